From an optimization exercise on the open Yosys and OpenROAD flow, aimed at small area; shortcuts taken in it are not production practice.
In this exercise RTL edits were held to simulation tests only and were not proved equivalent to the original.
Order is by start time. A run may have started before the one above it ended, and the first run may already hold edits.
The series may have gaps, and a smaller design here may also do less where the tests do not look.
No activity file was given, so power comes from the tool's default toggle rates.

==> design.v <==
module pdp8_trace_capture #(
    parameter int unsigned DEPTH  = 64,
    parameter int unsigned WORD_W = 12,
    parameter int unsigned LOST_W = 16
) (
    input  logic                     clk,
    input  logic                     reset,
    input  logic                     trace_en,
    input  logic                     mode_wrap,
    input  logic                     inst_valid,
    input  logic [WORD_W-1:0]        inst_pc,
    input  logic [WORD_W-1:0]        inst_ir,
    input  logic [WORD_W-1:0]        inst_ac,
    input  logic                     inst_lk,
    input  logic                     mem_valid,
    input  logic [WORD_W-1:0]        mem_addr,
    input  logic [WORD_W-1:0]        mem_data,
    input  logic                     mem_we,
    input  logic                     mem_ifetch,
    input  logic                     br_valid,
    input  logic [WORD_W-1:0]        br_pc,
    input  logic [WORD_W-1:0]        br_target,
    input  logic [1:0]               br_kind,
    input  logic                     br_taken,
    output logic                     out_valid,
    input  logic                     out_ready,
    output logic [2+3*WORD_W+4-1:0]  out_data,
    output logic [$clog2(DEPTH):0]   count,
    output logic [LOST_W-1:0]        lost_count
);
    localparam int unsigned ENTRY_W = 2 + 3 * WORD_W + 4;
    localparam int unsigned PTR_W   = $clog2(DEPTH);
    localparam logic [PTR_W:0] FULL_CNT = (PTR_W + 1)'(DEPTH);
    localparam logic [1:0] CH_INST = 2'd0;
    localparam logic [1:0] CH_MEM  = 2'd1;
    localparam logic [1:0] CH_BR   = 2'd2;
    logic [2:0]         hold_v_q, hold_v_d;
    logic [2:0][ENTRY_W-1:0] hold_q;
    logic [2:0][ENTRY_W-1:0] hold_d;
    logic [1:0]         rr_q, rr_d;
    logic [PTR_W-1:0]   wr_ptr_q, wr_ptr_d, rd_ptr_q, rd_ptr_d;
    logic [PTR_W:0]     count_q, count_d;
    logic [LOST_W-1:0]  lost_q, lost_d;
    logic [ENTRY_W-1:0] fifo_mem [DEPTH];
    logic [2:0]         ev_valid;
    logic [2:0][ENTRY_W-1:0] ev_entry;
    logic               inst_ok, mem_ok;
    logic               full, pop, push_ok, push, overwrite;
    logic [5:0]         prio;
    logic [1:0]         gnt_ch;
    logic [2:0]         gnt_oh;
    logic [2:0]         lost_inc;
    logic [LOST_W:0]    lost_sum;
    assign inst_ok = 1'b1;
    assign mem_ok  = 1'b1;
    always_comb begin
        ev_valid[0] = inst_valid & trace_en & inst_ok;
        ev_valid[1] = mem_valid & trace_en & mem_ok;
        ev_valid[2] = br_valid & trace_en;
        ev_entry[0] = {2'd0, inst_pc, inst_ir, inst_ac, inst_lk, 3'b000};
        ev_entry[1] = {2'd1, mem_addr, mem_data, {WORD_W{1'b0}},
                       mem_we, mem_ifetch, 2'b00};
        ev_entry[2] = {2'd2, br_pc, br_target, {WORD_W{1'b0}},
                       br_taken, br_kind, 1'b0};
    end
    assign full    = (count_q == FULL_CNT);
    assign pop     = (count_q != '0) & out_ready;
    assign push_ok = ~full | pop | mode_wrap;
    always_comb begin
        case (rr_q)
            CH_INST: prio = {CH_BR, CH_MEM, CH_INST};
            CH_MEM:  prio = {CH_INST, CH_BR, CH_MEM};
            default: prio = {CH_MEM, CH_INST, CH_BR};
        endcase
        gnt_ch = prio[1:0];
        if (hold_v_q[prio[1:0]])      gnt_ch = prio[1:0];
        else if (hold_v_q[prio[3:2]]) gnt_ch = prio[3:2];
        else                          gnt_ch = prio[5:4];
        push      = push_ok & (|hold_v_q);
        gnt_oh    = push ? (3'b001 << gnt_ch) : 3'b000;
        overwrite = push & full & ~pop;
    end
    always_comb begin
        hold_v_d = hold_v_q;
        hold_d   = hold_q;
        lost_inc = overwrite ? 3'd1 : 3'd0;
        for (int i = 0; i < 3; i++) begin
            if (gnt_oh[i]) hold_v_d[i] = 1'b0;
            if (ev_valid[i]) begin
                if (!hold_v_q[i] || gnt_oh[i]) begin
                    hold_v_d[i] = 1'b1;
                    hold_d[i]   = ev_entry[i];
                end else begin
                    lost_inc = lost_inc + 3'd1;
                end
            end
        end
        rr_d     = push ? ((gnt_ch == CH_BR) ? CH_INST : gnt_ch + 2'd1) : rr_q;
        wr_ptr_d = wr_ptr_q + PTR_W'(push);
        rd_ptr_d = rd_ptr_q + PTR_W'(pop | overwrite);
        count_d  = count_q;
        if (push && !pop && !full) count_d = count_q + (PTR_W + 1)'(1);
        else if (pop && !push)     count_d = count_q - (PTR_W + 1)'(1);
        lost_sum = {1'b0, lost_q} + {{(LOST_W - 2){1'b0}}, lost_inc};
        lost_d   = lost_sum[LOST_W] ? {LOST_W{1'b1}} : lost_sum[LOST_W-1:0];
    end
    always_ff @(posedge clk) begin
        if (reset) begin
            hold_v_q <= '0;
            hold_q   <= '0;
            rr_q     <= CH_INST;
            wr_ptr_q <= '0;
            rd_ptr_q <= '0;
            count_q  <= '0;
            lost_q   <= '0;
        end else begin
            hold_v_q <= hold_v_d;
            hold_q   <= hold_d;
            rr_q     <= rr_d;
            wr_ptr_q <= wr_ptr_d;
            rd_ptr_q <= rd_ptr_d;
            count_q  <= count_d;
            lost_q   <= lost_d;
        end
    end
    always_ff @(posedge clk) begin
        if (push && !reset) fifo_mem[wr_ptr_q] <= hold_q[gnt_ch];
    end
    assign out_valid = (count_q != '0);
    assign out_data  = out_valid ? fifo_mem[rd_ptr_q] : '0;
    assign count         = count_q;
    assign lost_count    = lost_q;
endmodule
==> run.sh <==
#!/bin/bash
# synth_recipe.tcl (not shown) runs the flow's synth.tcl, then flattens the netlist and writes it again
# the make line also repeats each setting of config.mk as NAME=value (left out here)
make -C /OpenROAD-flow-scripts/flow DESIGN_CONFIG=/design/flow/config.mk WORK_HOME=/design/flow/orfs CLKGATE_MAP_FILE= SYNTH_SCRIPT=/design/flow/synth_recipe.tcl finish
==> config.mk <==
export PLATFORM = sky130hd
export DESIGN_NAME = pdp8_trace_capture
export DESIGN_NICKNAME = pdp8_trace_capture
export VERILOG_FILES = /design/flow/design.v
export SDC_FILE = /design/flow/constraint.sdc
export NUM_CORES = 4
export LEC_CHECK = 0
export CAP_MARGIN = 20
export CORE_MARGIN = 2
export CORE_UTILIZATION = 45
export PLACE_DENSITY = 0.6
export SLEW_MARGIN = 20
==> constraint.sdc <==
create_clock -name core_clock -period 6.0 [get_ports {clk}]
set_input_delay 1.2000 -clock core_clock [delete_from_list [all_inputs] [get_ports {clk}]]
set_output_delay 1.2000 -clock core_clock [all_outputs]
set_load 0.01 [all_outputs]
==> results of run 1 <==
==> critical path, stage by stage (launching register included) <==
cell	delay [ns]
dfxtp_1	0.94
buf_4	0.32
nor2b_4	0.72
buf_4	0.49
a32oi_1	0.13
nand3_1	0.28
nand2_1	0.23
clkdlybuf4s50_1	0.55
==> cells in the mapped netlist, types with 4 or more instances <==
cell         n  share of area (%)
edfxtp_1  2624                 74
mux4_2     703                 15
nand2_1    414                1.5
nor2_1     146               0.52
mux2i_1    137                1.3
dfxtp_1    132                2.5
clkbuf_1   127               0.45
a21oi_1    111               0.52
a22oi_1     81               0.57
buf_4       61               0.43
a32oi_1     60               0.50
buf_2       56               0.26
nand3_1     36               0.17
buf_1       31               0.11
nor2b_1     23               0.14
and2_1      20               0.12
xor2_1      17               0.14
ha_1        15               0.18
o21ai_0     15              0.071
inv_1       14              0.050
a211oi_1    13              0.092
or3_1       13              0.077
mux2_2      12               0.13
nor3_1      11              0.052
a31oi_1     10              0.059
nand4_1      8              0.047
xnor2_1      8              0.066
buf_6        7              0.074
o22ai_1      7              0.041
and3_1       6              0.035
nand3b_1     6              0.042
o21ai_1      5              0.024
a21o_1       4              0.028
nand2b_1     4              0.024
o211ai_1     4              0.028
o221ai_1     4              0.033
==> power by group through the flow <==
stage / clock network, mW / logic (mW) / registers (mW)
floorplan: 0 / 6.91 / 21.9
global placement: 0 / 9.97 / 22.0
detailed placement: 0 / 10.0 / 22.0
CTS: 17.2 / 10.0 / 21.6
global route: 18.0 / 10.6 / 21.6
finish: 17.0 / 9.91 / 21.6
==> flip-flops by register name, summed over array words and instances (netlist names) <==
name	count
hold_v_q	3
lost_q	16
fifo_mem	2624
rr_q	2
hold_q	92
wr_ptr_q	6
count_q	7
rd_ptr_q	6
==> per-stage QoR <==
stage | std cells | setup slack (ns) | cell area [um2] | hold WS (ns)
3_3_place_gp | 8254 | 0.189 | 113000 | 0.442
5_1_grt | 8758 | 0.137 | 122000 | 0.469
6_report | 8761 | 0.202 | 122000 | 0.454
4_1_cts | 8756 | 0.156 | 122000 | 0.455
3_5_place_dp | 8256 | 0.225 | 113000 | 0.447
2_1_floorplan | 4994 | 1.03 | 106000 | 0.432
==> worst max path at each step <==
stage	to	from	slack, ns	depth (start not counted)
final	out_data[3]	rd_ptr_q[4]	0.20	7
after global routing	out_data[40]	rd_ptr_q[0]	0.14	7
after CTS	out_data[40]	rd_ptr_q[0]	0.16	7
after detailed placement	lost_q[11]	out_ready	0.23	18
after global placement	lost_q[11]	out_ready	0.19	18
after floorplan	lost_q[10]	out_ready	1.03	17
==> metal layers <==
layer  part of all wire [%]  routed length (um)  global-route usage, %
met2                     47              137000                   38.2
met1                     41              118000                   34.9
met5                 0.0045                  13                      0
met4                    2.8                8170                   6.94
met3                    9.4               27300                   5.14
==> final cells by class <==
type / instances / area share (%)
antenna: 4 / 0.00819
clock buffer: 361 / 6.36
clock inverter: 139 / 0.853
inverter: 15 / 0.0522
multi-input combinational: 1941 / 19.5
sequential: 2756 / 66.7
tap: 3150 / 3.23
timing repair buffer: 395 / 3.33
==> logic make-up after synthesis <==
family / after synthesis / share of synthesized area [%]
AO/OA/AOI/OAI: 347 / 2.26
XOR/XNOR: 25 / 0.206
adder cells (fa/ha/maj): 17 / 0.215
buffers and inverters: 297 / 1.38
flip-flops: 2756 / 76.8
multiplexers: 852 / 16.4
other: 1 / 0.00354
AND/OR/NAND/NOR: 699 / 2.79
==> impl_metrics.toml, run 1 <==
[logic_synthesis]
postSynthAreaPerCell_um2 = 21.2
yosysWarnings = 1
synth_edf_count = 2624
seq_area_frac_synth_pct = 76.8
ys_types = 66
syn_nets = 5109
synth_seq_cells = 2756
synth.cell_area_um2 = 106000
synthFlopType = "edfxtp_1"
synth_cells = 4994
async_flop_share_pct = 0

[worst_hold_path]
hold_depth = 2
min-delay-start = "hold_q[104]"
worstHoldEndpoint = "hold_q[104]"
min_path_type = "register to register"

[sta]
slew_headroom_pct = 24.3
finalHoldViolCount = 0
min_period_ns = 5.80
setup_viol = 0
fin_skew_ns = 0.0479
tns_ns = 0
finalMaxSlewViolations = 0
rsz0062_at_grt = "false"
finalCritPeriodShare_pct = 96.6
tightestPinTransition_ns = 1.14
max_clock_freq_mhz = 172

[cts]
clock_sink_count = 2756
ctsHoldBuffers = 0
clk_path_buf_depth = 4
cts_tree = "done"
ctsResizeCount = 0
path_clk_slew_ns = 0.06
clk_latency_ns = 0.94
clock-root-buffer = "clkbuf_16"
cts_buffers = 296
cts_setup_buffers = 0
h-tree-depth = 5

[power_and_ir_drop]
p_seq_share_pct = 44.5
power.internal_mw = 35.9
powerDensity_nw_per_um2 = 397
combPwrFrac_pct = 20.4
peakVddDrop_v = 0.000381
clkPwrFrac_pct = 35.1
p_sw_mw = 12.6
p_total_mw = 48.5
p_leak_nw = 38.3
netSwitchingFraction_pct = 25.9

[die]
start_util_pct = 45.2
num_rows = 178
core_um2 = 235000
die_y_um = 489
ioPinCount = 164
die_x_um = 489
die-area_um2 = 240000

[cells_and_area]
multi_input_area_um2 = 23800
drive_gt1_share_pct = 25.9
n_fill_cell = 18300
mostFrequentLayoutCells = "2624 x edfxtp_1, 703 x mux4_2, 393 x nand2_1"
seqCellArea_um2 = 81500
syn_to_final_growth_pct = 15.2
final_nets = 5520
final_common_cell = "edfxtp_1"
final_util_pct = 52.1

[placement]
port_buffers = 162
post-dp-hpwl_um = 161000
gp_congestion = 0.804

[drt]
drtIter0Drc = 6622
vias_per_cell = 6.12
routed_wl_um = 290000
dr.pass1.iters = 5
vias = 53600
drc = 0
drtAntennaViolNets = 0
wire_per_inst_um = 33.1

[worst_setup_path]
critPathMaxFanout = 19
cp-end-kind = "primary output"
ff2ff_setup_slack_ns = 1.19
reg2reg_depth = 17
timing.rr.end = "lost_q[11]"
start_kind = "register"
path_class = "register to primary output"
cp_data_required_time_ns = 4.80
reg2reg_from = "count_q[0]"
critical_path_arrival_ns = 4.60

[grt]
grtUsageTotal_pct = 24.4
grt_pass1_vias = 53700
grt_antenna_before_repair = 9
grt_pass1_wl_um = 410000
grt_max_degree = 95
grt_overflow = 0

[status]
status = "no timing/DRC/antenna violations"

[run]
cap_violations = 0
==> run 2, diff against run 1 <==
==> design.v (replaced) <==
module pdp8_trace_capture #(
    parameter int unsigned DEPTH  = 64,
    parameter int unsigned WORD_W = 12,
    parameter int unsigned LOST_W = 16
) (
    input  logic                     clk,
    input  logic                     reset,
    input  logic                     trace_en,
    input  logic                     mode_wrap,
    input  logic                     inst_valid,
    input  logic [WORD_W-1:0]        inst_pc,
    input  logic [WORD_W-1:0]        inst_ir,
    input  logic [WORD_W-1:0]        inst_ac,
    input  logic                     inst_lk,
    input  logic                     mem_valid,
    input  logic [WORD_W-1:0]        mem_addr,
    input  logic [WORD_W-1:0]        mem_data,
    input  logic                     mem_we,
    input  logic                     mem_ifetch,
    input  logic                     br_valid,
    input  logic [WORD_W-1:0]        br_pc,
    input  logic [WORD_W-1:0]        br_target,
    input  logic [1:0]               br_kind,
    input  logic                     br_taken,
    output logic                     out_valid,
    input  logic                     out_ready,
    output logic [2+3*WORD_W+4-1:0]  out_data,
    output logic [$clog2(DEPTH):0]   count,
    output logic [LOST_W-1:0]        lost_count
);
    localparam int unsigned PTR_W = $clog2(DEPTH);
    localparam int unsigned NS    = DEPTH + 1;            
    localparam int unsigned POS_W = $clog2(NS);           
    localparam int unsigned W     = 2 + 3 * WORD_W;       
    localparam int unsigned HI_W  = 3 * WORD_W + 1;       
    localparam int unsigned HM_W  = 2 * WORD_W + 2;       
    localparam int unsigned HB_W  = 2 * WORD_W + 3;       
    localparam logic [PTR_W:0] FULL_CNT = (PTR_W + 1)'(DEPTH);
    localparam logic [1:0] CH_INST = 2'd0;
    localparam logic [1:0] CH_MEM  = 2'd1;
    localparam logic [1:0] CH_BR   = 2'd2;
    logic [2:0]         hold_v_q, hold_v_d;
    logic [HI_W-1:0]    hold_i_q;
    logic [HM_W-1:0]    hold_m_q;
    logic [HB_W-1:0]    hold_b_q;
    logic [1:0]         rr_q, rr_d;
    logic [PTR_W:0]     count_q, count_d;
    logic [LOST_W-1:0]  lost_q, lost_d;
    logic [POS_W-1:0]   rd_q, rd_d, wp_q, wp_d;
    logic               phase_q;
    logic [2:0]         ev_valid, load;
    logic               full, pop, push_ok, push, overwrite;
    logic [5:0]         prio;
    logic [1:0]         gnt_ch;
    logic [2:0]         gnt_oh;
    logic [2:0]         lost_inc;
    logic [LOST_W:0]    lost_sum;
    assign ev_valid = {br_valid & trace_en, mem_valid & trace_en, inst_valid & trace_en};
    assign full    = (count_q == FULL_CNT);
    assign pop     = (count_q != '0) & out_ready;
    assign push_ok = ~full | pop | mode_wrap;
    always_comb begin
        case (rr_q)
            CH_INST: prio = {CH_BR, CH_MEM, CH_INST};
            CH_MEM:  prio = {CH_INST, CH_BR, CH_MEM};
            default: prio = {CH_MEM, CH_INST, CH_BR};
        endcase
        gnt_ch = prio[1:0];
        if (hold_v_q[prio[1:0]])      gnt_ch = prio[1:0];
        else if (hold_v_q[prio[3:2]]) gnt_ch = prio[3:2];
        else                          gnt_ch = prio[5:4];
        push      = push_ok & (|hold_v_q);
        gnt_oh    = push ? (3'b001 << gnt_ch) : 3'b000;
        overwrite = push & full & ~pop;
    end
    always_comb begin
        hold_v_d = hold_v_q;
        lost_inc = overwrite ? 3'd1 : 3'd0;
        for (int i = 0; i < 3; i++) begin
            load[i] = 1'b0;
            if (gnt_oh[i]) hold_v_d[i] = 1'b0;
            if (ev_valid[i]) begin
                if (!hold_v_q[i] || gnt_oh[i]) begin
                    hold_v_d[i] = 1'b1;
                    load[i]     = 1'b1;
                end else begin
                    lost_inc = lost_inc + 3'd1;
                end
            end
        end
        rr_d    = push ? ((gnt_ch == CH_BR) ? CH_INST : gnt_ch + 2'd1) : rr_q;
        count_d = count_q;
        if (push && !pop && !full) count_d = count_q + (PTR_W + 1)'(1);
        else if (pop && !push)     count_d = count_q - (PTR_W + 1)'(1);
        lost_sum = {1'b0, lost_q} + {{(LOST_W - 2){1'b0}}, lost_inc};
        lost_d   = lost_sum[LOST_W] ? {LOST_W{1'b1}} : lost_sum[LOST_W-1:0];
    end
    function automatic logic [POS_W-1:0] step(input logic [POS_W-1:0] p, input logic two);
        logic [POS_W:0] s;
        s = {1'b0, p} + (POS_W + 1)'(1) + (POS_W + 1)'(two);
        if (s >= (POS_W + 1)'(NS)) s = s - (POS_W + 1)'(NS);
        step = s[POS_W-1:0];
    endfunction
    assign rd_d = step(rd_q, pop | overwrite);
    assign wp_d = step(wp_q, push);
    always_ff @(posedge clk) begin
        if (reset) begin
            hold_v_q <= '0;
            rr_q     <= CH_INST;
            count_q  <= '0;
            lost_q   <= '0;
            rd_q     <= '0;
            wp_q     <= POS_W'(1);
            phase_q  <= 1'b0;
        end else begin
            hold_v_q <= hold_v_d;
            rr_q     <= rr_d;
            count_q  <= count_d;
            lost_q   <= lost_d;
            rd_q     <= rd_d;
            wp_q     <= wp_d;
            phase_q  <= ~phase_q;
        end
    end
    always_ff @(posedge clk) begin
        if (load[0]) hold_i_q <= {inst_lk, inst_pc, inst_ir, inst_ac};
        if (load[1]) hold_m_q <= {mem_we, mem_addr, mem_data, mem_ifetch};
        if (load[2]) hold_b_q <= {br_taken, br_pc, br_target, br_kind};
    end
    logic [W-1:0] wdata, wbus;
    logic [2:0][W-1:0] bus;
    logic [NS-1:0] wdec, nwe;
    logic [NS-1:0][W-1:0] ring_q, ring_d;
    always_comb begin
        wdata = '0;
        if (gnt_oh[0]) wdata = wdata | {1'b1, hold_i_q};
        if (gnt_oh[1]) wdata = wdata | {1'b0, hold_m_q[HM_W-1:1], 8'b0, 2'd1, hold_m_q[0], 1'b0};
        if (gnt_oh[2]) wdata = wdata | {1'b0, hold_b_q[HB_W-1:2], 8'b0, 2'd2, hold_b_q[1:0]};
    end
    assign wbus = wdata ^ {W{phase_q}};
    function automatic int color(input int i);
        color = (i == NS - 1) ? 2 : (i % 2);
    endfunction
    always_comb begin
        for (int c = 0; c < 3; c++) bus[c] = '0;
        for (int i = 0; i < NS; i++) begin
            wdec[i] = (wp_q == POS_W'(i));
            if (push && wdec[i]) bus[color(i)] = wbus;
        end
        for (int i = 0; i < NS; i++)
            nwe[i] = ~(wdec[i] | (push & wdec[(i + NS - 1) % NS]));
        for (int i = 0; i < NS; i++)
            ring_d[i] = ~(({W{nwe[i]}} | bus[color(i)]) & ring_q[(i + NS - 1) % NS]);
    end
    always_ff @(posedge clk) begin
        ring_q <= ring_d;
    end
    logic [NS-1:0] rseln;
    logic [W-1:0]  z, rent;
    logic          pv;
    always_comb begin
        for (int i = 0; i < NS; i++)
            rseln[i] = ~(out_valid & (rd_q == POS_W'(i)));
    end
    for (genvar b = 0; b < W; b++) begin : g_col
        logic [NS-1:0] d;
        for (genvar i = 0; i < NS; i++) begin : g_d
            assign d[i] = ring_q[i][b];
        end
        pdp8_trace_rdcol u_col (.seln(rseln), .d(d), .z(z[b]));
    end
    assign pv   = ~phase_q & out_valid;
    assign rent = z ^ {W{pv}};
    assign out_valid  = (count_q != '0);
    assign out_data   = {rent[37] ? 2'b00 : rent[3:2],
                         rent[35:12],
                         rent[11:4], rent[37] ? rent[3:0] : 4'b0000,
                         rent[36], rent[37] ? 2'b00 : rent[1:0], 1'b0};
    assign count      = count_q;
    assign lost_count = lost_q;
endmodule
module pdp8_trace_rdcol (
    input  logic [64:0] seln,
    input  logic [64:0] d,
    output logic        z
);
    logic [31:0] p;
    logic [15:0] q;
    logic [3:0]  r;
    logic [2:0]  s;
    for (genvar j = 0; j < 32; j++) begin : g_p
        pdp8_trace_o22ai u_p (.a1(seln[2*j]), .a2(d[2*j]), .b1(seln[2*j+1]), .b2(d[2*j+1]), .y(p[j]));
    end
    for (genvar k = 0; k < 16; k++) begin : g_q
        pdp8_trace_nor2 u_q (.a(p[2*k]), .b(p[2*k+1]), .y(q[k]));
    end
    for (genvar m = 0; m < 4; m++) begin : g_r
        pdp8_trace_nand4 u_r (.a(q[4*m]), .b(q[4*m+1]), .c(q[4*m+2]), .d(q[4*m+3]), .y(r[m]));
    end
    pdp8_trace_nor2  u_s0 (.a(r[0]), .b(r[1]), .y(s[0]));
    pdp8_trace_nor2  u_s1 (.a(r[2]), .b(r[3]), .y(s[1]));
    pdp8_trace_or2   u_s2 (.a(seln[64]), .b(d[64]), .y(s[2]));
    pdp8_trace_nand3 u_z  (.a(s[0]), .b(s[1]), .c(s[2]), .y(z));
endmodule
module pdp8_trace_o22ai (input logic a1, a2, b1, b2, output logic y);
    assign y = ~((a1 | a2) & (b1 | b2));
endmodule
module pdp8_trace_nor2 (input logic a, b, output logic y);
    assign y = ~(a | b);
endmodule
module pdp8_trace_or2 (input logic a, b, output logic y);
    assign y = a | b;
endmodule
module pdp8_trace_nand3 (input logic a, b, c, output logic y);
    assign y = ~(a & b & c);
endmodule
module pdp8_trace_nand4 (input logic a, b, c, d, output logic y);
    assign y = ~(a & b & c & d);
endmodule
--- a/config.mk
+++ b/config.mk
@@ -7,6 +7,11 @@
 export LEC_CHECK = 0
 export CAP_MARGIN = 20
 export CORE_MARGIN = 2
-export CORE_UTILIZATION = 45
-export PLACE_DENSITY = 0.6
+export CORE_UTILIZATION = 40
+export CTS_BUF_LIST = sky130_fd_sc_hd__clkbuf_8
+export CTS_CLUSTER_DIAMETER = 60
+export CTS_CLUSTER_SIZE = 12
+export PLACE_DENSITY = 0.55
 export SLEW_MARGIN = 20
+export SYNTH_HIERARCHICAL = 1
+export SYNTH_MINIMUM_KEEP_SIZE = 0
==> impl_metrics.toml, run 2 <==
[worst_setup_path]
max_stage_delay_ns = 0.74
critPathTopFamily = "simple AND/OR/NAND/NOR gates"
path_class = "register to primary output"
reg2reg_depth = 16
start_kind = "register"
critPathMostFrequentCell = "nor2_1"
slowest_stage = "dfxtp_1"
cp.depth = 11
critPathMaxFanout = 16
path_buf_inv = 2
critical_path_arrival_ns = 4.99
cp-end-kind = "primary output"
cp_data_required_time_ns = 4.80
crit_path_cell_trace = "nand2_1 -> nor2_2 -> nand2_2 -> buf_4 -> o22ai_1 -> nor2_1 -> nand4_1 -> nor2_1 -> nand3_1 -> xnor2_1 -> clkdlybuf4s50_1"

[status]
failed_checks = "negative setup slack"
status = "complete, but fails checks"

[drt]
drc = 0
vias_per_cell = 6.20
drtIter0Drc = 7810
wire_per_inst_um = 27.7
routed_wl_um = 328000
drtAntennaViolNets = 0
dr.pass1.iters = 6
vias = 73400

[placement]
port_buffers = 162
gp_congestion = 0.922
postPlaceCellArea_um2 = 91700
post-dp-hpwl_um = 218000

[logic_synthesis]
synth_edf_count = 90
ys_types = 75
synthFlopType = "dfxtp_1"
yosysMostFrequentCell = "dfxtp_1"
synth_cells = 8712
syn_nets = 8831
synth_area_leaders = "dfxtp_1 59%, o21ai_0 11%, o22ai_1 8.9%"
synth_top_cell_by_area = "dfxtp_1"
postSynthAreaPerCell_um2 = 9.83
synth_seq_cells = 2603
synth_top_area_share_pct = 58.7
yosysWarnings = 7
synth.cell_area_um2 = 85600
async_flop_share_pct = 0
seq_area_frac_synth_pct = 61.9
synth_common_cells = "2513 x dfxtp_1, 1814 x o21ai_0, 1219 x o22ai_1"

[grt]
grtUsageTotal_pct = 29.0
grt_overflow = 0
grt_pass1_vias = 72600
grt_pass1_wl_um = 478000
grt_max_degree = 65
grt_antenna_before_repair = 13

[cells_and_area]
syn_to_final_growth_pct = 13.2
final_nets = 9085
finalInstanceArea_um2 = 96900
final_common_cell = "dfxtp_1"
mostFrequentLayoutCells = "2511 x dfxtp_1, 1814 x o21ai_0, 1219 x o22ai_1"
drive_gt1_share_pct = 11.4
regMostFlops = "ring_q"
reg_top3 = "ring_q (2470), hold_i_q (37), hold_b_q (27)"
largest_reg_flops = 2470
n_fill_cell = 20200

[sta]
min_period_ns = 6.19
fin_skew_ns = 0.0555
max_clock_freq_mhz = 162
rsz0062_at_grt = "true"
whs_ns = 0.357
setup_viol = 6
finalMaxSlewViolations = 0
tightestPinTransition_ns = 1.23
finalHoldViolCount = 0
finalCritPeriodShare_pct = 103
fin_ws_ns = -0.188
slew_headroom_pct = 17.5
tns_ns = -0.547

[cts]
h-tree-depth = 4
clock_sink_count = 2603
clk_path_buf_depth = 3
clk_latency_ns = 1.06
cts_buffers = 238
ctsHoldBuffers = 0
cts_tree = "done"
path_clk_slew_ns = 0.08
clock-root-buffer = "clkbuf_8"

[run]
cap_violations = 0

[power_and_ir_drop]
combPwrFrac_pct = 22.0
peakVddDrop_v = 0.000309
power.internal_mw = 32.2
p_seq_share_pct = 58.0
p_sw_mw = 15.8
clkPwrFrac_pct = 19.9
powerDensity_nw_per_um2 = 495
p_leak_nw = 36.1
netSwitchingFraction_pct = 33.0

[die]
ioPinCount = 164
die_y_um = 467
die-area_um2 = 218000
num_rows = 169
die_x_um = 467
core_um2 = 213000
start_util_pct = 40.3

[worst_hold_path]
min_path_type = "register to register"
hold_depth = 1
run 2: cell count changes in the layout (fill, tap and decap cells not counted), moves of 131 or more:
cell and change:
edfxtp_1 -2534, dfxtp_1 +2383, o21ai_0 +1800, o22ai_1 +1212, o21ai_1 +704, mux4_2 -703
nor2_1 +633, clkbuf_16 -300, nand2_1 -259, clkbuf_8 +238, buf_4 +182, nand4_1 +147
mux2i_1 -131
run 2: Yosys stat by module, one instance, submodules excluded, excerpt:
| module | flip-flops and latches | cells inside |
|---|---|---|
| pdp8_trace_capture | 2603 | 6584 |
| pdp8_trace_nand4 | 0 | 1 |
| pdp8_trace_o22ai | 0 | 1 |
| pdp8_trace_or2 | 0 | 1 |
| pdp8_trace_nand3 | 0 | 1 |
| pdp8_trace_nor2 | 0 | 1 |
run 2: metal layers:
metal  GRT usage [%]  share of wire, %  wire length (um)
met5               0                 0                 0
met4            14.6               5.5             18000
met3            4.72               7.9             25800
met2            45.7                45            146000
met1            38.4                42            138000
run 2: final cells by class:
type	count	area, um2	share of cell area, %
Sequential cell	2603	53000	54.7
Tap cell	2821	3530	3.64
Inverter	23	86.3	0.0891
Clock inverter	33	290	0.299
Antenna cell	16	40.0	0.0413
Timing Repair Buffer	598	5750	5.93
Multi-Input combinational cell	5502	30900	31.9
Clock buffer	242	3330	3.44
run 2: power by group through the flow:
stage	Combinational (mW)	Sequential (mW)	Clock (mW)
2_1_floorplan	6.06	26.9	0
3_3_place_gp	10.1	28.0	0
3_5_place_dp	10.3	28.1	0
4_1_cts	10.4	27.8	9.70
5_1_grt	11.5	28.6	10.4
6_report	10.6	27.9	9.57
run 2: logic make-up after synthesis:
family / after synthesis / share of synthesized area, %
xor+xnor: 68 / 0.695
flops: 2603 / 61.9
compound gates: 4028 / 26.4
mux: 9 / 0.110
other cells: 1 / 0.00438
simple gates: 1375 / 7.06
fa+ha+maj: 21 / 0.324
buf+inv: 607 / 3.47
run 2: final timing paths:
check	endpoint	from	slack [ns]
setup / recovery	out_data[37]	rd_q[2]	-0.19
hold / removal	ring_q[1205]	ring_q[1167]	0.36
hold reg to reg	ring_q[1205]	ring_q[1167]	0.36
setup reg to reg	lost_q[1]	hold_v_q[1]	0.97
run 2: timing repair:
action / in CTS / in global routing
endpoints found under the setup margin: 41 / 40
setup buffers: 34 / 7
pin swaps: 75 / 22
hold endpoints to repair: 0 / 0
gates resized for setup: 162 / 71
cloned: 12 / 0
run 2: metrics by stage:
| step | total power, mW | cells | util, % | worst slack, ns |
|---|---|---|---|---|
| after floorplan | 32.9 | 8712 | - | 0.770 |
| after global placement | 38.1 | 11500 | 43.2 | 0.133 |
| after detailed placement | 38.5 | 11500 | 43.2 | 0.120 |
| after CTS | 47.9 | 11800 | 45.5 | -0.244 |
| after global routing | 50.5 | 11800 | 45.6 | -0.319 |
| final | 48.0 | 11800 | 45.6 | -0.188 |
==> run 3, diff against run 2 <==
--- a/design.v
+++ b/design.v
@@ -48,6 +48,8 @@
     logic [LOST_W-1:0]  lost_q, lost_d;
     logic [POS_W-1:0]   rd_q, rd_d, wp_q, wp_d;
     logic               phase_q;
+    logic [7:0]         rlo_q, rlo_d;             
+    logic [8:0]         rhi_q, rhi_d;             
     logic [2:0]         ev_valid, load;
     logic               full, pop, push_ok, push, overwrite;
     logic [5:0]         prio;
@@ -103,6 +105,8 @@
     endfunction
     assign rd_d = step(rd_q, pop | overwrite);
     assign wp_d = step(wp_q, push);
+    assign rlo_d = 8'b1 << rd_d[2:0];
+    assign rhi_d = (count_d != '0) ? (9'b1 << rd_d[POS_W-1:3]) : 9'b0;
     always_ff @(posedge clk) begin
         if (reset) begin
             hold_v_q <= '0;
@@ -110,6 +114,8 @@
             count_q  <= '0;
             lost_q   <= '0;
             rd_q     <= '0;
+            rlo_q    <= '0;
+            rhi_q    <= '0;
             wp_q     <= POS_W'(1);
             phase_q  <= 1'b0;
         end else begin
@@ -118,6 +124,8 @@
             count_q  <= count_d;
             lost_q   <= lost_d;
             rd_q     <= rd_d;
+            rlo_q    <= rlo_d;
+            rhi_q    <= rhi_d;
             wp_q     <= wp_d;
             phase_q  <= ~phase_q;
         end
@@ -160,7 +168,7 @@
     logic          pv;
     always_comb begin
         for (int i = 0; i < NS; i++)
-            rseln[i] = ~(out_valid & (rd_q == POS_W'(i)));
+            rseln[i] = ~(rlo_q[i % 8] & rhi_q[i / 8]);
     end
     for (genvar b = 0; b < W; b++) begin : g_col
         logic [NS-1:0] d;
--- a/config.mk
+++ b/config.mk
@@ -12,6 +12,7 @@
 export CTS_CLUSTER_DIAMETER = 60
 export CTS_CLUSTER_SIZE = 12
 export PLACE_DENSITY = 0.55
+export SETUP_SLACK_MARGIN = 0.2
 export SLEW_MARGIN = 20
 export SYNTH_HIERARCHICAL = 1
 export SYNTH_MINIMUM_KEEP_SIZE = 0
==> impl_metrics.toml, run 3 <==
[drt]
drc = 0
drtAntennaViolNets = 0
dr.pass1.iters = 8
vias_per_cell = 6.19
wire_per_inst_um = 27.9
routed_wl_um = 326000
drtIter0Drc = 7886
vias = 72400

[cells_and_area]
syn_to_final_growth_pct = 11.0
mostFrequentLayoutCells = "2517 x dfxtp_1, 1346 x o21ai_0, 1217 x o22ai_1"
reg_top3 = "ring_q (2470), hold_i_q (37), hold_b_q (27)"
regMostFlops = "ring_q"
drive_gt1_share_pct = 9.94
final_cells = 11700
final_common_cell = "dfxtp_1"
final_nets = 8939
largest_reg_flops = 2470
finalInstanceArea_um2 = 95000

[run]
cap_violations = 0

[worst_setup_path]
reg2reg_from = "count_q[0]"
reg2reg_depth = 22
crit_end = "out_data[5]"
timing.rr.end = "lost_q[1]"
path_class = "register to primary output"
ff2ff_setup_slack_ns = 0.81
slowest_stage = "clkdlybuf4s50_1"
start_kind = "register"
path_buf_inv = 2
cp-end-kind = "primary output"
critPathTopFamily = "simple AND/OR/NAND/NOR gates"
critPathMostFrequentCell = "nor2_1"
cp.depth = 10
crit_path_cell_trace = "buf_4 -> nand2_8 -> o22ai_1 -> nor2_1 -> nand4_1 -> nor2_1 -> nand3_1 -> or3_1 -> o21ai_0 -> clkdlybuf4s50_1"
max_stage_delay_ns = 0.58
critical_path_arrival_ns = 4.53
cp_data_required_time_ns = 4.80
critPathMaxFanout = 15
startpoint = "rlo_q[3]"

[logic_synthesis]
seq_area_frac_synth_pct = 62.4
ys_types = 72
syn_nets = 8766
synth_edf_count = 90
synth_seq_cells = 2620
postSynthAreaPerCell_um2 = 9.89
synth_common_cells = "2530 x dfxtp_1, 1347 x o21ai_0, 1217 x o22ai_1"
synth_cells = 8651
synth_top_cell_by_area = "dfxtp_1"
async_flop_share_pct = 0
synth_area_leaders = "dfxtp_1 59%, o22ai_1 8.9%, o21ai_0 7.9%"
synth_top_area_share_pct = 59.2
yosysMostFrequentCell = "dfxtp_1"
yosysWarnings = 7
synth.cell_area_um2 = 85600
synthFlopType = "dfxtp_1"

[sta]
tightestPinTransition_ns = 1.18
setup_viol = 0
tns_ns = 0
fin_skew_ns = 0.0457
rsz0062_at_grt = "false"
finalHoldViolCount = 0
max_clock_freq_mhz = 175
finalMaxSlewViolations = 0
fin_ws_ns = 0.270
min_period_ns = 5.73
slew_headroom_pct = 21.0
finalCritPeriodShare_pct = 95.5

[cts]
clk_latency_ns = 1.05
clk_path_buf_depth = 3
h-tree-depth = 4
clock-root-buffer = "clkbuf_8"
clock_sink_count = 2620
cts_buffers = 239
path_clk_slew_ns = 0.09
cts_tree = "done"
ctsHoldBuffers = 0

[grt]
grt_pass1_wl_um = 471000
grtUsageTotal_pct = 28.8
grt_antenna_before_repair = 11
grt_pass1_vias = 69800
grt_use_met1_pct = 39.6
grt_overflow = 0
grtUsageMet3_pct = 4.83
grt_busiest_layer = "met2"
grtUsageMet2_pct = 44.1
grt_max_degree = 43

[power_and_ir_drop]
p_leak_nw = 35.2
peakVddDrop_v = 0.000388
powerDensity_nw_per_um2 = 491
p_total_mw = 46.6

[die]
start_util_pct = 40.3
die_x_um = 467
die_y_um = 467
core_um2 = 212000
die-area_um2 = 218000
num_rows = 169
ioPinCount = 164

[worst_hold_path]
min_path_type = "register to register"

[placement]
postPlaceCellArea_um2 = 90600
dpl.cell_count = 11400
post-dp-hpwl_um = 210000
gp_congestion = 0.900
dp_slack_ns = 0.346
port_buffers = 162

[status]
status = "no timing/DRC/antenna violations"
-- run 3: cell types whose count changed in the layout (fill, tap and decap cells not counted), sizes merged, moves of 34 or more --
cell,previous run,this run
a21oi,118,34
buf,433,345
clkdlybuf4s50,127,161
inv,41,96
nand4,155,190
o21ai,2534,2487
-- run 3: Yosys stat by module (local to each module, per instance), a selection --
| module | flops+latches | area [um2] | cells inside |
|---|---|---|---|
| pdp8_trace_nand3 | 0 | 5.00 | 1 |
| pdp8_trace_capture | 2620 | 74000 | 6523 |
| pdp8_trace_nand4 | 0 | 6.26 | 1 |
| pdp8_trace_or2 | 0 | 6.26 | 1 |
| pdp8_trace_o22ai | 0 | 6.26 | 1 |
| pdp8_trace_nor2 | 0 | 3.75 | 1 |
-- run 3: repair_timing --
item	4_1_cts	5_1_grt
resized for setup	84	16
endpoints found under the setup margin	37	22
pin swaps	0	2
cloned	1	0
setup buffers	4	6
-- run 3: worst min-delay path by stage --
stage	start	cells past startpoint	to
2_1_floorplan	ring_q[2394]	1	ring_q[2432]
3_3_place_gp	ring_q[2412]	1	ring_q[2450]
3_5_place_dp	ring_q[2412]	1	ring_q[2450]
4_1_cts	ring_q[164]	1	ring_q[202]
5_1_grt	ring_q[2355]	1	ring_q[2393]
6_report	ring_q[2355]	1	ring_q[2393]
-- run 3: cell families (layout without fill, tap and decap cells) --
logic type,count (synthesis),count (layout),share of synthesized area (%)
xor gates and xnor gates,101,101,1.20
AOI/OAI and AO/OA,3818,3818,24.6
muxes,11,11,0.135
adders and majority gates,17,17,0.257
buffers and inverters,651,860,3.97
DFF,2620,2620,62.4
other,1,15,0.00438
and+or+nand+nor,1432,1433,7.51
-- run 3: metal layers --
metal  part of all wire, %  up-vias
met5                0.0040        -
met4                   5.1        2
met3                   8.4      795
met2                    44     3687
met1                    43    36100
li1                      -    31900
-- run 3: cell type report --
| cell class | count | area (um2) |
|---|---|---|
| Inverter | 76 | 289 |
| Clock buffer | 246 | 3390 |
| Multi-Input combinational cell | 5381 | 29800 |
| Tap cell | 2821 | 3530 |
| Timing Repair Buffer | 506 | 4310 |
| Sequential cell | 2620 | 53400 |
| Antenna cell | 14 | 35.0 |
| Clock inverter | 32 | 223 |
| Fill cell | 20300 | 117000 |
-- run 3: report_power, final --
| group | switching (mW) | leakage (nW) | internal (mW) | total (mW) |
|---|---|---|---|---|
| logic | 5.15 | 10.5 | 3.65 | 8.81 |
| clock network | 5.84 | 1.91 | 3.71 | 9.55 |
| registers | 3.68 | 22.7 | 24.6 | 28.3 |
| total | 14.7 | 35.2 | 32.0 | 46.6 |
-- run 3: through the flow --
stage | hold slack (ns) | utilization, %
final | 0.374 | 44.7
after global routing | 0.372 | 44.7
after CTS | 0.365 | 44.6
after detailed placement | 0.366 | 42.7
after global placement | 0.368 | 42.7
after floorplan | 0.359 | -
==> run 4, diff against run 3 <==
==> flow/run.sh (new file) <==
#!/bin/bash
# The standard layout, with the smallest plain buffer for the port buffers
# (one buffer on every input and output port, as the standard flow places them).
set -euo pipefail
bash standard.sh BUFFER_PORTS_ARGS="-buffer_cell sky130_fd_sc_hd__buf_1" finish > standard_make.log 2>&1
==> standard.sh (new file) <==
#!/bin/bash
# synth_recipe.tcl (not shown) runs the flow's synth.tcl, then flattens the netlist and writes it again
# the make line also repeats each setting of config.mk as NAME=value (left out here)
make -C /OpenROAD-flow-scripts/flow DESIGN_CONFIG=/design/flow/config.mk WORK_HOME=/design/flow/orfs CLKGATE_MAP_FILE= SYNTH_SCRIPT=/design/flow/synth_recipe.tcl "${@:-finish}"
--- a/config.mk
+++ b/config.mk
@@ -12,7 +12,6 @@
 export CTS_CLUSTER_DIAMETER = 60
 export CTS_CLUSTER_SIZE = 12
 export PLACE_DENSITY = 0.55
-export SETUP_SLACK_MARGIN = 0.2
 export SLEW_MARGIN = 20
 export SYNTH_HIERARCHICAL = 1
 export SYNTH_MINIMUM_KEEP_SIZE = 0
removed: run.sh
==> impl_metrics.toml, run 4 <==
[status]
status = "no timing/DRC/antenna violations"

[worst_setup_path]
critPathMaxFanout = 21
cp_data_required_time_ns = 4.80
critical_path_arrival_ns = 4.62
cp-end-kind = "primary output"
path_class = "register to primary output"
start_kind = "register"

[drt]
vias = 72000
drtAntennaViolNets = 0
vias_per_cell = 6.19
drc = 0
dr.pass1.iters = 5
wire_per_inst_um = 27.6
drtIter0Drc = 8222
routed_wl_um = 321000

[sta]
min_period_ns = 5.82
slew_headroom_pct = 20.6
tightestPinTransition_ns = 1.19
fin_skew_ns = 0.0522
finalHoldViolCount = 0
max_clock_freq_mhz = 172
finalCritPeriodShare_pct = 97.0
finalMaxSlewViolations = 0
rsz0062_at_grt = "false"
tns_ns = 0
setup_viol = 0

[logic_synthesis]
synth_top_cell_by_area = "dfxtp_1"
synth_top_area_share_pct = 59.2
synth_common_cells = "2530 x dfxtp_1, 1347 x o21ai_0, 1217 x o22ai_1"
async_flop_share_pct = 0
syn_nets = 8766
synth.cell_area_um2 = 85600
synth_edf_count = 90
synth_seq_cells = 2620
synthFlopType = "dfxtp_1"
yosysMostFrequentCell = "dfxtp_1"
postSynthAreaPerCell_um2 = 9.89
seq_area_frac_synth_pct = 62.4
synth_area_leaders = "dfxtp_1 59%, o22ai_1 8.9%, o21ai_0 7.9%"
synth_cells = 8651
yosysWarnings = 7
ys_types = 72

[cts]
ctsHoldBuffers = 0
cts_buffers = 241
cts_setup_buffers = 0
clk_latency_ns = 1.05
cts_tree = "done"
path_clk_slew_ns = 0.09
clock-root-buffer = "clkbuf_8"
clock_sink_count = 2620
ctsResizeCount = 0
clk_path_buf_depth = 3
h-tree-depth = 4

[grt]
grt_pass1_wl_um = 467000
grtUsageMet3_pct = 5.50
grt_busiest_layer = "met2"
grt_use_met1_pct = 39.0
grtUsageMet2_pct = 43.2
grt_antenna_before_repair = 7
grt_max_degree = 43
grt_overflow = 0
grtUsageTotal_pct = 28.4
grt_pass1_vias = 69800

[power_and_ir_drop]
p_leak_nw = 34.4
powerDensity_nw_per_um2 = 491
peakVddDrop_v = 0.000342
p_total_mw = 45.7

[placement]
gp_congestion = 0.908
port_buffers = 162
post-dp-hpwl_um = 208000

[die]
ioPinCount = 164
start_util_pct = 40.3
num_rows = 169
core_um2 = 212000
die_y_um = 467
die-area_um2 = 218000
die_x_um = 467

[cells_and_area]
syn_to_final_growth_pct = 8.90
final_common_cell = "dfxtp_1"
regMostFlops = "ring_q"
largest_reg_flops = 2470
drive_gt1_share_pct = 9.02
final_nets = 8880
mostFrequentLayoutCells = "2529 x dfxtp_1, 1346 x o21ai_0, 1217 x o22ai_1"
reg_top3 = "ring_q (2470), hold_i_q (37), hold_b_q (27)"

[run]
cap_violations = 0

[worst_hold_path]
min_path_type = "input pin to register"
[run 4: cell counts after synthesis]
No cell type changed its count.
[run 4: area by class of cell]
| class | instances | area [um2] |
|---|---|---|
| timing repair buffer | 446 | 2980 |
| sequential | 2620 | 53400 |
| tap | 2821 | 3530 |
| clock inverter | 42 | 330 |
| clock buffer | 245 | 3370 |
| antenna | 14 | 35.0 |
| fill | 20600 | 119000 |
| inverter | 76 | 285 |
| multi-input combinational | 5380 | 29300 |
[run 4: per-stage QoR]
step	instance area [um2]	util (%)	std cells	hold slack [ns]	setup slack [ns]
after floorplan	85600	-	8651	0.359	0.333
after global placement	89400	42.1	11300	0.370	0.252
after detailed placement	89400	42.1	11300	0.371	0.303
after CTS	93100	43.9	11600	0.233	0.255
after global routing	93200	43.9	11600	0.265	0.133
final	93200	43.9	11600	0.321	0.179
[run 4: kinds of logic (layout without fill, tap and decap cells)]
| family | after synthesis | after routing | share of synthesized area (%) |
|---|---|---|---|
| XOR/XNOR | 101 | 101 | 1.20 |
| buffers and inverters | 651 | 809 | 3.97 |
| flip-flops | 2620 | 2620 | 62.4 |
| multiplexers | 11 | 11 | 0.135 |
| AND/OR/NAND/NOR | 1432 | 1432 | 7.51 |
| other | 1 | 15 | 0.00438 |
| AO/OA/AOI/OAI | 3818 | 3818 | 24.6 |
| adder cells (fa/ha/maj) | 17 | 17 | 0.257 |
[run 4: power breakdown]
group          leakage [nW]  switching (mW)  internal [mW]
clock network          1.98            5.90           3.78
logic                  9.71            4.91           2.92
registers              22.7            3.61           24.6
[run 4: layer usage]
layer,routed length [um],up-vias
met1,137000,35800
li1,-,31700
met4,15400,0
met3,29300,723
met5,0,-
met2,140000,3718
[run 4: worst paths after layout]
| check | cells after the start | from | endpoint | slack, ns |
|---|---|---|---|---|
| max | 9 | rlo_q[2] | out_data[40] | 0.18 |
| min | 1 | inst_pc[0] | hold_i_q[24] | 0.32 |
| max reg2reg | 21 | count_q[0] | lost_q[2] | 0.51 |
| min reg2reg | 1 | ring_q[800] | ring_q[838] | 0.37 |
[run 4: worst max-delay path, stage by stage (launching register included)]
cell	delay (ns)
dfxtp_1	0.93
nand2_2	0.86
o22ai_1	0.44
nor2_1	0.11
nand4_1	0.21
nor2_1	0.13
nand3_1	0.40
nand2_1	0.08
o21ai_0	0.24
buf_1	0.18
[run 4: per-module statistics from Yosys (local to each module, per instance), excerpt]
module | cell area [um2] | flops+latches
pdp8_trace_capture | 74000 | 2620
pdp8_trace_nor2 | 3.75 | 0
pdp8_trace_o22ai | 6.26 | 0
pdp8_trace_nand4 | 6.26 | 0
pdp8_trace_or2 | 6.26 | 0
pdp8_trace_nand3 | 5.00 | 0
==> run 5, diff against run 4 <==
==> run.sh (new file) <==
#!/bin/bash
# synth_recipe.tcl (not shown) runs the flow's synth.tcl, then flattens the netlist and writes it again
# the make line also repeats each setting of config.mk as NAME=value (left out here)
make -C /OpenROAD-flow-scripts/flow DESIGN_CONFIG=/design/flow/config.mk WORK_HOME=/design/flow/orfs CLKGATE_MAP_FILE= SYNTH_SCRIPT=/design/flow/synth_recipe.tcl finish
--- a/config.mk
+++ b/config.mk
@@ -9,9 +9,10 @@
 export CORE_MARGIN = 2
 export CORE_UTILIZATION = 40
 export CTS_BUF_LIST = sky130_fd_sc_hd__clkbuf_8
-export CTS_CLUSTER_DIAMETER = 60
-export CTS_CLUSTER_SIZE = 12
+export CTS_CLUSTER_DIAMETER = 80
+export CTS_CLUSTER_SIZE = 14
 export PLACE_DENSITY = 0.55
+export SETUP_SLACK_MARGIN = 0.1
 export SLEW_MARGIN = 20
 export SYNTH_HIERARCHICAL = 1
 export SYNTH_MINIMUM_KEEP_SIZE = 0
removed: flow/run.sh
removed: standard.sh
==> impl_metrics.toml, run 5 <==
[cells_and_area]
syn_to_final_growth_pct = 9.88
n_fill_cell = 20400
largest_reg_flops = 2470
seqCellArea_um2 = 53400
multi_input_area_um2 = 29600
regMostFlops = "ring_q"
mostFrequentLayoutCells = "2523 x dfxtp_1, 1346 x o21ai_0, 1217 x o22ai_1"
final_cells = 11600
final_util_pct = 44.3
final_nets = 8897
drive_gt1_share_pct = 9.28
final_common_cell = "dfxtp_1"
reg_top3 = "ring_q (2470), hold_i_q (37), hold_b_q (27)"

[drt]
vias_per_cell = 6.21
routed_wl_um = 325000
drtIter0Drc = 7738
drtAntennaViolNets = 0
drc = 0
dr.pass1.iters = 6
vias = 72300
wire_per_inst_um = 28.0

[die]
die_x_um = 467
die_y_um = 467
ioPinCount = 164
num_rows = 169
die-area_um2 = 218000
start_util_pct = 40.3
core_um2 = 212000

[sta]
tns_ns = 0
rsz0062_at_grt = "true"
slew_headroom_pct = 18.8
whs_ns = 0.377
max_clock_freq_mhz = 167
min_period_ns = 6.00
finalHoldViolCount = 0
finalMaxSlewViolations = 0
finalCritPeriodShare_pct = 100
setup_viol = 0
tightestPinTransition_ns = 1.22
fin_skew_ns = 0.0533

[grt]
grt_antenna_before_repair = 11
grt_overflow = 0
grtUsageTotal_pct = 28.7
grt_max_degree = 43
grt_pass1_wl_um = 470000
grt_pass1_vias = 69500

[logic_synthesis]
muxShareOfSynthArea_pct = 0.135
synth_fa_ha_area_share_pct = 0.257
ys_types = 72
synth_top_area_share_pct = 59.2
synth_compound_area_share_pct = 24.6
yosysMostFrequentCell = "dfxtp_1"
synth_edf_count = 90
syn_nets = 8766
yosysWarnings = 7
synth_comb_area_leader = "compound AO/OA/AOI/OAI gates"
async_flop_share_pct = 0
synth.cell_area_um2 = 85600
yosys.area_share.simple_pct = 7.51
synth_top_cell_by_area = "dfxtp_1"
synth_area_leaders = "dfxtp_1 59%, o22ai_1 8.9%, o21ai_0 7.9%"
synth_seq_cells = 2620
synth_cells = 8651
synth_xor_area_share_pct = 1.20
postSynthAreaPerCell_um2 = 9.89
seq_area_frac_synth_pct = 62.4
synthFlopType = "dfxtp_1"
synth_common_cells = "2530 x dfxtp_1, 1347 x o21ai_0, 1217 x o22ai_1"

[placement]
port_buffers = 162
gp_congestion = 0.900
post-dp-hpwl_um = 210000
dpl.cell_count = 11400

[worst_setup_path]
slowest_stage = "dfxtp_1"
critical_path_arrival_ns = 4.80
critPathMaxFanout = 14
cp_data_required_time_ns = 4.80
path_buf_inv = 1
reg2reg_depth = 22
startpoint = "rlo_q[5]"
max_stage_delay_ns = 0.68
path_class = "register to primary output"
start_kind = "register"
critPathTopFamily = "simple AND/OR/NAND/NOR gates"
cp-end-kind = "primary output"
crit_path_cell_trace = "nand2_2 -> o22ai_1 -> nor2_1 -> nand4_1 -> nor2_1 -> nand3_1 -> or3_1 -> o21ai_0 -> clkdlybuf4s50_1"
ff2ff_setup_slack_ns = 0.81
reg2reg_from = "count_q[0]"
timing.rr.end = "lost_q[1]"
critPathMostFrequentCell = "nor2_1"

[cts]
ctsHoldBuffers = 0
h-tree-depth = 4
clock_sink_count = 2620
path_clk_slew_ns = 0.09
clock-root-buffer = "clkbuf_8"
clk_latency_ns = 1.02
cts_buffers = 205
clk_path_buf_depth = 3
cts_tree = "done"

[power_and_ir_drop]
clkPwrFrac_pct = 19.2
p_sw_mw = 14.4
power.internal_mw = 31.3
combPwrFrac_pct = 19.0
powerDensity_nw_per_um2 = 486
netSwitchingFraction_pct = 31.6
peakVddDrop_v = 0.000395
p_total_mw = 45.7
p_seq_share_pct = 61.8
p_leak_nw = 35.1

[worst_hold_path]
min_path_type = "register to register"
min-delay-start = "ring_q[844]"
worstHoldEndpoint = "ring_q[882]"
hold_depth = 1

[run]
cap_violations = 0

[status]
status = "no timing/DRC/antenna violations"
[run 5: changes by cell type in the layout (fill, tap and decap cells not counted), moves of 7 or more]
cell,delta
nand2_2,-28
nand2_1,-7
inv_1,-7
clkdlybuf4s50_1,+161
buf_12,-12
nand2_4,+30
buf_4,+64
clkbuf_8,-37
buf_1,-161
[run 5: how the worst max path moves through the flow]
stage,end,slack (ns),cells past startpoint
2_1_floorplan,lost_q[10],0.33,21
3_3_place_gp,lost_q[1],0.28,20
3_5_place_dp,lost_q[1],0.35,20
4_1_cts,out_data[24],0.02,9
5_1_grt,out_data[5],-0.01,9
6_report,out_data[5],0.0007,9
[run 5: final cells by class]
| type | count | share of cell area, % |
|---|---|---|
| clock inverters | 24 | 0.169 |
| well taps | 2821 | 3.75 |
| flip-flops and latches | 2620 | 56.8 |
| multi-input cells | 5381 | 31.4 |
| inverters | 76 | 0.303 |
| diodes | 10 | 0.0266 |
| repair buffers | 498 | 4.50 |
| clock buffers | 208 | 3.04 |
[run 5: worst reg2reg max path: cells and delay by family (launching register included)]
| family | cells | cell delay [ns] |
|---|---|---|
| AOI/OAI and AO/OA | 3 | 0.43 |
| muxes | 2 | 0.55 |
| adders and majority gates | 5 | 1.23 |
| xor gates and xnor gates | 1 | 0.17 |
| and+or+nand+nor | 6 | 1.76 |
| buffers and inverters | 5 | 0.59 |
| DFF | 1 | 0.39 |
[run 5: cell families (layout without fill, tap and decap cells)]
logic type               count (synthesis)  after routing
AO/OA/AOI/OAI                         3818           3818
other                                    1             11
AND/OR/NAND/NOR                       1432           1433
adder cells (fa/ha/maj)                 17             17
multiplexers                            11             11
flip-flops                            2620           2620
buffers and inverters                  651            806
XOR/XNOR                               101            101
[run 5: per-module statistics from Yosys, one instance, submodules excluded, excerpt]
module / times used / cells / flops+latches / cell area (um2)
pdp8_trace_capture: 1 / 6523 / 2620 / 74000
pdp8_trace_o22ai: 1216 / 1 / 0 / 6.26
pdp8_trace_nand3: 38 / 1 / 0 / 5.00
pdp8_trace_nand4: 152 / 1 / 0 / 6.26
pdp8_trace_or2: 38 / 1 / 0 / 6.26
pdp8_trace_nor2: 684 / 1 / 0 / 3.75
[run 5: metrics by stage]
step | setup WS [ns] | area (um2)
6_report | 0.000653 | 94000
5_1_grt | -0.0140 | 94000
4_1_cts | 0.0180 | 93800
3_5_place_dp | 0.346 | 90600
3_3_place_gp | 0.282 | 90600
2_1_floorplan | 0.333 | 85600
[run 5: layer usage]
metal / GRT usage (%) / share of wire [%]
met1: 39.6 / 43
met2: 44.1 / 44
met3: 4.58 / 8.5
met4: 13.4 / 4.8
met5: 0 / 0.0040
[run 5: power by group through the flow]
stage / registers, mW / clock network (mW) / logic (mW)
3_5_place_dp: 28.5 / 0 / 8.42
5_1_grt: 29.0 / 9.54 / 9.40
2_1_floorplan: 27.3 / 0 / 5.29
6_report: 28.2 / 8.80 / 8.68
3_3_place_gp: 28.3 / 0 / 8.21
4_1_cts: 28.1 / 8.92 / 8.53
[run 5: what timing repair did]
| action | in CTS | in global routing |
|---|---|---|
| setup buffers | 2 | 0 |
| gates cloned | 1 | 0 |
| resized for setup | 18 | 43 |
| setup endpoints to repair | 16 | 21 |
| pin swaps | 0 | 0 |
==> run 6, diff against run 5 <==
==> flow/run.sh (new file) <==
#!/bin/bash
# The standard layout, with the smallest plain buffer for the port buffers
# (one buffer on every input and output port, as the standard flow places them).
set -euo pipefail
bash standard.sh BUFFER_PORTS_ARGS="-buffer_cell sky130_fd_sc_hd__buf_1" finish > standard_make.log 2>&1
==> standard.sh (new file) <==
#!/bin/bash
# synth_recipe.tcl (not shown) runs the flow's synth.tcl, then flattens the netlist and writes it again
# the make line also repeats each setting of config.mk as NAME=value (left out here)
make -C /OpenROAD-flow-scripts/flow DESIGN_CONFIG=/design/flow/config.mk WORK_HOME=/design/flow/orfs CLKGATE_MAP_FILE= SYNTH_SCRIPT=/design/flow/synth_recipe.tcl "${@:-finish}"
--- a/config.mk
+++ b/config.mk
@@ -12,7 +12,6 @@
 export CTS_CLUSTER_DIAMETER = 80
 export CTS_CLUSTER_SIZE = 14
 export PLACE_DENSITY = 0.55
-export SETUP_SLACK_MARGIN = 0.1
 export SLEW_MARGIN = 20
 export SYNTH_HIERARCHICAL = 1
 export SYNTH_MINIMUM_KEEP_SIZE = 0
removed: run.sh
==> impl_metrics.toml, run 6 <==
[status]
status = "no timing/DRC/antenna violations"

[sta]
tightestPinTransition_ns = 1.18
finalCritPeriodShare_pct = 96.8
fin_skew_ns = 0.0778
fin_ws_ns = 0.191
finalHoldViolCount = 0
min_period_ns = 5.81
tns_ns = 0
finalMaxSlewViolations = 0
setup_viol = 0
max_clock_freq_mhz = 172
slew_headroom_pct = 21.2
rsz0062_at_grt = "false"

[grt]
grt_busiest_layer = "met2"
grt_pass1_wl_um = 465000
grt_use_met1_pct = 39.1
grtUsageTotal_pct = 28.4
grtUsageMet3_pct = 5.30
grt_antenna_before_repair = 8
grt_max_degree = 43
grtUsageMet2_pct = 43.0
grt_overflow = 0
grt_pass1_vias = 69400

[drt]
drc = 0
drtIter0Drc = 8272
wire_per_inst_um = 27.6
dr.pass1.iters = 6
drtAntennaViolNets = 0
vias_per_cell = 6.19
routed_wl_um = 320000
vias = 71800

[cts]
clock_sink_count = 2620
cts_buffers = 206
h-tree-depth = 4
cts_setup_buffers = 0
ctsResizeCount = 0
clock-root-buffer = "clkbuf_8"
path_clk_slew_ns = 0.09
ctsHoldBuffers = 0
clk_path_buf_depth = 3
clk_latency_ns = 1.07
cts_tree = "done"

[worst_setup_path]
critPathTopFamily = "simple AND/OR/NAND/NOR gates"
path_buf_inv = 3
reg2reg_depth = 21
cp_data_required_time_ns = 4.80
slowest_stage = "nand2_2"
ff2ff_setup_slack_ns = 0.51
cp-end-kind = "primary output"
reg2reg_from = "count_q[0]"
crit_path_cell_trace = "nand2_2 -> buf_4 -> buf_4 -> o22ai_1 -> nor2_1 -> nand4_1 -> nor2_1 -> nand3_1 -> xnor2_1 -> buf_1"
max_stage_delay_ns = 0.87
timing.rr.end = "lost_q[2]"
start_kind = "register"
critical_path_arrival_ns = 4.61
critPathMaxFanout = 22
path_class = "register to primary output"

[worst_hold_path]
min-delay-start = "inst_ac[8]"
hold_depth = 1
min_path_type = "input pin to register"
worstHoldEndpoint = "hold_i_q[8]"

[logic_synthesis]
synth_area_leaders = "dfxtp_1 59%, o22ai_1 8.9%, o21ai_0 7.9%"
synth_cells = 8651
yosysMostFrequentCell = "dfxtp_1"
ys_types = 72
synth_edf_count = 90
seq_area_frac_synth_pct = 62.4
synth_top_cell_by_area = "dfxtp_1"
syn_nets = 8766
yosysWarnings = 7
async_flop_share_pct = 0
synthFlopType = "dfxtp_1"
synth.cell_area_um2 = 85600
synth_top_area_share_pct = 59.2
synth_seq_cells = 2620
synth_common_cells = "2530 x dfxtp_1, 1347 x o21ai_0, 1217 x o22ai_1"
postSynthAreaPerCell_um2 = 9.89

[cells_and_area]
syn_to_final_growth_pct = 8.16
final_common_cell = "dfxtp_1"
mostFrequentLayoutCells = "2529 x dfxtp_1, 1346 x o21ai_0, 1217 x o22ai_1"
final_nets = 8845
reg_top3 = "ring_q (2470), hold_i_q (37), hold_b_q (27)"
regMostFlops = "ring_q"
drive_gt1_share_pct = 8.58
final_cells = 11600
largest_reg_flops = 2470

[run]
cap_violations = 0

[placement]
dpl.cell_count = 11300
port_buffers = 162
dp_slack_ns = 0.303
post-dp-hpwl_um = 208000
gp_congestion = 0.908

[die]
die-area_um2 = 218000
start_util_pct = 40.3
num_rows = 169
core_um2 = 212000
ioPinCount = 164
die_x_um = 467
die_y_um = 467

[power_and_ir_drop]
peakVddDrop_v = 0.000343
p_leak_nw = 34.1
p_total_mw = 44.9
powerDensity_nw_per_um2 = 485
[run 6: cell type report]
cell class	count	area (um2)
clock buffers	207	2850
repair buffers	446	2980
well taps	2821	3530
inverters	76	285
diodes	14	35.0
clock inverters	29	223
multi-input cells	5380	29300
flip-flops and latches	2620	53400
fillers	20600	120000
[run 6: routing by layer]
layer  wire [um]  up-vias
li1            -    31700
met1      137000    35700
met4       15700        0
met2      139000     3628
met5           0        -
met3       29300      709
[run 6: kinds of logic after synthesis]
group | Yosys count | synth area share [%]
adder cells (fa/ha/maj) | 17 | 0.257
AND/OR/NAND/NOR | 1432 | 7.51
AO/OA/AOI/OAI | 3818 | 24.6
XOR/XNOR | 101 | 1.20
multiplexers | 11 | 0.135
buffers and inverters | 651 | 3.97
flip-flops | 2620 | 62.4
other | 1 | 0.00438
[run 6: power by group]
part,switching [mW],internal [mW]
clock network,5.73,3.14
logic,4.90,2.92
registers,3.61,24.6
total,14.2,30.6
[run 6: worst max path at each step]
stage                    start           end  slack, ns  cells after the start
detailed placement   out_ready     lost_q[2]       0.30                     17
floorplan            out_ready    lost_q[10]       0.33                     21
global placement     out_ready    lost_q[13]       0.25                     19
CTS                   rhi_q[3]  out_data[10]       0.30                      9
finish                rlo_q[7]  out_data[36]       0.19                     10
global route        count_q[0]     lost_q[4]       0.14                     21
[run 6: stage by stage]
step / instance area (um2) / util [%] / hold slack, ns
final: 92500 / 43.6 / 0.323
after global routing: 92500 / 43.6 / 0.288
after CTS: 92500 / 43.6 / 0.270
after detailed placement: 89400 / 42.1 / 0.371
after global placement: 89400 / 42.1 / 0.370
after floorplan: 85600 / - / 0.359
[run 6: per-module statistics from Yosys, one instance, submodules excluded, a selection]
module              copies in the design  flops+latches  area [um2]
pdp8_trace_capture                     1           2620       74000
pdp8_trace_nand3                      38              0        5.00
pdp8_trace_nand4                     152              0        6.26
pdp8_trace_nor2                      684              0        3.75
pdp8_trace_o22ai                    1216              0        6.26
pdp8_trace_or2                        38              0        6.26
==> run 7, diff against run 6 <==
--- a/config.mk
+++ b/config.mk
@@ -7,11 +7,11 @@
 export LEC_CHECK = 0
 export CAP_MARGIN = 20
 export CORE_MARGIN = 2
-export CORE_UTILIZATION = 40
+export CORE_UTILIZATION = 50
 export CTS_BUF_LIST = sky130_fd_sc_hd__clkbuf_8
 export CTS_CLUSTER_DIAMETER = 80
 export CTS_CLUSTER_SIZE = 14
-export PLACE_DENSITY = 0.55
+export PLACE_DENSITY = 0.65
 export SLEW_MARGIN = 20
 export SYNTH_HIERARCHICAL = 1
 export SYNTH_MINIMUM_KEEP_SIZE = 0
==> impl_metrics.toml, run 7 <==
[sta]
finalHoldViolCount = 0
slew_headroom_pct = 15.0
finalMaxSlewViolations = 0
tns_ns = 0
setup_viol = 0
tightestPinTransition_ns = 1.27
rsz0062_at_grt = "false"
min_period_ns = 5.80
fin_skew_ns = 0.0639
max_clock_freq_mhz = 173
fin_ws_ns = 0.204
finalCritPeriodShare_pct = 96.6
whs_ns = 0.349

[grt]
grt_antenna_before_repair = 2
grt_pass1_wl_um = 437000
grt_max_degree = 43
grtUsageTotal_pct = 32.7
grt_overflow = 0
grt_pass1_vias = 69700

[drt]
dr.pass1.iters = 8
wire_per_inst_um = 27.1
vias_per_cell = 6.59
vias = 72300
drtAntennaViolNets = 0
drc = 0
drtIter0Drc = 8840
routed_wl_um = 297000

[power_and_ir_drop]
powerDensity_nw_per_um2 = 489
peakVddDrop_v = 0.000358
p_leak_nw = 33.8

[worst_setup_path]
start_kind = "register"
reg2reg_depth = 22
cp-end-kind = "primary output"
critical_path_arrival_ns = 4.60
critPathMaxFanout = 19
cp_data_required_time_ns = 4.80
path_class = "register to primary output"

[cells_and_area]
drive_gt1_share_pct = 8.29
finalInstanceArea_um2 = 91400
mostFrequentLayoutCells = "2529 x dfxtp_1, 1346 x o21ai_0, 1217 x o22ai_1"
final_nets = 8841
final_common_cell = "dfxtp_1"
n_fill_cell = 15300
largest_reg_flops = 2470
final_cells = 11000
regMostFlops = "ring_q"
syn_to_final_growth_pct = 6.85
reg_top3 = "ring_q (2470), hold_i_q (37), hold_b_q (27)"

[logic_synthesis]
synth_top_cell_by_area = "dfxtp_1"
seq_area_frac_synth_pct = 62.4
synth_area_leaders = "dfxtp_1 59%, o22ai_1 8.9%, o21ai_0 7.9%"
yosysMostFrequentCell = "dfxtp_1"
synth_cells = 8651
synth_seq_cells = 2620
syn_nets = 8766
ys_types = 72
synthFlopType = "dfxtp_1"
synth_top_area_share_pct = 59.2
yosysWarnings = 7
postSynthAreaPerCell_um2 = 9.89
async_flop_share_pct = 0
synth.cell_area_um2 = 85600
synth_common_cells = "2530 x dfxtp_1, 1347 x o21ai_0, 1217 x o22ai_1"
synth_edf_count = 90

[placement]
postPlaceCellArea_um2 = 88400
port_buffers = 162
post-dp-hpwl_um = 195000
dpl.cell_count = 10700
dp_slack_ns = 0.633
gp_congestion = 0.924

[cts]
ctsHoldBuffers = 0
path_clk_slew_ns = 0.09
ctsResizeCount = 0
clock_sink_count = 2620
h-tree-depth = 4
cts_tree = "done"
clock-root-buffer = "clkbuf_8"
cts_buffers = 205
cts_setup_buffers = 0
clk_path_buf_depth = 3
clk_latency_ns = 1.01

[die]
start_util_pct = 50.4
die-area_um2 = 174000
die_y_um = 418
core_um2 = 170000
num_rows = 151
die_x_um = 418
ioPinCount = 164

[worst_hold_path]
hold_depth = 1
min_path_type = "register to register"

[run]
cap_violations = 0

[status]
status = "no timing/DRC/antenna violations"
run 7: kinds of logic after synthesis:
logic type | after synthesis | synth area share, %
AO/OA/AOI/OAI | 3818 | 24.6
other | 1 | 0.00438
flip-flops | 2620 | 62.4
adder cells (fa/ha/maj) | 17 | 0.257
multiplexers | 11 | 0.135
AND/OR/NAND/NOR | 1432 | 7.51
buffers and inverters | 651 | 3.97
XOR/XNOR | 101 | 1.20
run 7: path summary, 6_finish.rpt:
kind / start / end / slack (ns)
hold / removal: ring_q[390] / ring_q[428] / 0.35
setup reg to reg: count_q[1] / lost_q[0] / 0.83
setup / recovery: rlo_q[4] / out_data[21] / 0.20
hold reg to reg: ring_q[390] / ring_q[428] / 0.35
run 7: layer usage:
metal / vias up / share of wire, % / global-route usage (%)
met3: 769 / 10 / 6.04
met1: 35600 / 41 / 44.0
met5: - / 0 / 0
met4: 0 / 5.7 / 17.1
met2: 4282 / 44 / 50.1
li1: 31700 / - / -
run 7: through the flow:
| step | util, % | total power [mW] |
|---|---|---|
| 6_report | 53.9 | 44.7 |
| 5_1_grt | 53.9 | 46.8 |
| 4_1_cts | 53.9 | 44.5 |
| 3_5_place_dp | 52.1 | 36.0 |
| 3_3_place_gp | 52.1 | 35.6 |
| 2_1_floorplan | - | 32.5 |
run 7: final cells by class:
cell class / instances / area (um2) / area share, %
sequential: 2620 / 53400 / 58.4
multi-input combinational: 5380 / 29200 / 31.9
clock buffer: 208 / 2860 / 3.13
timing repair buffer: 443 / 2780 / 3.04
tap: 2218 / 2780 / 3.04
inverter: 76 / 285 / 0.312
clock inverter: 26 / 171 / 0.187
antenna: 1 / 2.50 / 0.00274
run 7: Yosys stat by module, one instance, submodules excluded, excerpt:
module | cell area (um2) | times used | flip-flops and latches | cells
pdp8_trace_nor2 | 3.75 | 684 | 0 | 1
pdp8_trace_nand3 | 5.00 | 38 | 0 | 1
pdp8_trace_o22ai | 6.26 | 1216 | 0 | 1
pdp8_trace_nand4 | 6.26 | 152 | 0 | 1
pdp8_trace_capture | 74000 | 1 | 2620 | 6523
pdp8_trace_or2 | 6.26 | 38 | 0 | 1
run 7: report_power, final:
part           switching, mW  total, mW  internal, mW  leakage (nW)
logic                   4.83       7.72          2.89          9.49
clock network           5.57       8.69          3.13          1.61
registers               3.70       28.3          24.6          22.7
total                   14.1       44.7          30.6          33.8
run 7: worst max-delay path, stage by stage (launching register included):
cell     delay [ns]
dfxtp_1        0.57
nand2_2        0.79
buf_4          0.43
o22ai_1        0.12
nor2_1         0.10
nand4_1        0.16
nor2_1         0.33
nand3_1        0.15
xnor2_1        0.74
buf_1          0.22
==> run 8, diff against run 7 <==
--- a/config.mk
+++ b/config.mk
@@ -7,11 +7,11 @@
 export LEC_CHECK = 0
 export CAP_MARGIN = 20
 export CORE_MARGIN = 2
-export CORE_UTILIZATION = 50
+export CORE_UTILIZATION = 40
 export CTS_BUF_LIST = sky130_fd_sc_hd__clkbuf_8
 export CTS_CLUSTER_DIAMETER = 80
-export CTS_CLUSTER_SIZE = 14
-export PLACE_DENSITY = 0.65
+export CTS_CLUSTER_SIZE = 16
+export PLACE_DENSITY = 0.55
 export SLEW_MARGIN = 20
 export SYNTH_HIERARCHICAL = 1
 export SYNTH_MINIMUM_KEEP_SIZE = 0
==> impl_metrics.toml, run 8 <==
[cells_and_area]
reg_top3 = "ring_q (2470), hold_i_q (37), hold_b_q (27)"
final_nets = 8821
multi_input_area_um2 = 29300
n_fill_cell = 20700
drive_gt1_share_pct = 8.32
final_common_cell = "dfxtp_1"
mostFrequentLayoutCells = "2529 x dfxtp_1, 1346 x o21ai_0, 1217 x o22ai_1"
final_cells = 11600
syn_to_final_growth_pct = 7.77
seqCellArea_um2 = 53400
final_util_pct = 43.4
largest_reg_flops = 2470
finalInstanceArea_um2 = 92200
regMostFlops = "ring_q"

[worst_setup_path]
cp_data_required_time_ns = 4.80
path_class = "register to primary output"
ff2ff_setup_slack_ns = 0.52
path_buf_inv = 3
cp-end-kind = "primary output"
reg2reg_from = "count_q[0]"
max_stage_delay_ns = 0.85
critPathMaxFanout = 22
crit_path_cell_trace = "nand2_2 -> buf_4 -> buf_4 -> o22ai_1 -> nor2_1 -> nand4_1 -> nor2_1 -> nand3_1 -> xnor2_1 -> buf_1"
critPathTopFamily = "simple AND/OR/NAND/NOR gates"
critical_path_arrival_ns = 4.56
startpoint = "rlo_q[7]"
slowest_stage = "nand2_2"
start_kind = "register"

[grt]
grt_pass1_vias = 69100
grt_antenna_before_repair = 9
grtUsageTotal_pct = 28.4
grt_max_degree = 43
grt_overflow = 0
grt_pass1_wl_um = 465000

[placement]
gp_congestion = 0.908
dpl.cell_count = 11300
postPlaceCellArea_um2 = 89400
port_buffers = 162
dp_slack_ns = 0.303
post-dp-hpwl_um = 208000

[logic_synthesis]
synth_common_cells = "2530 x dfxtp_1, 1347 x o21ai_0, 1217 x o22ai_1"
synthFlopType = "dfxtp_1"
ys_types = 72
postSynthAreaPerCell_um2 = 9.89
yosysWarnings = 7
synth_seq_cells = 2620
seq_area_frac_synth_pct = 62.4
synth_edf_count = 90
synth.cell_area_um2 = 85600
synth_top_cell_by_area = "dfxtp_1"
yosysMostFrequentCell = "dfxtp_1"
synth_top_area_share_pct = 59.2
synth_cells = 8651
syn_nets = 8766
synth_area_leaders = "dfxtp_1 59%, o22ai_1 8.9%, o21ai_0 7.9%"
async_flop_share_pct = 0

[sta]
whs_ns = 0.354
finalCritPeriodShare_pct = 95.9
finalHoldViolCount = 0
fin_ws_ns = 0.244
setup_viol = 0
tightestPinTransition_ns = 1.18
slew_headroom_pct = 21.2
max_clock_freq_mhz = 174
rsz0062_at_grt = "false"
finalMaxSlewViolations = 0
min_period_ns = 5.76
fin_skew_ns = 0.0758
tns_ns = 0

[power_and_ir_drop]
p_total_mw = 44.5
powerDensity_nw_per_um2 = 482
peakVddDrop_v = 0.000343
p_leak_nw = 33.9

[worst_hold_path]
min-delay-start = "ring_q[800]"
min_path_type = "register to register"

[drt]
drtIter0Drc = 8602
drtAntennaViolNets = 0
vias = 71600
drc = 0
routed_wl_um = 320000
wire_per_inst_um = 27.7
dr.pass1.iters = 8
vias_per_cell = 6.19

[cts]
ctsHoldBuffers = 0
ctsResizeCount = 0
cts_buffers = 182
h-tree-depth = 4
clk_path_buf_depth = 3
clock_sink_count = 2620
path_clk_slew_ns = 0.11
clock-root-buffer = "clkbuf_8"
cts_tree = "done"
cts_setup_buffers = 0
clk_latency_ns = 1.03

[die]
ioPinCount = 164
start_util_pct = 40.3
core_um2 = 212000
die_x_um = 467
die_y_um = 467
die-area_um2 = 218000
num_rows = 169

[status]
status = "no timing/DRC/antenna violations"

[run]
cap_violations = 0
-- run 8: cell counts after synthesis --
Identical to the previous run, type by type.
-- run 8: final timing paths --
kind | depth (start not counted) | to
worst max-delay path | 10 | out_data[36]
worst min-delay path | 1 | ring_q[838]
worst max register to register | 21 | lost_q[2]
worst min register to register | 1 | ring_q[838]
-- run 8: metal layers --
| layer | global-route usage (%) | vias to the layer above | routed length, um |
|---|---|---|---|
| met3 | 5.13 | 705 | 28000 |
| met1 | 39.1 | 35800 | 137000 |
| li1 | - | 31600 | - |
| met5 | 0 | - | 10 |
| met2 | 43.3 | 3552 | 140000 |
| met4 | 12.4 | 2 | 15300 |
-- run 8: cells by family after synthesis --
| group | after synthesis | share of synthesized area [%] |
|---|---|---|
| adder cells (fa/ha/maj) | 17 | 0.257 |
| multiplexers | 11 | 0.135 |
| other | 1 | 0.00438 |
| XOR/XNOR | 101 | 1.20 |
| AO/OA/AOI/OAI | 3818 | 24.6 |
| buffers and inverters | 651 | 3.97 |
| AND/OR/NAND/NOR | 1432 | 7.51 |
| flip-flops | 2620 | 62.4 |
-- run 8: final cells by class --
cell class | instances | share of cell area (%)
antenna | 11 | 0.0299
clock inverter | 30 | 0.242
multi-input combinational | 5380 | 31.8
timing repair buffer | 446 | 3.23
tap | 2821 | 3.83
inverter | 76 | 0.309
sequential | 2620 | 57.9
clock buffer | 183 | 2.73
-- run 8: Yosys stat by module (local to each module, per instance), a selection --
| module | times used | flip-flops and latches | cells | area, um2 |
|---|---|---|---|---|
| pdp8_trace_nor2 | 684 | 0 | 1 | 3.75 |
| pdp8_trace_capture | 1 | 2620 | 6523 | 74000 |
| pdp8_trace_or2 | 38 | 0 | 1 | 6.26 |
| pdp8_trace_nand3 | 38 | 0 | 1 | 5.00 |
| pdp8_trace_nand4 | 152 | 0 | 1 | 6.26 |
| pdp8_trace_o22ai | 1216 | 0 | 1 | 6.26 |
-- run 8: report_power, final --
group / switching, mW / internal (mW) / total, mW
combinational: 4.89 / 2.92 / 7.81
sequential: 3.61 / 24.6 / 28.2
clock: 5.63 / 2.84 / 8.47
total: 14.1 / 30.3 / 44.5
==> run 9, diff against run 8 <==
--- a/config.mk
+++ b/config.mk
@@ -7,11 +7,11 @@
 export LEC_CHECK = 0
 export CAP_MARGIN = 20
 export CORE_MARGIN = 2
-export CORE_UTILIZATION = 40
+export CORE_UTILIZATION = 58
 export CTS_BUF_LIST = sky130_fd_sc_hd__clkbuf_8
 export CTS_CLUSTER_DIAMETER = 80
-export CTS_CLUSTER_SIZE = 16
-export PLACE_DENSITY = 0.55
+export CTS_CLUSTER_SIZE = 14
+export PLACE_DENSITY = 0.72
 export SLEW_MARGIN = 20
 export SYNTH_HIERARCHICAL = 1
 export SYNTH_MINIMUM_KEEP_SIZE = 0
==> impl_metrics.toml, run 9 <==
[grt]
grt_overflow = 0
grt_antenna_before_repair = 2
grtUsageTotal_pct = 36.6
grt_pass1_vias = 70000
grt_pass1_wl_um = 426000
grt_max_degree = 44

[sta]
fin_skew_ns = 0.0643
setup_viol = 0
finalCritPeriodShare_pct = 99.4
finalHoldViolCount = 0
max_clock_freq_mhz = 168
slew_headroom_pct = 16.7
tns_ns = 0
whs_ns = 0.374
rsz0062_at_grt = "false"
min_period_ns = 5.96
tightestPinTransition_ns = 1.25
finalMaxSlewViolations = 0

[placement]
postPlaceCellArea_um2 = 87700
gp_congestion = 0.988
post-dp-hpwl_um = 186000
port_buffers = 162
dpl.cell_count = 10400

[die]
die-area_um2 = 151000
ioPinCount = 164
start_util_pct = 58.6
die_y_um = 388
num_rows = 140
core_um2 = 146000
die_x_um = 388

[cells_and_area]
final_nets = 8815
syn_to_final_growth_pct = 6.13
final_common_cell = "dfxtp_1"
drive_gt1_share_pct = 7.81
mostFrequentLayoutCells = "2529 x dfxtp_1, 1346 x o21ai_0, 1217 x o22ai_1"
final_cells = 10600
n_fill_cell = 12200
finalInstanceArea_um2 = 90800
regMostFlops = "ring_q"
largest_reg_flops = 2470
reg_top3 = "ring_q (2470), hold_i_q (37), hold_b_q (27)"

[worst_setup_path]
critical_path_arrival_ns = 4.76
crit_path_cell_trace = "nand2_2 -> o22ai_1 -> nor2_1 -> nand4_1 -> nor2_1 -> nand3_1 -> or3_1 -> o21ai_0 -> buf_1"
ff2ff_setup_slack_ns = 0.61
start_kind = "register"
max_stage_delay_ns = 0.87
timing.rr.end = "lost_q[1]"
critPathMaxFanout = 24
slowest_stage = "nand2_2"
reg2reg_from = "count_q[1]"
reg2reg_depth = 21
path_class = "register to primary output"
cp_data_required_time_ns = 4.80
critPathMostFrequentCell = "nor2_1"
cp-end-kind = "primary output"

[drt]
dr.pass1.iters = 8
drc = 0
routed_wl_um = 288000
drtIter0Drc = 9120
wire_per_inst_um = 27.1
vias = 72600
vias_per_cell = 6.82
drtAntennaViolNets = 0

[worst_hold_path]
hold_depth = 1
min-delay-start = "br_pc[11]"
worstHoldEndpoint = "hold_b_q[25]"
min_path_type = "input pin to register"

[power_and_ir_drop]
peakVddDrop_v = 0.000467
p_total_mw = 44.7
p_leak_nw = 33.7
powerDensity_nw_per_um2 = 492

[logic_synthesis]
synth_common_cells = "2530 x dfxtp_1, 1347 x o21ai_0, 1217 x o22ai_1"
synth_area_leaders = "dfxtp_1 59%, o22ai_1 8.9%, o21ai_0 7.9%"
async_flop_share_pct = 0
yosysWarnings = 7
syn_nets = 8766
synth_top_cell_by_area = "dfxtp_1"
synth_cells = 8651
synthFlopType = "dfxtp_1"
postSynthAreaPerCell_um2 = 9.89
ys_types = 72
synth.cell_area_um2 = 85600
yosysMostFrequentCell = "dfxtp_1"
seq_area_frac_synth_pct = 62.4
synth_top_area_share_pct = 59.2
synth_edf_count = 90
synth_seq_cells = 2620

[cts]
clock_sink_count = 2620
path_clk_slew_ns = 0.09
clock-root-buffer = "clkbuf_8"
cts_tree = "done"
ctsResizeCount = 0
clk_path_buf_depth = 3
h-tree-depth = 4
cts_setup_buffers = 0
ctsHoldBuffers = 0
clk_latency_ns = 1.00
cts_buffers = 205

[run]
cap_violations = 0

[status]
status = "no timing/DRC/antenna violations"
==> run 9: cell counts after synthesis <==
Identical to the previous run, type by type.
==> run 9: area by class of cell <==
class	count	area, um2	share of cell area, %
flip-flops and latches	2620	53400	58.8
multi-input cells	5380	29200	32.1
clock buffers	207	2850	3.14
repair buffers	417	2600	2.86
well taps	1917	2400	2.64
inverters	76	285	0.314
clock inverters	25	165	0.182
diodes	2	5.00	0.00551
==> run 9: per-layer routing <==
layer	vias to the layer above	part of all wire, %	global-route usage, %
li1	31600	-	-
met1	35300	39	48.7
met2	4707	43	55.5
met3	1012	11	7.08
met4	0	6.7	22.0
met5	-	0	0.191
==> run 9: power by group <==
group	total (mW)	switching, mW	internal, mW	leakage, nW
Combinational	7.80	4.90	2.90	9.38
Clock	8.61	5.50	3.11	1.58
Sequential	28.3	3.68	24.6	22.7
Total	44.7	14.1	30.6	33.7
==> run 9: worst max-delay path by stage <==
stage / from / endpoint / cells after the start
finish: rlo_q[7] / out_data[5] / 9
global route: rlo_q[7] / out_data[3] / 9
detailed placement: out_ready / lost_q[1] / 19
global placement: out_ready / lost_q[13] / 19
floorplan: out_ready / lost_q[10] / 21
CTS: rhi_q[3] / out_data[6] / 10
==> run 9: cells by family (layout without fill, tap and decap cells) <==
logic type	Yosys count	after routing	synth area share (%)
compound gates	3818	3818	24.6
xor+xnor	101	101	1.20
fa+ha+maj	17	17	0.257
buf+inv	651	725	3.97
flops	2620	2620	62.4
mux	11	11	0.135
other cells	1	3	0.00438
simple gates	1432	1432	7.51
==> run 9: critical path, delay by kind of cell (launching register included) <==
kind	cells	cell delay, ns
buffers and inverters	1	0.20
AO/OA/AOI/OAI	2	0.41
AND/OR/NAND/NOR	6	2.55
flip-flops	1	0.58
==> run 9: modules after synthesis, one instance, submodules excluded, a selection <==
module              cells  flip-flops and latches
pdp8_trace_o22ai        1                       0
pdp8_trace_or2          1                       0
pdp8_trace_nand4        1                       0
pdp8_trace_nor2         1                       0
pdp8_trace_nand3        1                       0
pdp8_trace_capture   6523                    2620
==> run 9: metrics by stage <==
stage	util, %	setup slack (ns)
CTS	62.1	0.318
floorplan	-	0.333
detailed placement	60.1	0.522
finish	62.2	0.0371
global placement	60.0	0.517
global route	62.2	0.150
==> run 10, diff against run 9 <==
--- a/config.mk
+++ b/config.mk
@@ -7,11 +7,11 @@
 export LEC_CHECK = 0
 export CAP_MARGIN = 20
 export CORE_MARGIN = 2
-export CORE_UTILIZATION = 58
+export CORE_UTILIZATION = 50
 export CTS_BUF_LIST = sky130_fd_sc_hd__clkbuf_8
 export CTS_CLUSTER_DIAMETER = 80
-export CTS_CLUSTER_SIZE = 14
-export PLACE_DENSITY = 0.72
+export CTS_CLUSTER_SIZE = 16
+export PLACE_DENSITY = 0.65
 export SLEW_MARGIN = 20
 export SYNTH_HIERARCHICAL = 1
 export SYNTH_MINIMUM_KEEP_SIZE = 0
==> impl_metrics.toml, run 10 <==
[logic_synthesis]
synth_xor_area_share_pct = 1.20
async_flop_share_pct = 0
synth_edf_count = 90
syn_nets = 8766
yosysWarnings = 7
synth_seq_cells = 2620
synth.cell_area_um2 = 85600
synthFlopType = "dfxtp_1"
synth_common_cells = "2530 x dfxtp_1, 1347 x o21ai_0, 1217 x o22ai_1"
muxShareOfSynthArea_pct = 0.135
synth_area_leaders = "dfxtp_1 59%, o22ai_1 8.9%, o21ai_0 7.9%"
ys_types = 72
postSynthAreaPerCell_um2 = 9.89
synth_compound_area_share_pct = 24.6
yosysMostFrequentCell = "dfxtp_1"
synth_top_cell_by_area = "dfxtp_1"
synth_fa_ha_area_share_pct = 0.257
synth_top_area_share_pct = 59.2
seq_area_frac_synth_pct = 62.4
yosys.area_share.simple_pct = 7.51
synth_cells = 8651
synth_comb_area_leader = "compound AO/OA/AOI/OAI gates"

[cts]
ctsHoldBuffers = 0
clk_latency_ns = 1.00
path_clk_slew_ns = 0.11
clock_sink_count = 2620
clk_path_buf_depth = 3
clock-root-buffer = "clkbuf_8"
cts_buffers = 182
h-tree-depth = 4
cts_tree = "done"
cts_setup_buffers = 0
ctsResizeCount = 0

[sta]
min_period_ns = 5.82
rsz0062_at_grt = "false"
tightestPinTransition_ns = 1.21
slew_headroom_pct = 19.3
finalMaxSlewViolations = 0
finalCritPeriodShare_pct = 97.0
whs_ns = 0.355
fin_skew_ns = 0.0618
finalHoldViolCount = 0
max_clock_freq_mhz = 172
fin_ws_ns = 0.182
tns_ns = 0
setup_viol = 0

[placement]
postPlaceCellArea_um2 = 88400
dp_slack_ns = 0.633
gp_congestion = 0.924
post-dp-hpwl_um = 195000
port_buffers = 162
dpl.cell_count = 10700

[worst_setup_path]
start_kind = "register"
critical_path_arrival_ns = 4.62
path_class = "register to primary output"
critPathMaxFanout = 19
cp-end-kind = "primary output"
cp_data_required_time_ns = 4.80

[power_and_ir_drop]
powerDensity_nw_per_um2 = 486
peakVddDrop_v = 0.000423
p_leak_nw = 33.7

[cells_and_area]
final_nets = 8818
final_common_cell = "dfxtp_1"
regMostFlops = "ring_q"
n_fill_cell = 15300
final_cells = 11000
syn_to_final_growth_pct = 6.49
largest_reg_flops = 2470
finalInstanceArea_um2 = 91100
mostFrequentLayoutCells = "2529 x dfxtp_1, 1346 x o21ai_0, 1217 x o22ai_1"
drive_gt1_share_pct = 8.04
reg_top3 = "ring_q (2470), hold_i_q (37), hold_b_q (27)"

[grt]
grt_pass1_wl_um = 435000
grt_max_degree = 43
grt_pass1_vias = 69500
grt_overflow = 0
grtUsageTotal_pct = 32.6
grt_antenna_before_repair = 2

[die]
die_y_um = 418
ioPinCount = 164
start_util_pct = 50.4
num_rows = 151
die_x_um = 418
core_um2 = 170000
die-area_um2 = 174000

[run]
cap_violations = 0

[drt]
dr.pass1.iters = 7
vias_per_cell = 6.59
routed_wl_um = 297000
drtIter0Drc = 9036
vias = 72100
wire_per_inst_um = 27.1
drtAntennaViolNets = 0
drc = 0

[status]
status = "no timing/DRC/antenna violations"

[worst_hold_path]
min_path_type = "input pin to register"
[run 10: cell counts after synthesis]
Identical to the previous run, type by type.
[run 10: kinds of logic after synthesis]
kind of cell / after synthesis
xor+xnor: 101
other cells: 1
flops: 2620
simple gates: 1432
compound gates: 3818
mux: 11
buf+inv: 651
fa+ha+maj: 17
[run 10: routing by layer]
metal	vias to the layer above	GRT usage [%]	share of wire, %
li1	31600	-	-
met1	35700	43.9	41
met2	4028	50.0	44
met3	794	6.02	9.8
met4	0	17.0	5.7
met5	-	0	0
[run 10: area by class of cell]
cell class	count	area, um2	area share, %
Clock inverter	22	141	0.155
Timing Repair Buffer	443	2780	3.05
Multi-Input combinational cell	5380	29200	32.0
Clock buffer	187	2570	2.82
Antenna cell	6	15.0	0.0165
Inverter	76	285	0.313
Sequential cell	2620	53400	58.6
Tap cell	2218	2780	3.05
[run 10: path summary, 6_finish.rpt]
kind                            startpoint      endpoint  slack [ns]  depth (start not counted)
worst max register to register  count_q[0]     lost_q[0]        0.85                         22
worst min-delay path            inst_pc[7]  hold_i_q[31]        0.36                          1
worst max-delay path              rlo_q[4]   out_data[8]        0.18                          9
worst min register to register  ring_q[65]   ring_q[103]        0.37                          1
[run 10: per-module statistics from Yosys (local to each module, per instance), excerpt]
module | cells | times used | flip-flops and latches | area (um2)
pdp8_trace_or2 | 1 | 38 | 0 | 6.26
pdp8_trace_nand3 | 1 | 38 | 0 | 5.00
pdp8_trace_o22ai | 1 | 1216 | 0 | 6.26
pdp8_trace_nor2 | 1 | 684 | 0 | 3.75
pdp8_trace_nand4 | 1 | 152 | 0 | 6.26
pdp8_trace_capture | 6523 | 1 | 2620 | 74000
[run 10: power breakdown]
| group | internal [mW] | leakage, nW | switching [mW] |
|---|---|---|---|
| clock network | 2.83 | 1.43 | 5.47 |
| registers | 24.6 | 22.7 | 3.69 |
| logic | 2.89 | 9.49 | 4.82 |
| total | 30.3 | 33.7 | 14.0 |
[run 10: metrics by stage]
| step | total power [mW] | util [%] |
|---|---|---|
| global placement | 35.6 | 52.1 |
| floorplan | 32.5 | - |
| global route | 46.4 | 53.7 |
| finish | 44.3 | 53.7 |
| detailed placement | 36.0 | 52.1 |
| CTS | 44.1 | 53.7 |
[run 10: critical path, cell delays in order (launching register included)]
cell and delay [ns]:
dfxtp_1 0.57, nand2_2 0.76, buf_4 0.43, o22ai_1 0.12, nor2_1 0.12, nand4_1 0.14, nor2_1 0.58, nand3_1 0.43
xnor2_1 0.27, buf_1 0.18
==> run 11, diff against run 10 <==
--- a/config.mk
+++ b/config.mk
@@ -7,11 +7,11 @@
 export LEC_CHECK = 0
 export CAP_MARGIN = 20
 export CORE_MARGIN = 2
-export CORE_UTILIZATION = 50
+export CORE_UTILIZATION = 65
 export CTS_BUF_LIST = sky130_fd_sc_hd__clkbuf_8
 export CTS_CLUSTER_DIAMETER = 80
 export CTS_CLUSTER_SIZE = 16
-export PLACE_DENSITY = 0.65
+export PLACE_DENSITY = 0.8
 export SLEW_MARGIN = 20
 export SYNTH_HIERARCHICAL = 1
 export SYNTH_MINIMUM_KEEP_SIZE = 0
==> impl_metrics.toml, run 11 <==
[grt]
grtUsageTotal_pct = 38.7
grt_max_degree = 43
grt_overflow = 0
grt_pass1_wl_um = 410000
grt_pass1_vias = 70700
grt_antenna_before_repair = 2

[logic_synthesis]
synth_edf_count = 90
synth_area_leaders = "dfxtp_1 59%, o22ai_1 8.9%, o21ai_0 7.9%"
seq_area_frac_synth_pct = 62.4
synth_top_cell_by_area = "dfxtp_1"
ys_types = 72
synth_seq_cells = 2620
yosysWarnings = 7
postSynthAreaPerCell_um2 = 9.89
synth_cells = 8651
synth_common_cells = "2530 x dfxtp_1, 1347 x o21ai_0, 1217 x o22ai_1"
synthFlopType = "dfxtp_1"
yosysMostFrequentCell = "dfxtp_1"
syn_nets = 8766
synth_top_area_share_pct = 59.2
synth.cell_area_um2 = 85600
async_flop_share_pct = 0

[sta]
finalMaxSlewViolations = 0
slew_headroom_pct = 21.0
tightestPinTransition_ns = 1.18
fin_skew_ns = 0.0693
tns_ns = 0
setup_viol = 0
finalCritPeriodShare_pct = 96.1
finalHoldViolCount = 0
whs_ns = 0.365
fin_ws_ns = 0.236
min_period_ns = 5.76
rsz0062_at_grt = "false"
max_clock_freq_mhz = 173

[worst_setup_path]
path_class = "register to primary output"
start_kind = "register"
critPathMaxFanout = 21
timing.rr.end = "lost_q[13]"
reg2reg_depth = 21
cp_data_required_time_ns = 4.80
ff2ff_setup_slack_ns = 0.49
critical_path_arrival_ns = 4.56
reg2reg_from = "count_q[1]"
cp-end-kind = "primary output"

[drt]
highest_layer = "met4"
routed_wl_um = 270000
wl_met3_um = 29400
drtIter0Drc = 9870
wire_per_inst_um = 25.7
vias = 72600
drtAntennaViolNets = 0
wl_met1_um = 102000
dr_wl_met2_um = 118000
drc = 0
vias_per_cell = 6.92
dr.pass1.iters = 7

[die]
ioPinCount = 164
start_util_pct = 65.3
num_rows = 133
die-area_um2 = 135000
core_um2 = 131000
die_x_um = 367
die_y_um = 367

[cts]
clk_latency_ns = 0.98
clock_sink_count = 2620
ctsHoldBuffers = 0
cts_buffers = 182
clock-root-buffer = "clkbuf_8"
path_clk_slew_ns = 0.10
cts_tree = "done"
ctsResizeCount = 0
h-tree-depth = 4
clk_path_buf_depth = 3
cts_setup_buffers = 0

[placement]
dpl.cell_count = 10300
dp_slack_ns = 0.326
post-dp-hpwl_um = 184000
port_buffers = 162
gp_congestion = 0.963
postPlaceCellArea_um2 = 87600

[worst_hold_path]
min_path_type = "register to register"
min-delay-start = "ring_q[494]"
hold_depth = 1
worstHoldEndpoint = "ring_q[532]"

[cells_and_area]
drive_gt1_share_pct = 7.31
n_fill_cell = 10200
regMostFlops = "ring_q"
final_cells = 10500
final_nets = 8818
final_common_cell = "dfxtp_1"
mostFrequentLayoutCells = "2529 x dfxtp_1, 1346 x o21ai_0, 1217 x o22ai_1"
finalInstanceArea_um2 = 90400
largest_reg_flops = 2470
syn_to_final_growth_pct = 5.60
reg_top3 = "ring_q (2470), hold_i_q (37), hold_b_q (27)"
final_util_pct = 68.9

[run]
cap_violations = 0

[power_and_ir_drop]
powerDensity_nw_per_um2 = 488
peakVddDrop_v = 0.000461
p_leak_nw = 33.6
p_total_mw = 44.1

[status]
status = "no timing/DRC/antenna violations"
run 11: cell counts after synthesis:
No cell type changed its count.
run 11: worst max path at each step:
stage                     from     endpoint  slack (ns)  cells past startpoint
floorplan            out_ready   lost_q[10]        0.33                     21
global placement     out_ready    lost_q[1]        0.34                     19
detailed placement   out_ready    lost_q[1]        0.33                     19
CTS                   rhi_q[2]  out_data[6]        0.39                     10
global route        count_q[1]     rhi_q[1]        0.17                     20
finish                rhi_q[2]  out_data[6]        0.24                     10
run 11: per-module statistics from Yosys (local to each module, per instance), excerpt:
module / flops+latches / cell area, um2 / cells / times used
pdp8_trace_nand4: 0 / 6.26 / 1 / 152
pdp8_trace_nor2: 0 / 3.75 / 1 / 684
pdp8_trace_nand3: 0 / 5.00 / 1 / 38
pdp8_trace_o22ai: 0 / 6.26 / 1 / 1216
pdp8_trace_or2: 0 / 6.26 / 1 / 38
pdp8_trace_capture: 2620 / 74000 / 6523 / 1
run 11: cells by family (layout without fill, tap and decap cells):
kind of cell / count (synthesis) / in the layout / synth area share (%)
DFF: 2620 / 2620 / 62.4
other: 1 / 3 / 0.00438
and+or+nand+nor: 1432 / 1432 / 7.51
xor gates and xnor gates: 101 / 101 / 1.20
muxes: 11 / 11 / 0.135
AOI/OAI and AO/OA: 3818 / 3818 / 24.6
adders and majority gates: 17 / 17 / 0.257
buffers and inverters: 651 / 727 / 3.97
run 11: cell type report:
| class | count | area, um2 | share of cell area (%) |
|---|---|---|---|
| Multi-Input combinational cell | 5380 | 29000 | 32.1 |
| Timing Repair Buffer | 443 | 2750 | 3.04 |
| Antenna cell | 2 | 5.00 | 0.00554 |
| Clock inverter | 19 | 128 | 0.141 |
| Tap cell | 1755 | 2200 | 2.43 |
| Inverter | 76 | 285 | 0.316 |
| Sequential cell | 2620 | 53400 | 59.1 |
| Clock buffer | 189 | 2600 | 2.88 |
run 11: where the power goes:
part / switching [mW] / total, mW / internal [mW]
registers: 3.75 / 28.3 / 24.6
logic: 4.68 / 7.58 / 2.90
clock network: 5.32 / 8.18 / 2.85
total: 13.8 / 44.1 / 30.3
run 11: worst max-delay path, stage by stage (launching register included):
cell and delay [ns]:
dfxtp_1 0.60, nand2_2 0.71, buf_4 0.38, o22ai_1 0.10, nor2_1 0.17, nand4_1 0.17, nor2_1 0.32, nand3_1 0.39
or3_1 0.48, nand2_1 0.07, buf_1 0.20
run 11: per-layer routing:
metal  global-route usage (%)  up-vias
li1                         -    31600
met1                     50.3    35200
met2                     59.3     4671
met3                     7.37     1061
met4                     25.2        0
met5                        0        -
==> run 12, diff against run 11 <==
--- a/config.mk
+++ b/config.mk
@@ -7,11 +7,11 @@
 export LEC_CHECK = 0
 export CAP_MARGIN = 20
 export CORE_MARGIN = 2
-export CORE_UTILIZATION = 65
+export CORE_UTILIZATION = 58
 export CTS_BUF_LIST = sky130_fd_sc_hd__clkbuf_8
 export CTS_CLUSTER_DIAMETER = 80
 export CTS_CLUSTER_SIZE = 16
-export PLACE_DENSITY = 0.8
+export PLACE_DENSITY = 0.72
 export SLEW_MARGIN = 20
 export SYNTH_HIERARCHICAL = 1
 export SYNTH_MINIMUM_KEEP_SIZE = 0
==> impl_metrics.toml, run 12 <==
[drt]
dr.pass1.iters = 8
routed_wl_um = 287000
vias = 72500
wl_met3_um = 32000
vias_per_cell = 6.83
dr_wl_met2_um = 124000
drc = 0
wl_met1_um = 112000
highest_layer = "met4"
drtAntennaViolNets = 0
wire_per_inst_um = 27.1
drtIter0Drc = 9480

[power_and_ir_drop]
power.internal_mw = 30.3
p_sw_mw = 14.0
peakVddDrop_v = 0.000492
p_seq_share_pct = 63.8
powerDensity_nw_per_um2 = 489
p_leak_nw = 33.5
clkPwrFrac_pct = 18.6
p_total_mw = 44.3
combPwrFrac_pct = 17.6
netSwitchingFraction_pct = 31.5

[worst_setup_path]
critical_path_arrival_ns = 4.64
path_class = "register to primary output"
reg2reg_from = "count_q[1]"
start_kind = "register"
cp-end-kind = "primary output"
ff2ff_setup_slack_ns = 0.59
startpoint = "rlo_q[7]"
critPathMaxFanout = 24
timing.rr.end = "lost_q[1]"
reg2reg_depth = 21
crit_end = "out_data[3]"
cp_data_required_time_ns = 4.80

[cells_and_area]
final_nets = 8791
regMostFlops = "ring_q"
reg_top3 = "ring_q (2470), hold_i_q (37), hold_b_q (27)"
drive_gt1_share_pct = 7.53
final_common_cell = "dfxtp_1"
multi_input_area_um2 = 29200
seqCellArea_um2 = 53400
largest_reg_flops = 2470
mostFrequentLayoutCells = "2529 x dfxtp_1, 1346 x o21ai_0, 1217 x o22ai_1"
n_fill_cell = 12200
syn_to_final_growth_pct = 5.78

[cts]
cts_setup_buffers = 0
ctsHoldBuffers = 0
clk_path_buf_depth = 3
h-tree-depth = 4
cts_tree = "done"
clock_sink_count = 2620
clock-root-buffer = "clkbuf_8"
path_clk_slew_ns = 0.11
ctsResizeCount = 0
clk_latency_ns = 0.99
cts_buffers = 181

[sta]
tightestPinTransition_ns = 1.24
min_period_ns = 5.84
finalCritPeriodShare_pct = 97.3
finalHoldViolCount = 0
tns_ns = 0
max_clock_freq_mhz = 171
fin_skew_ns = 0.0554
setup_viol = 0
finalMaxSlewViolations = 0
rsz0062_at_grt = "false"
whs_ns = 0.361
slew_headroom_pct = 17.3

[die]
core_um2 = 146000
die_x_um = 388
num_rows = 140
die-area_um2 = 151000
start_util_pct = 58.6
die_y_um = 388
ioPinCount = 164

[logic_synthesis]
synth_top_area_share_pct = 59.2
synth_edf_count = 90
postSynthAreaPerCell_um2 = 9.89
synth_cells = 8651
syn_nets = 8766
synth_area_leaders = "dfxtp_1 59%, o22ai_1 8.9%, o21ai_0 7.9%"
yosysMostFrequentCell = "dfxtp_1"
yosysWarnings = 7
seq_area_frac_synth_pct = 62.4
synth.cell_area_um2 = 85600
synth_top_cell_by_area = "dfxtp_1"
synthFlopType = "dfxtp_1"
async_flop_share_pct = 0
synth_seq_cells = 2620
ys_types = 72
synth_common_cells = "2530 x dfxtp_1, 1347 x o21ai_0, 1217 x o22ai_1"

[placement]
port_buffers = 162
gp_congestion = 0.988
post-dp-hpwl_um = 186000

[grt]
grt_max_degree = 44
grt_antenna_before_repair = 1
grt_pass1_vias = 69700
grtUsageTotal_pct = 36.5
grt_pass1_wl_um = 425000
grt_overflow = 0

[run]
cap_violations = 0

[worst_hold_path]
min-delay-start = "ring_q[2401]"
min_path_type = "register to register"

[status]
status = "no timing/DRC/antenna violations"
==> run 12: kinds of logic (layout without fill, tap and decap cells) <==
family,count (synthesis),after routing,synth area share (%)
AO/OA/AOI/OAI,3818,3818,24.6
flip-flops,2620,2620,62.4
AND/OR/NAND/NOR,1432,1432,7.51
buffers and inverters,651,699,3.97
XOR/XNOR,101,101,1.20
adder cells (fa/ha/maj),17,17,0.257
multiplexers,11,11,0.135
other,1,3,0.00438
==> run 12: per-stage QoR <==
step                setup WS [ns]  util [%]  instance area, um2  std cells
CTS                         0.357      61.9               90500      10600
global route                0.165      62.0               90500      10600
global placement            0.517      60.0               87700      10400
detailed placement          0.522      60.1               87700      10400
finish                      0.161      62.0               90500      10600
floorplan                   0.333         -               85600       8651
==> run 12: worst min path at each step <==
stage / to / cells past startpoint / slack (ns)
after detailed placement: ring_q[2461] / 1 / 0.37
after global placement: ring_q[2461] / 1 / 0.37
final: ring_q[2439] / 1 / 0.36
after global routing: hold_b_q[18] / 1 / 0.36
after floorplan: ring_q[2432] / 1 / 0.36
after CTS: hold_b_q[25] / 1 / 0.32
==> run 12: metal layers <==
layer,vias to the layer above,GRT usage [%]
met5,-,0.191
li1,31500,-
met4,0,22.1
met2,4660,55.2
met1,35300,48.6
met3,1011,6.94
==> run 12: Yosys stat by module, one instance, submodules excluded, a selection <==
module / copies in the design / cell area, um2 / cells inside / flops+latches
pdp8_trace_capture: 1 / 74000 / 6523 / 2620
pdp8_trace_nand3: 38 / 5.00 / 1 / 0
pdp8_trace_nand4: 152 / 6.26 / 1 / 0
pdp8_trace_nor2: 684 / 3.75 / 1 / 0
pdp8_trace_o22ai: 1216 / 6.26 / 1 / 0
pdp8_trace_or2: 38 / 6.26 / 1 / 0
==> run 12: area by class of cell <==
cell class | instances | share of cell area, %
Inverter | 76 | 0.315
Clock buffer | 187 | 2.84
Antenna cell | 2 | 0.00553
Multi-Input combinational cell | 5380 | 32.2
Tap cell | 1917 | 2.65
Clock inverter | 19 | 0.156
Timing Repair Buffer | 417 | 2.87
Sequential cell | 2620 | 58.9
==> run 12: power groups by stage <==
stage               Clock, mW  Combinational, mW  Sequential (mW)
floorplan                   0               5.29             27.3
global placement            0               7.24             28.3
detailed placement          0               7.53             28.5
CTS                      8.24               7.54             28.1
global route             8.88               8.41             29.0
finish                   8.23               7.81             28.3
==> run 12: critical path, cell delays in order, from the launching register on <==
cell and delay (ns):
dfxtp_1 0.59, nand2_2 0.89, buf_4 0.43, o22ai_1 0.11
nor2_1 0.14, nand4_1 0.14, nor2_1 0.30, nand3_1 0.15
xnor2_1 0.66, buf_1 0.24

## static timing again, ports no longer ideal
In the flow no input, the clock included, has a driving cell. The finished layouts below were timed again as built, in two steps.
Step 1 sets driving cells, clkbuf_16 on the clock port and buf_2 on the other inputs (assumed; they add their load-dependent delay and slew).
Step 2 moves the port delays by t, midway between the first and last clock arrival at a register: inputs arrive t later, outputs are due t later. That takes back most of the time a late clock gives input paths.
a / b / c = ideal / step 1 / step 2; a / b = the first two.
run | shift t [ns] | slack for setup (ns) | hold slack, ns | latest minus earliest clock arrival (ns) | worst data-port slew with drivers (ns)
run 1 | 1.006 | 0.202 / 0.111 / 0.198 | 0.454 / 0.454 / 0.454 | 0.057 / 0.057 | 0.06
run 2 | 1.118 | -0.188 / -0.278 / 0.108 | 0.357 / 0.357 / 0.357 | 0.063 / 0.062 | 0.12
run 3 | 1.105 | 0.270 / 0.192 / 0.343 | 0.374 / 0.374 / 0.374 | 0.047 / 0.046 | 0.05
run 4 | 1.107 | 0.179 / 0.099 / 0.268 | 0.321 / 0.264 / 0.371 | 0.052 / 0.053 | 0.05
run 5 | 1.084 | 0.001 / -0.086 / 0.305 | 0.377 / 0.377 / 0.377 | 0.061 / 0.062 | 0.05
run 6 | 1.110 | 0.191 / 0.105 / 0.279 | 0.323 / 0.266 / 0.356 | 0.088 / 0.088 | 0.05
run 7 | 1.060 | 0.204 / 0.123 / 0.601 | 0.349 / 0.296 / 0.349 | 0.071 / 0.071 | 0.07
run 8 | 1.074 | 0.244 / 0.160 / 0.269 | 0.354 / 0.298 / 0.354 | 0.076 / 0.076 | 0.05
run 9 | 1.050 | 0.037 / -0.043 / 0.459 | 0.374 / 0.320 / 0.378 | 0.065 / 0.065 | 0.08
run 10 | 1.059 | 0.182 / 0.100 / 0.593 | 0.355 / 0.296 / 0.368 | 0.082 / 0.082 | 0.07
run 11 | 1.017 | 0.236 / 0.163 / 0.278 | 0.365 / 0.331 / 0.365 | 0.070 / 0.070 | 0.06
run 12 | 1.036 | 0.161 / 0.087 / 0.467 | 0.361 / 0.336 / 0.361 | 0.057 / 0.057 | 0.08
For run 1, which loses most, drivers alone change the setup slack by -0.091 ns; drivers and shift together by -0.004 ns.
